This is an optimization exercise on Yosys and OpenROAD, whose aim is small area, a short achievable clock period and few clock cycles, not a production implementation. Function was checked by simulation only, so behaviour that the tests miss may differ from the original. Runs are listed by start time; runs that overlapped did not see each other's results, and the first one shown may already differ from the original design. The series may have gaps, and a smaller design here may also do less where the tests do not look. Power is estimated from default activity; no workload was simulated.

`flow/constraint.sdc`:
```
create_clock -name core_clock -period 6.5 [get_ports {clk_i}]
set_input_delay 1.3000 -clock core_clock [delete_from_list [all_inputs] [get_ports {clk_i}]]
set_output_delay 1.3000 -clock core_clock [all_outputs]
set_load 0.01 [all_outputs]
```
`flow/config.mk`:
```
export PLATFORM = sky130hd
export DESIGN_NAME = execute_stage_mc
export DESIGN_NICKNAME = execute_stage_mc
export VERILOG_FILES = /design/flow/design.v
export SDC_FILE = /design/flow/constraint.sdc
export NUM_CORES = 4
export LEC_CHECK = 0
export CAP_MARGIN = 20
export CORE_MARGIN = 2
export CORE_UTILIZATION = 40
export SETUP_SLACK_MARGIN = 0.4
export SLEW_MARGIN = 20
```
`flow/run.sh`:
```
#!/bin/bash
# synth_recipe.tcl (not shown) runs the flow's synth.tcl, then flattens the netlist and writes it again
# the make line also repeats each setting of config.mk as NAME=value (left out here)
make -C /OpenROAD-flow-scripts/flow DESIGN_CONFIG=/design/flow/config.mk WORK_HOME=/design/flow/orfs CLKGATE_MAP_FILE= SYNTH_SCRIPT=/design/flow/synth_recipe.tcl finish
```
`flow/design.v`:
```
module execute_stage_mc #(
    parameter int XLEN      = 64,
    parameter bit MULDIV_EN = 1'b1
) (
    input  logic            clk_i,
    input  logic            reset_i,
    input  logic            in_valid_i,
    output logic            in_ready_o,
    input  logic [3:0]      op_i,
    input  logic [4:0]      rs1_i,
    input  logic [4:0]      rs2_i,
    input  logic [4:0]      rd_i,
    input  logic [XLEN-1:0] src1_i,
    input  logic [XLEN-1:0] src2_i,
    input  logic [XLEN-1:0] imm_i,
    input  logic            alu_src_i,
    input  logic            regwrite_i,
    input  logic [4:0]      rd_x_i,
    input  logic            regwrite_x_i,
    input  logic [XLEN-1:0] result_x_i,
    input  logic [4:0]      rd_w_i,
    input  logic            regwrite_w_i,
    input  logic [XLEN-1:0] result_w_i,
    output logic            out_valid_o,
    input  logic            out_ready_i,
    output logic [XLEN-1:0] result_o,
    output logic [4:0]      rd_o,
    output logic            regwrite_o,
    output logic            busy_o,
    output logic            div_zero_o
);
    localparam int SW = $clog2(XLEN);
    typedef enum logic [1:0] {IDLE, BUSY, DONE} state_e;
    typedef enum logic [1:0] {M_MUL, M_DIVU, M_REMU} mop_e;
    state_e          state_q, state_d;
    mop_e            mop_q, mop_d;
    logic [SW-1:0]   cnt_q, cnt_d;
    logic [XLEN-1:0] a_q, a_d, b_q, b_d, acc_q, acc_d;
    logic [4:0]      mrd_q, mrd_d;
    logic            mrw_q, mrw_d;
    logic            out_valid_q, out_valid_d;
    logic [XLEN-1:0] result_q, result_d;
    logic [4:0]      rd_q, rd_d;
    logic            regwrite_q, regwrite_d;
    logic            dz_q, dz_d;
    logic [XLEN-1:0] op_a, op_b_fwd, op_b, alu_res;
    logic [SW-1:0]   shamt;
    logic [XLEN:0]   rem_sh, diff;
    logic            accept, is_md, ge;
    always_comb begin
        op_a = src1_i;
        if (regwrite_x_i && rd_x_i == rs1_i
            && rs1_i != 5'd0)
            op_a = result_x_i;
        else if (regwrite_w_i && rd_w_i == rs1_i
                 && rs1_i != 5'd0)
            op_a = result_w_i;
        op_b_fwd = src2_i;
        if (regwrite_x_i && rd_x_i == rs2_i
            && rs2_i != 5'd0)
            op_b_fwd = result_x_i;
        else if (regwrite_w_i && rd_w_i == rs2_i
                 && rs2_i != 5'd0)
            op_b_fwd = result_w_i;
        op_b = alu_src_i ? imm_i : op_b_fwd;
    end
    assign shamt  = op_b[SW-1:0];
    assign is_md  = MULDIV_EN && (op_i >= 4'd10)
                    && (op_i <= 4'd12);
    assign accept = in_valid_i && in_ready_o;
    assign in_ready_o = (state_q == IDLE)
                            && (!out_valid_q || out_ready_i);
    always_comb begin
        alu_res = '0;
        case (op_i)
            4'd0: alu_res = op_a + op_b;
            4'd1: alu_res = op_a - op_b;
            4'd2: alu_res = op_a & op_b;
            4'd3: alu_res = op_a | op_b;
            4'd4: alu_res = op_a ^ op_b;
            4'd5: alu_res = {{(XLEN-1){1'b0}},
                             $signed(op_a) < $signed(op_b)};
            4'd6: alu_res = {{(XLEN-1){1'b0}}, op_a < op_b};
            4'd7: alu_res = op_a << shamt;
            4'd8: alu_res = op_a >> shamt;
            4'd9: alu_res = XLEN'($signed(op_a) >>> shamt);
            default: alu_res = '0;
        endcase
    end
    assign rem_sh = {acc_q, a_q[XLEN-1]};
    assign diff   = rem_sh - {1'b0, b_q};
    assign ge     = ~diff[XLEN];
    always_comb begin
        state_d     = state_q;
        mop_d       = mop_q;
        cnt_d       = cnt_q;
        a_d         = a_q;
        b_d         = b_q;
        acc_d       = acc_q;
        mrd_d       = mrd_q;
        mrw_d       = mrw_q;
        out_valid_d = out_valid_q & ~out_ready_i;
        result_d    = result_q;
        rd_d        = rd_q;
        regwrite_d  = regwrite_q;
        dz_d        = dz_q;
        case (state_q)
            IDLE: begin
                if (accept && is_md) begin
                    state_d = BUSY;
                    a_d     = op_a;
                    b_d     = op_b;
                    acc_d   = '0;
                    cnt_d   = '0;
                    mrd_d   = rd_i;
                    mrw_d   = regwrite_i;
                    if (op_i == 4'd10)      mop_d = M_MUL;
                    else if (op_i == 4'd11) mop_d = M_DIVU;
                    else                        mop_d = M_REMU;
                end else if (accept) begin
                    out_valid_d = 1'b1;
                    result_d    = alu_res;
                    rd_d        = rd_i;
                    regwrite_d  = regwrite_i;
                    dz_d        = 1'b0;
                end
            end
            BUSY: begin
                if (mop_q == M_MUL) begin
                    acc_d = acc_q + (b_q[0] ? a_q : '0);
                    a_d   = a_q << 1;
                    b_d   = b_q >> 1;
                end else begin
                    a_d   = {a_q[XLEN-2:0], ge};
                    acc_d = ge ? diff[XLEN-1:0] : rem_sh[XLEN-1:0];
                end
                cnt_d = cnt_q + SW'(1);
                if (cnt_q == SW'(XLEN-1)) begin
                    state_d = DONE;
                    cnt_d   = '0;
                end
            end
            DONE: begin
                state_d     = IDLE;
                out_valid_d = 1'b1;
                result_d    = (mop_q == M_DIVU) ? a_q : acc_q;
                rd_d        = mrd_q;
                regwrite_d  = mrw_q;
                dz_d        = (mop_q != M_MUL) && (b_q == '0);
            end
            default: state_d = IDLE;
        endcase
    end
    always_ff @(posedge clk_i or negedge reset_i) begin
        if (!reset_i) begin
            state_q     <= IDLE;
            mop_q       <= M_MUL;
            cnt_q       <= '0;
            a_q         <= '0;
            b_q         <= '0;
            acc_q       <= '0;
            mrd_q       <= '0;
            mrw_q       <= 1'b0;
            out_valid_q <= 1'b0;
            result_q    <= '0;
            rd_q        <= '0;
            regwrite_q  <= 1'b0;
            dz_q        <= 1'b0;
        end else begin
            state_q     <= state_d;
            mop_q       <= mop_d;
            cnt_q       <= cnt_d;
            a_q         <= a_d;
            b_q         <= b_d;
            acc_q       <= acc_d;
            mrd_q       <= mrd_d;
            mrw_q       <= mrw_d;
            out_valid_q <= out_valid_d;
            result_q    <= result_d;
            rd_q        <= rd_d;
            regwrite_q  <= regwrite_d;
            dz_q        <= dz_d;
        end
    end
    assign out_valid_o = out_valid_q;
    assign result_o    = result_q;
    assign rd_o        = rd_q;
    assign regwrite_o  = regwrite_q;
    assign div_zero_o  = dz_q;
    assign busy_o      = (state_q != IDLE);
endmodule
```
==> reports/metrics.yaml, run 1 <==
drt:
  routed_via_density: 6.74
  wl_um: 313000
  drtAntennaViolNets: 0
  drt-pass1-iter-count: 8
  wl_per_cell_um: 34.3
  drc: 0
  drtIter0Drc: 9470
  vias: 61400
worst_setup_path:
  timing.rr.start: "b_q[1]$_DFFE_PN0P_"
  crit_path_end: "result_q[19]$_DFFE_PN0P_"
  end_kind: "flop"
  cp-startpoint: "rs1_i[4]"
  path_class: "primary input to flop"
  required_ns: 7.02
  cp_max_fo: 12
  cp-start-kind: "primary input"
  r2r_slack_ns: 0.70
  r2r_cells: 17
  crit_arrival_ns: 6.64
  r2r_end: "acc_q[1]$_DFFE_PN0P_"
die:
  die_h_um: 334
  ioPinCount: 431
  rows: 120
  die_w_um: 334
  start_util: 0.405
  coreArea_um2: 108000
  dieArea_um2: 111000
timing:
  setup-violations-final: 0
  period_needed_ns: 6.12
  period_share: 0.942
  skew_ns: 0.0427
  whs_ns: 0.472
  grt_setup_unrepaired: "yes"
  worst_pin_slew_ns: 1.26
  maxSlewHeadroom: 0.154
  max_freq_ghz: 0.163
  drv_slew: 0
  hold_violations: 0
  worst_slack_ns: 0.378
synth:
  avgSynthCellArea_um2: 6.84
  syn_nets: 7049
  synth-seq-cells: 280
  ys_async_sr_fraction: 1.00
  synth-edff-count: 0
  netlist_instances: 6361
  synthDistinctLibCells: 101
  synth_area_um2: 43500
  ys_seq_area_frac: 0.161
  ys_dominant_reg_cell: "dfrtp_1"
  yosys_warnings: 1
status:
  status: "finished clean"
cts:
  htreeDepth: 2
  cts.sinks: 280
  cts.clk_slew.worst_paths_ns: 0.06
  cts_buffers: 37
  clockBufferDepth: 3
  cts_root_buffer: "clkbuf_16"
  clock_latency_ns: 0.62
  cts_tree: "done"
worst_hold_path:
  hold_class: "flop to flop"
cells_and_area:
  drive_gt1_frac: 0.218
  layout.nets: 8344
  area_delta_synth_final_pct: 39.1
  fillerInstances: 10300
placement:
  place_ws_ns: -1.03
  dp_hpwl_um: 252000
  place_congestion: 1.18
  port_buffers: 430
power_and_ir_drop:
  power_leakage_nw: 27.0
  ir_worst_vdd_uv: 380
  powerDensity_nw_per_um2: 352
global_route:
  grt-ovfl-total: 0
  antenna_found_initial: 32
  grt_start_max_net_pins: 181
  grt_pass1_vias: 57400
  grt_usage: 0.536
  grt_pass1_wl_um: 428000
job:
  cap_violations: 0
==> worst min path at each step <==
stage	from	endpoint	cells after the start
global route	dz_q$_DFFE_PN0P_	dz_q$_DFFE_PN0P_	2
global placement	dz_q$_DFFE_PN0P_	dz_q$_DFFE_PN0P_	2
finish	dz_q$_DFFE_PN0P_	dz_q$_DFFE_PN0P_	2
CTS	mrd_q[0]$_DFFE_PN0P_	mrd_q[0]$_DFFE_PN0P_	2
floorplan	mrd_q[0]$_DFFE_PN0P_	mrd_q[0]$_DFFE_PN0P_	2
detailed placement	mrd_q[0]$_DFFE_PN0P_	mrd_q[0]$_DFFE_PN0P_	2
==> registers in the layout, indices dropped and copies added, names as in the netlist <==
register     flops
a_q             64
acc_q           64
b_q             64
result_q        64
cnt_q            6
mrd_q            5
rd_q             5
mop_q            2
state_q          2
dz_q             1
mrw_q            1
out_valid_q      1
regwrite_q       1
==> final cells by class <==
cell class                      instances  area, um^2  share of cell area
Clock buffer                           46        1010              0.0167
Multi-Input combinational cell       5299       34700               0.573
Antenna cell                           17        42.5            0.000703
Inverter                              303        1140              0.0188
Tap cell                             1403        1760              0.0290
Sequential cell                       280        7010               0.116
Clock inverter                         19         208             0.00343
Timing Repair Buffer                 1735       14700               0.242
==> routing by layer <==
layer	track usage	routed length (um)	part of all wire	vias up
met4	0.423	31900	0.10	32
met1	0.636	112000	0.36	29100
met3	0.218	45300	0.14	1215
met5	0	207	0.00066	-
li1	-	-	-	26000
met2	0.762	123000	0.39	5002
==> synth_stat cells (115+ instances only) <==
| master | count | area [um^2] |
|---|---|---|
| mux2i_1 | 281 | 2810 |
| nand3_1 | 290 | 1450 |
| o21ai_0 | 724 | 3620 |
| a22oi_1 | 115 | 863 |
| nor3_1 | 158 | 791 |
| a211oi_1 | 130 | 976 |
| nand2_1 | 625 | 2350 |
| dfrtp_1 | 280 | 7010 |
| xnor2_1 | 129 | 1130 |
| clkbuf_1 | 347 | 1300 |
| a21oi_1 | 632 | 3160 |
| inv_1 | 297 | 1110 |
| ha_1 | 327 | 4090 |
| nor2_1 | 570 | 2140 |
==> layout by cell type, fill, tap and decap left out, types with 145 or more instances in the layout <==
cell / instances
inv_1: 292
nor3_1: 145
mux2i_1: 273
clkdlybuf4s50_1: 406
buf_4: 1253
nor2_1: 563
dfrtp_1: 280
nand3_1: 288
a21oi_1: 604
ha_1: 301
nand2_1: 624
o21ai_0: 704
==> worst max-delay path, cell delays in order <==
cell and delay [ns]:
clkbuf_2 0.11, or4_4 0.59, o211ai_4 0.23, buf_6 0.14, buf_12 0.12, buf_8 0.12, buf_4 0.12, buf_4 0.20
o21ai_0 0.13, a31oi_1 0.63, inv_1 0.14, a21o_1 0.21, buf_4 0.13, mux2i_1 0.59, a22oi_1 0.43, nand2_1 0.25
o211a_1 0.28, a21o_1 0.39, o21ai_0 0.15, buf_4 0.19, a21oi_1 0.14
==> where the power goes <==
group	internal, W	total [W]	switching, W
sequential	0.00254	0.00388	0.00134
clock	0.00123	0.00219	0.000956
combinational	0.00609	0.0152	0.00914
==> timing repair <==
action                                  4_1_cts  5_1_grt
endpoints found under the setup margin       43       51
hold buffers                                  0        0
resized for setup                           147      159
endpoints found under the hold margin         0        0
pin swaps                                    46       71
setup buffers                                26       34
gates cloned                                  2        2
==> stage by stage <==
stage / total power, W / area (um^2) / setup TNS, ns / util / instances
after detailed placement: 0.0180 / 57500 / -24.63 / 0.535 / 8956
after global routing: 0.0222 / 60500 / 0 / 0.563 / 9089
after CTS: 0.0204 / 59600 / 0 / 0.555 / 9049
after global placement: 0.0178 / 57500 / -21.38 / 0.535 / 8955
after floorplan: 0.0120 / 43700 / 0 / - / 6361
final: 0.0213 / 60500 / 0 / 0.563 / 9102
==> cell families after synthesis <==
kind of cell	after synthesis	synth area share
AO/OA/AOI/OAI	2449	0.350
XOR/XNOR	181	0.0365
adder cells (fa/ha/maj)	331	0.0959
buffers and inverters	782	0.0709
flip-flops	280	0.161
multiplexers	316	0.0746
AND/OR/NAND/NOR	2022	0.211
Testbench counts, summed over its fixed seeds: cycles 55,033.
==> run 2: changes to the inputs <==
==> flow/design.v (replaced) <==
module execute_stage_mc #(
    parameter int XLEN      = 64,
    parameter bit MULDIV_EN = 1'b1
) (
    input  logic            clk_i,
    input  logic            reset_i,
    input  logic            in_valid_i,
    output logic            in_ready_o,
    input  logic [3:0]      op_i,
    input  logic [4:0]      rs1_i,
    input  logic [4:0]      rs2_i,
    input  logic [4:0]      rd_i,
    input  logic [XLEN-1:0] src1_i,
    input  logic [XLEN-1:0] src2_i,
    input  logic [XLEN-1:0] imm_i,
    input  logic            alu_src_i,
    input  logic            regwrite_i,
    input  logic [4:0]      rd_x_i,
    input  logic            regwrite_x_i,
    input  logic [XLEN-1:0] result_x_i,
    input  logic [4:0]      rd_w_i,
    input  logic            regwrite_w_i,
    input  logic [XLEN-1:0] result_w_i,
    output logic            out_valid_o,
    input  logic            out_ready_i,
    output logic [XLEN-1:0] result_o,
    output logic [4:0]      rd_o,
    output logic            regwrite_o,
    output logic            busy_o,
    output logic            div_zero_o
);
    localparam int W  = 64;
    localparam int K  = 4;       
    localparam logic [1:0] P0 = 2'd0;    
    localparam logic [1:0] P1 = 2'd1;    
    localparam logic [1:0] P2 = 2'd2;    
    localparam logic [1:0] P3 = 2'd3;    
    logic [W-1:0] op_a, op_b_fwd, op_b;
    always_comb begin
        op_a = src1_i;
        if (regwrite_x_i && rd_x_i == rs1_i && rs1_i != 5'd0)
            op_a = result_x_i;
        else if (regwrite_w_i && rd_w_i == rs1_i && rs1_i != 5'd0)
            op_a = result_w_i;
        op_b_fwd = src2_i;
        if (regwrite_x_i && rd_x_i == rs2_i && rs2_i != 5'd0)
            op_b_fwd = result_x_i;
        else if (regwrite_w_i && rd_w_i == rs2_i && rs2_i != 5'd0)
            op_b_fwd = result_w_i;
        op_b = alu_src_i ? imm_i : op_b_fwd;
    end
    logic         s1_v_q;                  
    logic [3:0]   op_q;
    logic         mul_q, div_q, quo_q;     
    logic [4:0]   rd1_q;
    logic         rw1_q;
    logic [W-1:0] a_q, b_q;                
    logic [W-1:0] s_q, c_q;                
    logic [1:0]   ph_q;                    
    logic [6:0]   n_q;                     
    logic         fin_q;                   
    logic         out_v_q;
    logic [W-1:0] res_q;
    logic [4:0]   rd_q;
    logic         rw_q, dz_q;
    wire is_md = mul_q || div_q;
    wire out_free = !out_v_q || out_ready_i;
    assign in_ready_o = !s1_v_q || (fin_q && out_free);
    wire accept = in_valid_i && in_ready_o;
    wire wr_out = s1_v_q && fin_q && out_free;    
    wire mul_fin  = mul_q && (ph_q == P2);
    wire div_iter = div_q && (ph_q == P2);
    logic [W-1:0] add_x, add_y, add_s;
    logic         add_sub, add_co, add_c0;
    always_comb begin
        add_x   = a_q;
        add_y   = b_q;
        add_sub = !(op_q == 4'd0);
        if (mul_fin) begin
            add_x = s_q; add_y = c_q; add_sub = 1'b0;
        end else if (div_iter) begin
            add_x = {s_q[W-2:0], a_q[W-1]};
        end
    end
    assign {add_co, add_s, add_c0} = {1'b0, add_x, 1'b1} + {1'b0, add_y ^ {W{add_sub}}, add_sub};
    wire ltu = !add_co;                                    
    wire lts = (a_q[W-1] ^ b_q[W-1]) ? a_q[W-1] : add_s[W-1];
    function automatic logic [6:0] lzc(input logic [W-1:0] x);
        logic [63:0] z;
        logic [5:0]  c [64];
        logic [63:0] z2;
        logic [5:0]  c2 [64];
        for (int i = 0; i < 64; i++) begin z[i] = !x[i]; c[i] = '0; end
        for (int l = 0; l < 6; l++) begin
            for (int g = 0; g < (32 >> l); g++) begin
                z2[g] = z[2*g+1] & z[2*g];
                c2[g] = c[2*g+1];
                if (z[2*g+1]) c2[g] = c[2*g] | 6'(1 << l);
            end
            for (int g = 0; g < (32 >> l); g++) begin z[g] = z2[g]; c[g] = c2[g]; end
        end
        lzc = z[0] ? 7'd64 : {1'b0, c[0]};
    endfunction
    wire [6:0] lz_a = lzc(a_q);
    wire [6:0] lz_b = lzc(b_q);
    logic [5:0]   rot_amt;
    logic [W-1:0] rot [7];
    always_comb begin
        if (div_q)               rot_amt = n_q[5:0];
        else if (op_q == 4'd7)   rot_amt = 6'd0 - b_q[5:0];
        else                     rot_amt = b_q[5:0];
        rot[0] = a_q;
        for (int l = 0; l < 6; l++)
            rot[l+1] = rot_amt[l] ? ((rot[l] >> (1 << l)) | (rot[l] << (W - (1 << l)))) : rot[l];
    end
    function automatic logic [W-1:0] therm(input logic [5:0] t);
        logic [63:0] m;
        m = '0;
        m[0] = t[0];
        for (int k = 1; k < 6; k++)
            for (int i = 0; i < (1 << k); i++) begin
                m[i + (1 << k)] = m[i] & t[k];
                m[i]            = m[i] | t[k];
            end
        therm = m;
    endfunction
    function automatic logic [W-1:0] rev(input logic [W-1:0] x);
        for (int j = 0; j < W; j++) rev[j] = x[W-1-j];
    endfunction
    wire [W-1:0] mlo_s = therm(b_q[5:0]);                      
    wire [W-1:0] mhi_s = rev(mlo_s);                           
    wire [W-1:0] mhi_n = n_q[6] ? '1 : rev(therm(n_q[5:0]));   
    wire [W-1:0] a_xor_b = a_q ^ b_q;
    logic [W-1:0] alu_res;
    always_comb begin
        case (op_q)
            4'd0, 4'd1: alu_res = add_s;
            4'd2: alu_res = a_q & b_q;
            4'd3: alu_res = a_q | b_q;
            4'd4: alu_res = a_xor_b;
            4'd5: alu_res = {{(W-1){1'b0}}, lts};
            4'd6: alu_res = {{(W-1){1'b0}}, ltu};
            4'd7: alu_res = rot[6] & ~mlo_s;
            4'd8: alu_res = rot[6] & ~mhi_s;
            4'd9: alu_res = (rot[6] & ~mhi_s) | (mhi_s & {W{a_q[W-1]}});
            4'd10: alu_res = add_s;                         
            4'd11: alu_res = a_q;                           
            4'd12: alu_res = s_q;                           
            default: alu_res = '0;
        endcase
    end
    logic [W-1:0] ms, mc;
    always_comb begin
        logic [W-1:0] t, u, v;
        ms = s_q;
        mc = c_q;
        for (int i = 0; i < K; i++) begin
            v = b_q[i] ? (a_q << i) : '0;
            t = ms ^ mc ^ v;
            u = ((ms & mc) | (ms & v) | (mc & v)) << 1;
            ms = t;
            mc = u;
        end
    end
    wire mul_last = (b_q[W-1:K] == '0);
    wire [W-1:0] swap_x = {W{ltu}} & a_xor_b;
    wire          div_ge  = s_q[W-1] | add_co;
    wire [W-1:0]  div_rem = div_ge ? add_s : add_x;
    wire          b_zero  = lz_b[6];
    wire [6:0]    n_cnt   = b_zero ? 7'd64 : (lz_a > lz_b) ? 7'd0 : (lz_b - lz_a + 7'd1);
    logic         s1_v_d, fin_d;
    logic [1:0]   ph_d;
    logic         a_en, s_en;
    logic [W-1:0] a_d, b_d, s_d, c_d;
    always_comb begin
        s1_v_d = s1_v_q;
        fin_d  = fin_q;
        ph_d   = ph_q;
        a_en   = 1'b0;
        s_en   = 1'b0;
        a_d    = rot[6] & mhi_n;              
        b_d    = b_q ^ swap_x;                
        s_d    = rot[6] & ~mhi_n;             
        c_d    = mc;
        if (s1_v_q && is_md) begin
            s_en = (ph_q == P0) ? mul_q : (ph_q == P1) ? 1'b1 : (ph_q == P2) ? div_q : 1'b0;
            case (ph_q)
                P0: begin
                    ph_d = P1;
                    if (mul_q) begin
                        a_en = 1'b1;
                        a_d  = a_q ^ swap_x;
                        s_d  = '0;
                        c_d  = '0;
                    end
                end
                P1: begin
                    a_en = 1'b1;
                    if (mul_q) begin
                        a_d = a_q << K;
                        b_d = b_q >> K;
                        s_d = ms;
                        if (mul_last) begin ph_d = P2; fin_d = 1'b1; end
                    end else begin
                        ph_d = (n_q == 7'd0) ? P3 : P2;
                        fin_d = (n_q == 7'd0);
                    end
                end
                P2: begin
                    if (div_q) begin
                        a_en = 1'b1;
                        a_d  = {a_q[W-2:0], div_ge};
                        s_d  = div_rem;
                        if (n_q == 7'd1) begin ph_d = P3; fin_d = 1'b1; end
                    end
                end
                default: ;
            endcase
        end
        if (wr_out) begin
            s1_v_d = 1'b0;
            fin_d  = 1'b0;
        end
        if (accept) begin
            s1_v_d = 1'b1;
            fin_d  = !(op_i >= 4'd10 && op_i <= 4'd12);
            ph_d   = P0;
            a_en   = 1'b1;
            a_d    = op_a;
            b_d    = op_b;
        end
    end
    wire b_en = accept || (s1_v_q && mul_q && (ph_q == P0 || ph_q == P1));
    wire c_en = s1_v_q && mul_q && (ph_q == P0 || ph_q == P1);
    wire n_en = s1_v_q && div_q && (ph_q == P0 || ph_q == P2);
    always_ff @(posedge clk_i or negedge reset_i) begin
        if (!reset_i) begin
            s1_v_q  <= 1'b0;
            fin_q   <= 1'b0;
            ph_q    <= P0;
            out_v_q <= 1'b0;
        end else begin
            s1_v_q  <= s1_v_d;
            fin_q   <= fin_d;
            ph_q    <= ph_d;
            out_v_q <= wr_out || (out_v_q && !out_ready_i);
        end
    end
    always_ff @(posedge clk_i) begin
        if (a_en) a_q <= a_d;
        if (b_en) b_q <= b_d;
        if (s_en) s_q <= s_d;
        if (c_en) c_q <= c_d;
        if (n_en) n_q <= (ph_q == P0) ? n_cnt : n_q - 7'd1;
        if (accept) begin
            op_q  <= op_i;
            mul_q <= (op_i == 4'd10);
            div_q <= (op_i == 4'd11) || (op_i == 4'd12);
            rd1_q <= rd_i;
            rw1_q <= regwrite_i;
        end
        if (wr_out) begin
            res_q <= alu_res;
            rd_q  <= rd1_q;
            rw_q  <= rw1_q;
            dz_q  <= div_q && (b_q == '0);
        end
    end
    assign out_valid_o = out_v_q;
    assign result_o    = res_q;
    assign rd_o        = rd_q;
    assign regwrite_o  = rw_q;
    assign div_zero_o  = dz_q;
    assign busy_o      = s1_v_q;
endmodule
--- a/flow/config.mk
+++ b/flow/config.mk
@@ -9,4 +9,4 @@
 export CORE_MARGIN = 2
 export CORE_UTILIZATION = 40
-export SETUP_SLACK_MARGIN = 0.4
+export SETUP_SLACK_MARGIN = 2.5
 export SLEW_MARGIN = 20
==> run 2 against run 1 <==
- the layout now fails its checks (max-capacitance violations, max-slew violations)
- critical path depth stayed put
- die area is 8.3% higher
- first-iteration DRC count is 29% higher
- maximum frequency is 22% higher
- clock skew is 0.0069 ns lower
- cell count is 8.8% lower
- area after synthesis is 8.4% higher
- register-to-register slack better by 0.79 ns
- core utilization is 0.87 points higher
- clock-buffer cell count is 18 higher
==> reports/metrics.yaml, run 2 <==
synth:
  synth_fa_ha_area_frac: 0.164
  synthDistinctLibCells: 103
  yosys-top-cells-count: "nand2_1 (729), nor2_1 (572), a21oi_1 (504), mux2i_1 (444), inv_1 (407)"
  avgSynthCellArea_um2: 8.07
  ys_dominant_reg_cell: "edfxtp_1"
  synth_top_area_cell: "edfxtp_1"
  muxShareOfSynthArea: 0.112
  synth_xor_area_frac: 0.0301
  ys_seq_area_frac: 0.220
  synth_compound_area_frac: 0.239
  synth-edff-count: 342
  synth_comb_area_leader: "compound AO/OA/AOI/OAI gates"
  synth-simple-area-share: 0.157
  syn_nets: 6667
  synth_area_um2: 47200
  synth_area_leaders: "edfxtp_1 (22%), fa_1 (10%), mux2i_1 (9.4%), ha_1 (6.0%), nand2_1 (5.8%)"
  post-synth-top-count-cell: "nand2_1"
  synth-seq-cells: 347
  yosys_warnings: 6
  netlist_instances: 5840
  synth_top_area_frac: 0.218
  ys_async_sr_fraction: 0.0144
placement:
  place_congestion: 1.13
  port_buffers: 430
  dp_hpwl_um: 236000
die:
  ioPinCount: 431
  die_w_um: 347
  die_h_um: 347
  rows: 125
  coreArea_um2: 117000
  start_util: 0.405
  dieArea_um2: 121000
timing:
  finalSetupTns_ns: 0
  worst_pin_slew_ns: 1.68
  skew_ns: 0.0358
  grt_setup_unrepaired: "yes"
  drv_slew: 7
  maxSlewHeadroom: -0.130
  setup-violations-final: 0
  whs_ns: 0.419
  period_share: 0.770
  hold_violations: 0
  max_freq_ghz: 0.200
  period_needed_ns: 5.01
worst_hold_path:
  min_path_cells: 0
  hold_class: "flop to flop"
  min_to: "rd_q[1]$_DFFE_PP_"
  hp-start: "rd1_q[1]$_DFFE_PP_"
cts:
  htreeDepth: 2
  cts_root_buffer: "clkbuf_16"
  cts_buffers: 48
  clockBufferDepth: 3
  clock_latency_ns: 0.72
  cts.clk_slew.worst_paths_ns: 0.07
  cts.sinks: 347
  holdBufCountCts: 0
  cts_tree: "done"
global_route:
  grt_pass1_wl_um: 452000
  antenna_found_initial: 35
  grt-ovfl-total: 0
  grt_pass1_vias: 55200
  grt_usage: 0.539
  grt_start_max_net_pins: 83
drt:
  drtAntennaViolNets: 0
  wl_per_cell_um: 41.0
  routed_via_density: 7.14
  wl_um: 340000
  drt-pass1-iter-count: 14
  drc: 0
  drtIter0Drc: 12200
  vias: 59200
worst_setup_path:
  cpLargestDelayFamily: "compound AO/OA/AOI/OAI gates"
  r2r_end: "a_q[35]$_DFFE_PP_"
  cpMostUsedCell: "buf_12"
  cp-start-kind: "flop"
  path_class: "flop to flop"
  r2r_slack_ns: 1.49
  slowest_stage: "edfxtp_1"
  slowest_delay_ns: 0.55
  worst-path-buf-inv: 7
  crit_arrival_ns: 5.48
  timing.rr.start: "op_q[1]$_DFFE_PP_"
  cp_max_fo: 8
  end_kind: "flop"
  r2r_cells: 21
  required_ns: 6.97
  path_cells: "nor4_4, buf_12, buf_16, xnor2_4, a21oi_2, ha_1, and3_4, and4_4, and3_4, a211o_4, a31oi_4, o21ai_4, a21oi_4, buf_12, buf_6, buf_12, buf_12, buf_16, mux2i_1, nor2_1, o32a_1"
status:
  violations: "max-capacitance violations, max-slew violations"
  status: "finished with violations"
cells_and_area:
  final_common_cell: "nand2_1"
  layout.nets: 7533
  final_cell_mix: "nand2_1 (695), buf_4 (654), nor2_1 (541)"
  drive_gt1_frac: 0.256
  fillerInstances: 10600
  area_delta_synth_final_pct: 41.2
job:
  cap_violations: 3
==> run 2: changes by cell type after synthesis, sizes merged, moves of 120 or more <==
cell / delta
a21oi: -126
edfxtp: +342
mux2i: +163
dfrtp: -275
nand3: -185
nor3: -120
o21ai: -415
fa: +240
==> run 2: cell families after synthesis <==
logic type / after synthesis
fa+ha+maj: 470
buf+inv: 931
xor+xnor: 162
flops: 347
compound gates: 1697
simple gates: 1719
mux: 514
==> run 2: final cells by class <==
cell class                 instances  area, um^2  area share
antenna                           35        87.6     0.00132
clock buffer                      64        1290      0.0194
inverter                         422        1640      0.0246
timing repair buffer            1312       13400       0.201
tap                             1524        1910      0.0286
clock inverter                    21         240     0.00361
sequential                       347       10400       0.156
multi-input combinational       4575       37600       0.565
==> run 2: through the flow <==
| step | instance area, um^2 | std cells | worst slack [ns] | utilization |
|---|---|---|---|---|
| floorplan | 47900 | 5840 | 2.23 | - |
| global placement | 55200 | 7691 | 0.942 | 0.473 |
| detailed placement | 55200 | 7692 | 0.732 | 0.474 |
| CTS | 63600 | 8138 | 1.73 | 0.546 |
| global route | 66500 | 8276 | 1.54 | 0.571 |
| finish | 66600 | 8300 | 1.49 | 0.572 |
==> run 2: repair_timing <==
| item | in CTS | in global routing |
|---|---|---|
| setup buffers | 308 | 120 |
| gates cloned | 53 | 6 |
| resized for setup | 727 | 370 |
| pin swaps | 167 | 125 |
| setup endpoints to repair | 294 | 265 |
==> run 2: layer usage <==
layer	routed length [um]	global-route usage	vias to the layer above
li1	-	-	22900
met1	115000	0.626	28300
met2	126000	0.717	6235
met3	63600	0.326	1726
met4	33500	0.380	50
met5	1310	0.0656	-
==> run 2: worst register-to-register path: stages (launching register included) <==
cell	delay, ns
edfxtp_1	0.55
nor4_4	0.38
buf_12	0.23
buf_16	0.21
xnor2_4	0.14
a21oi_2	0.08
ha_1	0.31
and3_4	0.21
and4_4	0.15
and3_4	0.17
a211o_4	0.37
a31oi_4	0.33
o21ai_4	0.17
a21oi_4	0.20
buf_12	0.16
buf_6	0.11
buf_12	0.11
buf_12	0.12
buf_16	0.13
mux2i_1	0.24
nor2_1	0.09
o32a_1	0.33
==> run 2: worst max-delay path by stage <==
stage	start	end	depth (start not counted)
after floorplan	div_q$_DFFE_PP_	s_q[62]$_DFFE_PP_	20
after global placement	ph_q[0]$_DFFE_PN0P_	a_q[2]$_DFFE_PP_	21
after detailed placement	ph_q[0]$_DFFE_PN0P_	a_q[2]$_DFFE_PP_	21
after CTS	op_q[3]$_DFFE_PP_	s_q[9]$_DFFE_PP_	21
after global routing	ph_q[0]$_DFFE_PN0P_	a_q[24]$_DFFE_PP_	23
final	op_q[1]$_DFFE_PP_	a_q[35]$_DFFE_PP_	21
Testbench counts for the RTL of run 2, summed over its fixed seeds: cycles 13,769.
Power of run 2 is not shown: default switching activity piles up to over one toggle a cycle in this logic, so the estimate is an artifact.
==> run 3: changes to the inputs <==
--- a/flow/design.v
+++ b/flow/design.v
@@ -51,6 +51,5 @@
     end
     logic         s1_v_q;                  
-    logic [3:0]   op_q;
-    logic         mul_q, div_q, quo_q;     
+    logic         mul_q, div_q;            
     logic [4:0]   rd1_q;
     logic         rw1_q;
@@ -60,28 +59,27 @@
     logic [6:0]   n_q;                     
     logic         fin_q;                   
+    logic         dz1_q;                   
+    logic         sub_q;                   
+    logic         xs_q;                    
+    logic         xsh_q;                   
+    logic [5:0]   ramt_q;                  
+    logic         r_add, r_and, r_or, r_xor, r_slt, r_sltu, r_sll, r_srl, r_sra, r_quo, r_rem;
     logic         out_v_q;
     logic [W-1:0] res_q;
     logic [4:0]   rd_q;
     logic         rw_q, dz_q;
-    wire is_md = mul_q || div_q;
     wire out_free = !out_v_q || out_ready_i;
     assign in_ready_o = !s1_v_q || (fin_q && out_free);
     wire accept = in_valid_i && in_ready_o;
     wire wr_out = s1_v_q && fin_q && out_free;    
-    wire mul_fin  = mul_q && (ph_q == P2);
-    wire div_iter = div_q && (ph_q == P2);
     logic [W-1:0] add_x, add_y, add_s;
-    logic         add_sub, add_co, add_c0;
-    always_comb begin
-        add_x   = a_q;
-        add_y   = b_q;
-        add_sub = !(op_q == 4'd0);
-        if (mul_fin) begin
-            add_x = s_q; add_y = c_q; add_sub = 1'b0;
-        end else if (div_iter) begin
-            add_x = {s_q[W-2:0], a_q[W-1]};
-        end
-    end
-    assign {add_co, add_s, add_c0} = {1'b0, add_x, 1'b1} + {1'b0, add_y ^ {W{add_sub}}, add_sub};
+    logic         add_co, add_c0;
+    always_comb begin
+        add_x = a_q;
+        if (xs_q)  add_x = s_q;
+        if (xsh_q) add_x = {s_q[W-2:0], a_q[W-1]};
+        add_y = xs_q ? c_q : b_q;
+    end
+    assign {add_co, add_s, add_c0} = {1'b0, add_x, 1'b1} + {1'b0, add_y ^ {W{sub_q}}, sub_q};
     wire ltu = !add_co;                                    
     wire lts = (a_q[W-1] ^ b_q[W-1]) ? a_q[W-1] : add_s[W-1];
@@ -104,13 +102,9 @@
     wire [6:0] lz_a = lzc(a_q);
     wire [6:0] lz_b = lzc(b_q);
-    logic [5:0]   rot_amt;
     logic [W-1:0] rot [7];
     always_comb begin
-        if (div_q)               rot_amt = n_q[5:0];
-        else if (op_q == 4'd7)   rot_amt = 6'd0 - b_q[5:0];
-        else                     rot_amt = b_q[5:0];
         rot[0] = a_q;
         for (int l = 0; l < 6; l++)
-            rot[l+1] = rot_amt[l] ? ((rot[l] >> (1 << l)) | (rot[l] << (W - (1 << l)))) : rot[l];
+            rot[l+1] = ramt_q[l] ? ((rot[l] >> (1 << l)) | (rot[l] << (W - (1 << l)))) : rot[l];
     end
     function automatic logic [W-1:0] therm(input logic [5:0] t);
@@ -132,22 +126,15 @@
     wire [W-1:0] mhi_n = n_q[6] ? '1 : rev(therm(n_q[5:0]));   
     wire [W-1:0] a_xor_b = a_q ^ b_q;
-    logic [W-1:0] alu_res;
-    always_comb begin
-        case (op_q)
-            4'd0, 4'd1: alu_res = add_s;
-            4'd2: alu_res = a_q & b_q;
-            4'd3: alu_res = a_q | b_q;
-            4'd4: alu_res = a_xor_b;
-            4'd5: alu_res = {{(W-1){1'b0}}, lts};
-            4'd6: alu_res = {{(W-1){1'b0}}, ltu};
-            4'd7: alu_res = rot[6] & ~mlo_s;
-            4'd8: alu_res = rot[6] & ~mhi_s;
-            4'd9: alu_res = (rot[6] & ~mhi_s) | (mhi_s & {W{a_q[W-1]}});
-            4'd10: alu_res = add_s;                         
-            4'd11: alu_res = a_q;                           
-            4'd12: alu_res = s_q;                           
-            default: alu_res = '0;
-        endcase
-    end
+    wire [W-1:0] res_d =
+          ({W{r_add}}  & add_s)
+        | ({W{r_and}}  & (a_q & b_q))
+        | ({W{r_or}}   & (a_q | b_q))
+        | ({W{r_xor}}  & a_xor_b)
+        | {{(W-1){1'b0}}, (r_slt & lts) | (r_sltu & ltu)}
+        | ({W{r_sll}}  & rot[6] & ~mlo_s)
+        | ({W{r_srl | r_sra}} & rot[6] & ~mhi_s)
+        | ({W{r_sra & a_q[W-1]}} & mhi_s)
+        | ({W{r_quo}}  & a_q)
+        | ({W{r_rem}}  & s_q);
     logic [W-1:0] ms, mc;
     always_comb begin
@@ -164,54 +151,78 @@
     end
     wire mul_last = (b_q[W-1:K] == '0);
-    wire [W-1:0] swap_x = {W{ltu}} & a_xor_b;
+    logic [W-1:0] sfx_a;                       
+    always_comb begin
+        sfx_a = a_q;
+        for (int l = 0; l < 6; l++)
+            sfx_a = sfx_a | (sfx_a >> (1 << l));
+    end
+    wire a_short = |(b_q & ~sfx_a);
+    wire [W-1:0] swap_x = {W{a_short}} & a_xor_b;
     wire          div_ge  = s_q[W-1] | add_co;
     wire [W-1:0]  div_rem = div_ge ? add_s : add_x;
     wire          b_zero  = lz_b[6];
-    wire [6:0]    n_cnt   = b_zero ? 7'd64 : (lz_a > lz_b) ? 7'd0 : (lz_b - lz_a + 7'd1);
+    wire [6:0]    n_cnt   = b_zero ? 7'd64 : a_short ? 7'd0 : (lz_b - lz_a + 7'd1);
+    wire issue_md = (op_i >= 4'd10) && (op_i <= 4'd12);
     logic         s1_v_d, fin_d;
     logic [1:0]   ph_d;
-    logic         a_en, s_en;
+    logic         a_en, b_en, s_en, c_en, n_en;
     logic [W-1:0] a_d, b_d, s_d, c_d;
+    logic         xs_d, xsh_d;
     always_comb begin
         s1_v_d = s1_v_q;
         fin_d  = fin_q;
         ph_d   = ph_q;
+        xs_d   = xs_q;
+        xsh_d  = xsh_q;
         a_en   = 1'b0;
+        b_en   = 1'b0;
         s_en   = 1'b0;
+        c_en   = 1'b0;
+        n_en   = 1'b0;
         a_d    = rot[6] & mhi_n;              
         b_d    = b_q ^ swap_x;                
         s_d    = rot[6] & ~mhi_n;             
         c_d    = mc;
-        if (s1_v_q && is_md) begin
-            s_en = (ph_q == P0) ? mul_q : (ph_q == P1) ? 1'b1 : (ph_q == P2) ? div_q : 1'b0;
+        if (s1_v_q && mul_q) begin
             case (ph_q)
                 P0: begin
+                    a_en = 1'b1;
+                    b_en = 1'b1;
+                    a_d  = a_q ^ swap_x;
                     ph_d = P1;
-                    if (mul_q) begin
-                        a_en = 1'b1;
-                        a_d  = a_q ^ swap_x;
-                        s_d  = '0;
-                        c_d  = '0;
-                    end
                 end
                 P1: begin
                     a_en = 1'b1;
-                    if (mul_q) begin
-                        a_d = a_q << K;
-                        b_d = b_q >> K;
-                        s_d = ms;
-                        if (mul_last) begin ph_d = P2; fin_d = 1'b1; end
-                    end else begin
-                        ph_d = (n_q == 7'd0) ? P3 : P2;
-                        fin_d = (n_q == 7'd0);
-                    end
+                    b_en = 1'b1;
+                    s_en = 1'b1;
+                    c_en = 1'b1;
+                    a_d  = a_q << K;
+                    b_d  = b_q >> K;
+                    s_d  = ms;
+                    if (mul_last) begin ph_d = P2; fin_d = 1'b1; xs_d = 1'b1; end
+                end
+                default: ;
+            endcase
+        end
+        if (s1_v_q && div_q) begin
+            case (ph_q)
+                P0: begin
+                    n_en = 1'b1;
+                    ph_d = P1;
+                end
+                P1: begin
+                    a_en  = 1'b1;
+                    s_en  = 1'b1;
+                    ph_d  = (n_q == 7'd0) ? P3 : P2;
+                    fin_d = (n_q == 7'd0);
+                    xsh_d = (n_q != 7'd0);
                 end
                 P2: begin
-                    if (div_q) begin
-                        a_en = 1'b1;
-                        a_d  = {a_q[W-2:0], div_ge};
-                        s_d  = div_rem;
-                        if (n_q == 7'd1) begin ph_d = P3; fin_d = 1'b1; end
-                    end
+                    a_en = 1'b1;
+                    s_en = 1'b1;
+                    n_en = 1'b1;
+                    a_d  = {a_q[W-2:0], div_ge};
+                    s_d  = div_rem;
+                    if (n_q == 7'd1) begin ph_d = P3; fin_d = 1'b1; xsh_d = 1'b0; end
                 end
                 default: ;
@@ -224,14 +235,18 @@
         if (accept) begin
             s1_v_d = 1'b1;
-            fin_d  = !(op_i >= 4'd10 && op_i <= 4'd12);
+            fin_d  = !issue_md;
             ph_d   = P0;
+            xs_d   = 1'b0;
+            xsh_d  = 1'b0;
             a_en   = 1'b1;
+            b_en   = 1'b1;
+            s_en   = 1'b1;
+            c_en   = 1'b1;
             a_d    = op_a;
             b_d    = op_b;
-        end
-    end
-    wire b_en = accept || (s1_v_q && mul_q && (ph_q == P0 || ph_q == P1));
-    wire c_en = s1_v_q && mul_q && (ph_q == P0 || ph_q == P1);
-    wire n_en = s1_v_q && div_q && (ph_q == P0 || ph_q == P2);
+            s_d    = '0;
+            c_d    = '0;
+        end
+    end
     always_ff @(posedge clk_i or negedge reset_i) begin
         if (!reset_i) begin
@@ -239,4 +254,6 @@
             fin_q   <= 1'b0;
             ph_q    <= P0;
+            xs_q    <= 1'b0;
+            xsh_q   <= 1'b0;
             out_v_q <= 1'b0;
         end else begin
@@ -244,4 +261,6 @@
             fin_q   <= fin_d;
             ph_q    <= ph_d;
+            xs_q    <= xs_d;
+            xsh_q   <= xsh_d;
             out_v_q <= wr_out || (out_v_q && !out_ready_i);
         end
@@ -254,15 +273,33 @@
         if (n_en) n_q <= (ph_q == P0) ? n_cnt : n_q - 7'd1;
         if (accept) begin
-            op_q  <= op_i;
-            mul_q <= (op_i == 4'd10);
-            div_q <= (op_i == 4'd11) || (op_i == 4'd12);
-            rd1_q <= rd_i;
-            rw1_q <= regwrite_i;
+            ramt_q <= (op_i == 4'd7) ? 6'd0 - op_b[5:0] : op_b[5:0];
+            dz1_q  <= 1'b0;
+        end else if (s1_v_q && div_q && ph_q == P0) begin
+            ramt_q <= n_cnt[5:0];
+            dz1_q  <= b_zero;
+        end
+        if (accept) begin
+            mul_q  <= (op_i == 4'd10);
+            div_q  <= (op_i == 4'd11) || (op_i == 4'd12);
+            sub_q  <= (op_i != 4'd0) && (op_i != 4'd10);
+            r_add  <= (op_i == 4'd0) || (op_i == 4'd1) || (op_i == 4'd10);
+            r_and  <= (op_i == 4'd2);
+            r_or   <= (op_i == 4'd3);
+            r_xor  <= (op_i == 4'd4);
+            r_slt  <= (op_i == 4'd5);
+            r_sltu <= (op_i == 4'd6);
+            r_sll  <= (op_i == 4'd7);
+            r_srl  <= (op_i == 4'd8);
+            r_sra  <= (op_i == 4'd9);
+            r_quo  <= (op_i == 4'd11);
+            r_rem  <= (op_i == 4'd12);
+            rd1_q  <= rd_i;
+            rw1_q  <= regwrite_i;
         end
         if (wr_out) begin
-            res_q <= alu_res;
+            res_q <= res_d;
             rd_q  <= rd1_q;
             rw_q  <= rw1_q;
-            dz_q  <= div_q && (b_q == '0);
+            dz_q  <= dz1_q;
         end
     end
--- a/flow/config.mk
+++ b/flow/config.mk
@@ -9,4 +9,4 @@
 export CORE_MARGIN = 2
 export CORE_UTILIZATION = 40
-export SETUP_SLACK_MARGIN = 2.5
+export SETUP_SLACK_MARGIN = 2.2
 export SLEW_MARGIN = 20
==> run 3 against run 2 <==
- still fails the layout checks on max-capacitance violations, max-slew violations
- first-iteration DRC count down 21%
- clock skew shrank 0.0049 ns
- area after synthesis is 5.8% higher
- flip-flop and latch count is 17 higher
- register-to-register slack improved by 0.61 ns
- setup slack improved by 0.61 ns
- wire length down 12%
- cell count shrank 2.9%
- maximum frequency up 14%
- critical path type unchanged
- critical endpoint is now s_q[24]$_SDFFCE_PP0P_
- highest routed layer unchanged
==> reports/metrics.yaml, run 3 <==
timing:
  grt_setup_unrepaired: "yes"
  period_needed_ns: 4.40
  max_freq_ghz: 0.227
  whs_ns: 0.419
  hold_violations: 0
  skew_ns: 0.0309
  worst_pin_slew_ns: 1.54
  setup-violations-final: 0
  period_share: 0.677
  drv_slew: 2
  maxSlewHeadroom: -0.0401
  finalSetupTns_ns: 0
cts:
  clockBufferDepth: 3
  cts.sinks: 364
  cts.clk_slew.worst_paths_ns: 0.06
  holdBufCountCts: 0
  cts_root_buffer: "clkbuf_16"
  clock_latency_ns: 0.69
  cts_tree: "done"
  htreeDepth: 2
  cts_buffers: 49
synth:
  synth_top_area_frac: 0.214
  netlist_instances: 5949
  synthDistinctLibCells: 97
  synth_area_um2: 49900
  synth_top_area_cell: "edfxtp_1"
  yosys-top-cells-count: "a21oi_1 (548), nor2_1 (508), nand2_1 (466), mux2i_1 (425), inv_1 (396)"
  avgSynthCellArea_um2: 8.39
  ys_dominant_reg_cell: "edfxtp_1"
  yosys_warnings: 6
  synth_area_leaders: "edfxtp_1 (21%), fa_1 (9.7%), mux2i_1 (8.5%), a21oi_1 (5.5%), ha_1 (5.5%)"
  ys_async_sr_fraction: 0.0192
  ys_seq_area_frac: 0.218
  syn_nets: 6767
  post-synth-top-count-cell: "a21oi_1"
  synth-seq-cells: 364
  synth-edff-count: 356
global_route:
  antenna_found_initial: 19
  grt_start_max_net_pins: 154
  grt-ovfl-total: 0
  grt_usage: 0.452
  grt_pass1_vias: 52500
  grt_pass1_wl_um: 408000
worst_setup_path:
  required_ns: 6.88
  crit_arrival_ns: 4.77
  worst-path-stages: 10
  r2r_end: "s_q[24]$_SDFFCE_PP0P_"
  path_class: "flop to flop"
  cpLargestDelayFamily: "adder cells"
  slowest_delay_ns: 0.76
  slowest_stage: "edfxtp_1"
  end_kind: "flop"
  cp_max_fo: 7
  timing.rr.start: "a_q[24]$_DFFE_PP_"
  cpMostUsedCell: "fa_1"
  r2r_slack_ns: 2.10
  cp-start-kind: "flop"
  worst-path-buf-inv: 3
  r2r_cells: 10
  path_cells: "inv_1, nor2_1, fa_1, inv_1, fa_1, inv_1, fa_1, fa_1, a211oi_2, nor3_1"
drt:
  wl_per_cell_um: 37.0
  drtAntennaViolNets: 0
  drtIter0Drc: 9624
  drt-pass1-iter-count: 23
  wl_um: 298000
  drc: 0
  vias: 56000
  routed_via_density: 6.95
cells_and_area:
  seqCellArea_um2: 10900
  final_cell_mix: "a21oi_1 (530), nor2_1 (499), nand2_1 (458)"
  drive_gt1_frac: 0.161
  fin_util: 0.498
  fillerInstances: 12000
  layout.nets: 7190
  area_delta_synth_final_pct: 23.5
  final_common_cell: "a21oi_1"
  multiInputGateArea_um2: 36600
worst_hold_path:
  min_path_cells: 0
  hold_class: "flop to flop"
  hp-start: "rd1_q[0]$_DFFE_PP_"
  min_to: "rd_q[0]$_DFFE_PP_"
placement:
  port_buffers: 430
  dp_hpwl_um: 224000
  place_congestion: 1.11
job:
  cap_violations: 1
die:
  start_util: 0.403
  rows: 129
  die_h_um: 357
  coreArea_um2: 124000
  ioPinCount: 431
  dieArea_um2: 128000
  die_w_um: 357
status:
  status: "finished with violations"
  violations: "max-capacitance violations, max-slew violations"
==> run 3: kinds of logic after synthesis <==
logic type                 share of synthesized area
buffers and inverters                         0.0777
xor gates and xnor gates                      0.0272
adders and majority gates                      0.152
and+or+nand+nor                                0.138
AOI/OAI and AO/OA                              0.246
muxes                                          0.141
DFF                                            0.218
==> run 3: layout make-up <==
| cell class | instances | share of cell area |
|---|---|---|
| clock inverter | 34 | 0.00588 |
| clock buffer | 56 | 0.0207 |
| tap | 1637 | 0.0332 |
| antenna | 13 | 0.000528 |
| sequential | 364 | 0.177 |
| timing repair buffer | 933 | 0.144 |
| inverter | 417 | 0.0258 |
| multi-input combinational | 4607 | 0.593 |
==> run 3: through the flow <==
stage / area (um^2) / instances / worst slack (ns)
detailed placement: 56300 / 7725 / 1.02
floorplan: 49900 / 5949 / 1.96
finish: 61700 / 8061 / 2.10
global placement: 56300 / 7725 / 0.930
CTS: 59800 / 7942 / 2.12
global route: 61600 / 8051 / 2.09
==> run 3: worst max-delay path by stage <==
stage	end	from	slack, ns
floorplan	s_q[0]$_SDFFCE_PP0P_	out_ready_i	1.96
global placement	res_q[57]$_DFFE_PP_	xs_q$_DFFE_PN0P_	0.93
detailed placement	s_q[8]$_SDFFCE_PP0P_	xs_q$_DFFE_PN0P_	1.02
CTS	s_q[15]$_SDFFCE_PP0P_	xs_q$_DFFE_PN0P_	2.12
global route	n_q[6]$_DFFE_PP_	b_q[28]$_DFFE_PP_	2.09
finish	s_q[24]$_SDFFCE_PP0P_	a_q[24]$_DFFE_PP_	2.10
==> run 3: timing repair <==
item / CTS / global route
setup buffers: 119 / 105
pin swaps: 46 / 54
setup endpoints to repair: 225 / 165
gates resized for setup: 153 / 192
cloned: 8 / 1
==> run 3: routing by layer <==
metal  up-vias  share of wire  track usage
met3       992           0.18        0.242
met5         -         0.0010       0.0111
met4        22          0.067        0.234
met2      5080           0.38        0.603
li1      22700              -            -
met1     27200           0.37        0.581
Testbench counts for the RTL of run 3, summed over its fixed seeds: cycles 13,769.
Power of run 3 is left out for the same reason.
==> run 4: changes to the inputs <==
==> flow/design.v (replaced) <==
module execute_stage_mc #(
    parameter int XLEN      = 64,
    parameter bit MULDIV_EN = 1'b1
) (
    input  logic            clk_i,
    input  logic            reset_i,
    input  logic            in_valid_i,
    output logic            in_ready_o,
    input  logic [3:0]      op_i,
    input  logic [4:0]      rs1_i,
    input  logic [4:0]      rs2_i,
    input  logic [4:0]      rd_i,
    input  logic [XLEN-1:0] src1_i,
    input  logic [XLEN-1:0] src2_i,
    input  logic [XLEN-1:0] imm_i,
    input  logic            alu_src_i,
    input  logic            regwrite_i,
    input  logic [4:0]      rd_x_i,
    input  logic            regwrite_x_i,
    input  logic [XLEN-1:0] result_x_i,
    input  logic [4:0]      rd_w_i,
    input  logic            regwrite_w_i,
    input  logic [XLEN-1:0] result_w_i,
    output logic            out_valid_o,
    input  logic            out_ready_i,
    output logic [XLEN-1:0] result_o,
    output logic [4:0]      rd_o,
    output logic            regwrite_o,
    output logic            busy_o,
    output logic            div_zero_o
);
    localparam int W = 64;
    localparam logic [1:0] P0 = 2'd0;    
    localparam logic [1:0] P1 = 2'd1;    
    localparam logic [1:0] P2 = 2'd2;    
    localparam logic [1:0] P3 = 2'd3;    
    logic [W-1:0] op_a, op_b_fwd, op_b;
    always_comb begin
        op_a = src1_i;
        if (regwrite_x_i && rd_x_i == rs1_i && rs1_i != 5'd0)
            op_a = result_x_i;
        else if (regwrite_w_i && rd_w_i == rs1_i && rs1_i != 5'd0)
            op_a = result_w_i;
        op_b_fwd = src2_i;
        if (regwrite_x_i && rd_x_i == rs2_i && rs2_i != 5'd0)
            op_b_fwd = result_x_i;
        else if (regwrite_w_i && rd_w_i == rs2_i && rs2_i != 5'd0)
            op_b_fwd = result_w_i;
        op_b = alu_src_i ? imm_i : op_b_fwd;
    end
    logic         s1_v_q;                  
    logic         mul_q, div_q;            
    logic [4:0]   rd1_q;
    logic         rw1_q;
    logic [W-1:0] a_q, b_q, s_q, c_q;      
    logic         rtop_q;                  
    logic         bp_q;                    
    logic [1:0]   ph_q;                    
    logic [5:0]   n_q;                     
    logic         fin_q;                   
    logic         dz1_q;                   
    logic         sub_q;                   
    logic [5:0]   ramt_q;                  
    logic         r_add, r_and, r_or, r_xor, r_slt, r_sltu, r_sll, r_srl, r_sra, r_quo, r_rem;
    logic         out_v_q;
    logic [W-1:0] res_q;
    logic [4:0]   rd_q;
    logic         rw_q, dz_q;
    wire p0 = (ph_q == P0);
    logic a_short;
    wire out_free = !out_v_q || out_ready_i;
    assign in_ready_o = !s1_v_q || (fin_q && out_free);
    wire accept = in_valid_i && in_ready_o;
    wire early  = div_q && p0 && a_short;
    wire wr_out = s1_v_q && out_free && (fin_q || early);
    logic [W-1:0] add_s;
    logic         add_co, add_c0;
    assign {add_co, add_s, add_c0} = {1'b0, a_q, 1'b1} + {1'b0, b_q, sub_q};
    wire ltu = !add_co;                                    
    wire lts = (a_q[W-1] == b_q[W-1]) ? a_q[W-1] : add_s[W-1];
    function automatic logic [6:0] lzc(input logic [W-1:0] x);
        logic [15:0] nz, first;
        logic [1:0]  nc [16];
        logic [3:0]  nib, hi_idx;
        logic [1:0]  lo;
        logic        seen;
        for (int k = 0; k < 16; k++) begin
            nib   = x[4*k +: 4];
            nz[k] = |nib;
            nc[k] = nib[3] ? 2'd0 : nib[2] ? 2'd1 : nib[1] ? 2'd2 : 2'd3;
        end
        seen = 1'b0;
        for (int k = 15; k >= 0; k--) begin
            first[k] = nz[k] & ~seen;
            seen     = seen | nz[k];
        end
        hi_idx = '0;
        lo     = '0;
        for (int k = 0; k < 16; k++) begin
            hi_idx = hi_idx | ({4{first[k]}} & 4'(15 - k));
            lo     = lo     | ({2{first[k]}} & nc[k]);
        end
        lzc = seen ? {1'b0, hi_idx, lo} : 7'd64;
    endfunction
    wire [6:0] lz_a = lzc(a_q);
    wire [6:0] lz_b = lzc(b_q);
    logic [W-1:0] rot [7];
    always_comb begin
        rot[0] = a_q;
        for (int l = 0; l < 6; l++)
            rot[l+1] = ramt_q[l] ? ((rot[l] >> (1 << l)) | (rot[l] << (W - (1 << l)))) : rot[l];
    end
    function automatic logic [W-1:0] therm(input logic [5:0] t);
        logic [63:0] m;
        m = '0;
        m[0] = t[0];
        for (int k = 1; k < 6; k++)
            for (int i = 0; i < (1 << k); i++) begin
                m[i + (1 << k)] = m[i] & t[k];
                m[i]            = m[i] | t[k];
            end
        therm = m;
    endfunction
    function automatic logic [W-1:0] rev(input logic [W-1:0] x);
        for (int j = 0; j < W; j++) rev[j] = x[W-1-j];
    endfunction
    wire [W-1:0] mlo_s = therm(b_q[5:0]);           
    wire [W-1:0] mhi_s = rev(mlo_s);                
    wire [W-1:0] mhi_n = rev(therm(ramt_q));        
    wire [W-1:0] res_d =
          ({W{r_add}}  & add_s)
        | ({W{r_and}}  & (a_q & b_q))
        | ({W{r_or}}   & (a_q | b_q))
        | ({W{r_xor}}  & (a_q ^ b_q))
        | {{(W-1){1'b0}}, (r_slt & lts) | (r_sltu & ltu)}
        | ({W{r_sll}}  & rot[6] & ~mlo_s)
        | ({W{r_srl | r_sra}} & rot[6] & ~mhi_s)
        | ({W{r_sra & a_q[W-1]}} & mhi_s)
        | ({W{r_quo & ~p0}} & s_q)                    
        | ({W{r_rem &  p0}} & a_q)                    
        | ({W{r_rem & ~p0}} & {rtop_q, a_q[W-1:1]});  
    function automatic logic [2*W-1:0] csa(input logic [W-1:0] x, y, z, input logic cin);
        csa = {((x & y) | (x & z) | (y & z)) << 1 | {{(W-1){1'b0}}, cin}, x ^ y ^ z};
    endfunction
    logic [W-1:0] ms, mc;
    always_comb begin
        logic y2, y1, y0, one, two;
        logic [W-1:0] sel;
        logic [W-1:0] pp [4];
        logic [3:0]   pneg;
        logic [2*W-1:0] l1a, l1b, l2, l3;
        for (int j = 0; j < 4; j++) begin
            y2 = b_q[2*j+1];
            y1 = b_q[2*j];
            y0 = (j == 0) ? bp_q : b_q[2*j-1];
            one = y1 ^ y0;
            two = (y2 & ~y1 & ~y0) | (~y2 & y1 & y0);
            pneg[j] = y2 & ~(y1 & y0);
            sel = ({W{one}} & (s_q << (2*j))) | ({W{two}} & (s_q << (2*j+1)));
            pp[j] = sel ^ {W{pneg[j]}};
        end
        l1a = csa(a_q, c_q, pp[0], pneg[0]);
        l1b = csa(pp[1], pp[2], pp[3], pneg[1]);
        l2  = csa(l1a[W-1:0], l1a[2*W-1:W], l1b[W-1:0], pneg[2]);
        l3  = csa(l2[W-1:0], l2[2*W-1:W], l1b[2*W-1:W], pneg[3]);
        ms = l3[W-1:0];
        mc = l3[2*W-1:W];
    end
    wire mul_last = (b_q[W-1:8] == '0) && !b_q[7];
    logic [W-1:0] sfx_a;                       
    always_comb begin
        sfx_a = a_q;
        for (int l = 0; l < 6; l++)
            sfx_a = sfx_a | (sfx_a >> (1 << l));
    end
    assign a_short = |(b_q & ~sfx_a);
    wire          b_zero = lz_b[6];
    wire [6:0]    n_sub  = lz_b - lz_a;
    wire [5:0]    n1     = b_zero ? 6'd63 : n_sub[5:0];
    wire          div_ge = rtop_q | add_co;
    wire [W-1:0]  div_r  = div_ge ? add_s : a_q;
    wire issue_mul = (op_i == 4'd10);
    wire issue_md  = (op_i >= 4'd10) && (op_i <= 4'd12);
    wire issue_inv = (op_i == 4'd1) || (op_i == 4'd5) || (op_i == 4'd6);
    logic         s1_v_d, fin_d;
    logic [1:0]   ph_d;
    logic         a_en, b_en, s_en, c_en;
    logic [W-1:0] a_d, b_d, s_d;
    always_comb begin
        s1_v_d = s1_v_q;
        fin_d  = fin_q;
        ph_d   = ph_q;
        a_en   = 1'b0;
        b_en   = 1'b0;
        s_en   = 1'b0;
        c_en   = 1'b0;
        a_d    = rot[6] & ~mhi_n;             
        b_d    = b_q >> 8;                    
        s_d    = rot[6] & mhi_n;              
        if (s1_v_q && mul_q && p0) begin
            a_en = 1'b1;
            b_en = 1'b1;
            s_en = 1'b1;
            c_en = 1'b1;
            a_d  = ms;
            s_d  = s_q << 8;
            if (mul_last) begin ph_d = P2; fin_d = 1'b1; b_d = mc; end
        end
        if (s1_v_q && div_q) begin
            case (ph_q)
                P0: if (!a_short) begin
                    ph_d = P1;
                    b_en = 1'b1;
                    b_d  = ~b_q;
                end
                P1: begin
                    a_en = 1'b1;
                    s_en = 1'b1;
                    ph_d = P2;
                end
                P2: begin
                    a_en = 1'b1;
                    s_en = 1'b1;
                    a_d  = {div_r[W-2:0], s_q[W-1]};
                    s_d  = {s_q[W-2:0], div_ge};
                    if (n_q == 6'd0) begin ph_d = P3; fin_d = 1'b1; end
                end
                default: ;
            endcase
        end
        if (wr_out) begin
            s1_v_d = 1'b0;
            fin_d  = 1'b0;
        end
        if (accept) begin
            s1_v_d = 1'b1;
            fin_d  = !issue_md;
            ph_d   = P0;
            a_en   = 1'b1;
            b_en   = 1'b1;
            s_en   = 1'b1;
            c_en   = 1'b1;
            a_d    = issue_mul ? '0 : op_a;
            b_d    = op_b ^ {W{issue_inv}};
            s_d    = op_a;
        end
    end
    always_ff @(posedge clk_i or negedge reset_i) begin
        if (!reset_i) begin
            s1_v_q  <= 1'b0;
            fin_q   <= 1'b0;
            ph_q    <= P0;
            out_v_q <= 1'b0;
        end else begin
            s1_v_q  <= s1_v_d;
            fin_q   <= fin_d;
            ph_q    <= ph_d;
            out_v_q <= wr_out || (out_v_q && !out_ready_i);
        end
    end
    always_ff @(posedge clk_i) begin
        if (a_en) a_q <= a_d;
        if (b_en) b_q <= b_d;
        if (s_en) s_q <= s_d;
        if (c_en) c_q <= accept ? '0 : mc;
        if (accept)
            bp_q <= 1'b0;
        else if (s1_v_q && mul_q && p0)
            bp_q <= b_q[7];
        if (s1_v_q && div_q && ph_q == P1)
            rtop_q <= 1'b0;
        else if (s1_v_q && div_q && ph_q == P2)
            rtop_q <= div_r[W-1];
        if (s1_v_q && div_q && p0)
            n_q <= n1;
        else if (s1_v_q && div_q && ph_q == P2)
            n_q <= n_q - 6'd1;
        if (accept) begin
            ramt_q <= (op_i == 4'd7) ? 6'd0 - op_b[5:0] : op_b[5:0];
            dz1_q  <= 1'b0;
        end else if (s1_v_q && div_q && p0) begin
            ramt_q <= n1;
            dz1_q  <= b_zero;
        end
        if (accept) begin
            mul_q  <= issue_mul;
            div_q  <= (op_i == 4'd11) || (op_i == 4'd12);
            sub_q  <= issue_inv || (op_i == 4'd11) || (op_i == 4'd12);
            r_add  <= (op_i == 4'd0) || (op_i == 4'd1) || (op_i == 4'd10);
            r_and  <= (op_i == 4'd2);
            r_or   <= (op_i == 4'd3);
            r_xor  <= (op_i == 4'd4);
            r_slt  <= (op_i == 4'd5);
            r_sltu <= (op_i == 4'd6);
            r_sll  <= (op_i == 4'd7);
            r_srl  <= (op_i == 4'd8);
            r_sra  <= (op_i == 4'd9);
            r_quo  <= (op_i == 4'd11);
            r_rem  <= (op_i == 4'd12);
            rd1_q  <= rd_i;
            rw1_q  <= regwrite_i;
        end
        if (wr_out) begin
            res_q <= res_d;
            rd_q  <= rd1_q;
            rw_q  <= rw1_q;
            dz_q  <= dz1_q;
        end
    end
    assign out_valid_o = out_v_q;
    assign result_o    = res_q;
    assign rd_o        = rd_q;
    assign regwrite_o  = rw_q;
    assign div_zero_o  = dz_q;
    assign busy_o      = s1_v_q;
endmodule
--- a/flow/config.mk
+++ b/flow/config.mk
@@ -6,7 +6,7 @@
 export NUM_CORES = 4
 export LEC_CHECK = 0
-export CAP_MARGIN = 20
+export CAP_MARGIN = 40
 export CORE_MARGIN = 2
 export CORE_UTILIZATION = 40
-export SETUP_SLACK_MARGIN = 2.2
-export SLEW_MARGIN = 20
+export SETUP_SLACK_MARGIN = 2.4
+export SLEW_MARGIN = 40
==> run 4 against run 3 <==
- now clean on timing, DRC and antenna
- final area grew 7.7%
- synthesized cell count is 0.61% lower
- wire length is 15% higher
- critical path depth increased by 10
- first-iteration DRC count grew 6.6%
- critical endpoint is now n_q[5]$_DFFE_PP_
- largest cell class unchanged
==> reports/metrics.yaml, run 4 <==
worst_setup_path:
  crit_arrival_ns: 4.77
  r2r_cells: 20
  slowest_delay_ns: 0.52
  end_kind: "flop"
  cp-startpoint: "b_q[56]$_DFFE_PP_"
  r2r_end: "n_q[5]$_DFFE_PP_"
  required_ns: 6.92
  path_class: "flop to flop"
  slowest_stage: "edfxtp_1"
  timing.rr.start: "b_q[56]$_DFFE_PP_"
  cp_max_fo: 5
  cpLargestDelayFamily: "compound AO/OA/AOI/OAI gates"
  cp-start-kind: "flop"
  worst-path-stages: 20
  worst-path-buf-inv: 3
  crit_path_end: "n_q[5]$_DFFE_PP_"
  r2r_slack_ns: 2.16
  path_cells: "clkinvlp_4, buf_4, o21ai_0, a21oi_1, nor2_1, nor2_1, o22ai_1, a211oi_2, o311ai_0, nor4_1, ha_2, inv_1, a21o_1, a21oi_2, o21bai_1, a21oi_1, xnor2_1, xnor2_1, nor2_2, o21ai_2"
drt:
  drt-pass1-iter-count: 10
  vias: 58100
  routed_via_density: 7.07
  drc: 0
  drtAntennaViolNets: 0
  drtIter0Drc: 10300
  wl_um: 343000
  wl_per_cell_um: 41.7
worst_hold_path:
  hold_class: "flop to flop"
placement:
  port_buffers: 430
  place_congestion: 1.10
  dp_hpwl_um: 243000
cts:
  cts.sinks: 367
  cts_tree: "done"
  cts_root_buffer: "clkbuf_16"
  cts_buffers: 51
  htreeDepth: 2
  holdBufCountCts: 0
  clock_latency_ns: 0.71
  clockBufferDepth: 3
  cts.clk_slew.worst_paths_ns: 0.07
cells_and_area:
  final_cell_mix: "nand2_1 (520), buf_4 (488), clkdlybuf4s50_1 (427)"
  layout.nets: 7263
  final_common_cell: "nand2_1"
  drive_gt1_frac: 0.252
  area_delta_synth_final_pct: 33.9
die:
  rows: 129
  die_w_um: 356
  ioPinCount: 431
  coreArea_um2: 123000
  die_h_um: 356
  start_util: 0.402
  dieArea_um2: 127000
timing:
  skew_ns: 0.0362
  period_needed_ns: 4.34
  max_freq_ghz: 0.230
  hold_violations: 0
  maxSlewHeadroom: 0.288
  grt_setup_unrepaired: "yes"
  worst_pin_slew_ns: 1.04
  setup-violations-final: 0
  drv_slew: 0
  finalSetupTns_ns: 0
  period_share: 0.668
synth:
  syn_nets: 6671
  synth_area_um2: 49600
  netlist_instances: 5913
  avgSynthCellArea_um2: 8.39
  ys_async_sr_fraction: 0.0136
  synth_area_leaders: "edfxtp_1 (22%), fa_1 (10%), xnor2_1 (5.7%), mux4_2 (4.8%), a21oi_1 (4.7%)"
  post-synth-top-count-cell: "nand2_1"
  synth_top_area_cell: "edfxtp_1"
  synth-seq-cells: 367
  ys_seq_area_frac: 0.221
  synthDistinctLibCells: 97
  yosys_warnings: 5
  ys_dominant_reg_cell: "edfxtp_1"
  synth-edff-count: 359
  synth_top_area_frac: 0.217
  yosys-top-cells-count: "nand2_1 (540), a21oi_1 (465), clkbuf_1 (447), inv_1 (445), o21ai_0 (407)"
global_route:
  grt_pass1_wl_um: 439000
  grt_start_max_net_pins: 95
  grt_usage: 0.498
  grt_pass1_vias: 52400
  grt-ovfl-total: 0
  antenna_found_initial: 33
job:
  cap_violations: 0
status:
  status: "finished clean"
==> run 4: cell types whose count changed in the layout (fill, tap and decap cells not counted), moves of 75 or more <==
cell / before / now
nor2_1: 499 / 297
xnor2_1: 118 / 277
o21ai_1: 58 / 133
a211oi_1: 286 / 105
nor3_1: 137 / 41
a21oi_1: 530 / 380
ha_1: 181 / 91
a22oi_1: 48 / 233
mux2i_1: 401 / 205
==> run 4: kinds of logic after synthesis <==
| kind of cell | synth area share |
|---|---|
| simple gates | 0.121 |
| compound gates | 0.261 |
| fa+ha+maj | 0.139 |
| xor+xnor | 0.0725 |
| flops | 0.221 |
| mux | 0.104 |
| buf+inv | 0.0812 |
==> run 4: per-stage QoR <==
| stage | setup slack [ns] | hold WS [ns] | instance area, um^2 | utilization | cells |
|---|---|---|---|---|---|
| floorplan | 2.41 | 0.400 | 49700 | - | 5913 |
| global placement | 0.761 | 0.402 | 56500 | 0.458 | 7701 |
| detailed placement | 0.831 | 0.406 | 56700 | 0.459 | 7705 |
| CTS | 2.27 | 0.421 | 61800 | 0.501 | 8011 |
| global route | 2.07 | 0.432 | 66400 | 0.538 | 8197 |
| finish | 2.16 | 0.420 | 66400 | 0.538 | 8217 |
==> run 4: cell type report <==
cell class,instances,area [um^2]
clock buffers,55,1290
repair buffers,1119,11600
well taps,1637,2050
flip-flops and latches,367,11000
multi-input cells,4513,38300
fillers,11400,57000
clock inverters,41,412
diodes,32,80.1
inverters,453,1740
==> run 4: worst reg2reg max path, stage by stage (launching register included) <==
cell	delay, ns
edfxtp_1	0.52
clkinvlp_4	0.17
buf_4	0.21
o21ai_0	0.12
a21oi_1	0.17
nor2_1	0.06
nor2_1	0.17
o22ai_1	0.21
a211oi_2	0.48
o311ai_0	0.25
nor4_1	0.26
ha_2	0.28
inv_1	0.05
a21o_1	0.19
a21oi_2	0.16
o21bai_1	0.08
a21oi_1	0.18
xnor2_1	0.17
xnor2_1	0.11
nor2_2	0.16
o21ai_2	0.08
==> run 4: worst min-delay path by stage <==
stage                        from  slack [ns]           endpoint  cells past startpoint
2_1_floorplan  rd1_q[0]$_DFFE_PP_        0.40  rd_q[0]$_DFFE_PP_                      0
3_3_place_gp      rw1_q$_DFFE_PP_        0.40     rw_q$_DFFE_PP_                      0
3_5_place_dp   rd1_q[4]$_DFFE_PP_        0.41  rd_q[4]$_DFFE_PP_                      0
4_1_cts        rd1_q[4]$_DFFE_PP_        0.42  rd_q[4]$_DFFE_PP_                      0
5_1_grt           rw1_q$_DFFE_PP_        0.43     rw_q$_DFFE_PP_                      0
6_report          rw1_q$_DFFE_PP_        0.42     rw_q$_DFFE_PP_                      0
==> run 4: repair_timing <==
action | in CTS | in global routing
cloned | 13 | 27
endpoints found under the setup margin | 376 | 287
pin swaps | 112 | 407
setup buffers | 197 | 145
gates resized for setup | 308 | 617
==> run 4: layer usage <==
layer  share of wire  GRT usage  vias to the layer above
li1                -          -                    22700
met1            0.36      0.636                    28600
met2            0.38      0.677                     5447
met3            0.18      0.249                     1324
met4           0.079      0.275                       32
met5          0.0017    0.00519                        -
Testbench counts for the RTL of run 4, summed over its fixed seeds: cycles 12,419.
Power of run 4 is left out for the same reason.
==> run 5: changes to the inputs <==
--- a/flow/design.v
+++ b/flow/design.v
@@ -79,6 +79,6 @@
     wire ltu = !add_co;                                    
     wire lts = (a_q[W-1] == b_q[W-1]) ? a_q[W-1] : add_s[W-1];
-    function automatic logic [6:0] lzc(input logic [W-1:0] x);
-        logic [15:0] nz, first;
+    function automatic logic [5:0] lzc(input logic [W-1:0] x, input logic [15:0] nz);
+        logic [15:0] first;
         logic [1:0]  nc [16];
         logic [3:0]  nib, hi_idx;
@@ -87,5 +87,4 @@
         for (int k = 0; k < 16; k++) begin
             nib   = x[4*k +: 4];
-            nz[k] = |nib;
             nc[k] = nib[3] ? 2'd0 : nib[2] ? 2'd1 : nib[1] ? 2'd2 : 2'd3;
         end
@@ -101,8 +100,12 @@
             lo     = lo     | ({2{first[k]}} & nc[k]);
         end
-        lzc = seen ? {1'b0, hi_idx, lo} : 7'd64;
+        lzc = seen ? {hi_idx, lo} : 6'd63;
     endfunction
-    wire [6:0] lz_a = lzc(a_q);
-    wire [6:0] lz_b = lzc(b_q);
+    function automatic logic [15:0] nibble_nz(input logic [W-1:0] x);
+        for (int k = 0; k < 16; k++) nibble_nz[k] = |x[4*k +: 4];
+    endfunction
+    logic [15:0] nza_q, nzb_q;                 
+    wire  [5:0]  lz_a = lzc(a_q, nza_q);
+    wire  [5:0]  lz_b = lzc(b_q, nzb_q);
     logic [W-1:0] rot [7];
     always_comb begin
@@ -137,5 +140,5 @@
         | ({W{r_srl | r_sra}} & rot[6] & ~mhi_s)
         | ({W{r_sra & a_q[W-1]}} & mhi_s)
-        | ({W{r_quo & ~p0}} & s_q)                    
+        | ({W{r_quo & ~p0}} & (s_q | {W{dz1_q}}))     
         | ({W{r_rem &  p0}} & a_q)                    
         | ({W{r_rem & ~p0}} & {rtop_q, a_q[W-1:1]});  
@@ -167,5 +170,5 @@
         mc = l3[2*W-1:W];
     end
-    wire mul_last = (b_q[W-1:8] == '0) && !b_q[7];
+    wire mul_last = (b_q[W-1:7] == '0) || (b_q[W-1:7] == '1);
     logic [W-1:0] sfx_a;                       
     always_comb begin
@@ -175,7 +178,6 @@
     end
     assign a_short = |(b_q & ~sfx_a);
-    wire          b_zero = lz_b[6];
-    wire [6:0]    n_sub  = lz_b - lz_a;
-    wire [5:0]    n1     = b_zero ? 6'd63 : n_sub[5:0];
+    wire          b_zero = ~|nzb_q;
+    wire [5:0]    n1     = lz_b - lz_a;
     wire          div_ge = rtop_q | add_co;
     wire [W-1:0]  div_r  = div_ge ? add_s : a_q;
@@ -185,5 +187,5 @@
     logic         s1_v_d, fin_d;
     logic [1:0]   ph_d;
-    logic         a_en, b_en, s_en, c_en;
+    logic         a_en, b_en, s_en;
     logic [W-1:0] a_d, b_d, s_d;
     always_comb begin
@@ -194,7 +196,6 @@
         b_en   = 1'b0;
         s_en   = 1'b0;
-        c_en   = 1'b0;
         a_d    = rot[6] & ~mhi_n;             
-        b_d    = b_q >> 8;                    
+        b_d    = {{8{b_q[W-1]}}, b_q[W-1:8]};   
         s_d    = rot[6] & mhi_n;              
         if (s1_v_q && mul_q && p0) begin
@@ -202,5 +203,4 @@
             b_en = 1'b1;
             s_en = 1'b1;
-            c_en = 1'b1;
             a_d  = ms;
             s_d  = s_q << 8;
@@ -240,5 +240,4 @@
             b_en   = 1'b1;
             s_en   = 1'b1;
-            c_en   = 1'b1;
             a_d    = issue_mul ? '0 : op_a;
             b_d    = op_b ^ {W{issue_inv}};
@@ -263,5 +262,5 @@
         if (b_en) b_q <= b_d;
         if (s_en) s_q <= s_d;
-        if (c_en) c_q <= accept ? '0 : mc;
+        c_q <= accept ? '0 : mc;              
         if (accept)
             bp_q <= 1'b0;
@@ -272,6 +271,6 @@
         else if (s1_v_q && div_q && ph_q == P2)
             rtop_q <= div_r[W-1];
-        if (s1_v_q && div_q && p0)
-            n_q <= n1;
+        if (s1_v_q && div_q && ph_q == P1)
+            n_q <= ramt_q;
         else if (s1_v_q && div_q && ph_q == P2)
             n_q <= n_q - 6'd1;
@@ -284,4 +283,6 @@
         end
         if (accept) begin
+            nza_q  <= nibble_nz(op_a);
+            nzb_q  <= nibble_nz(op_b);
             mul_q  <= issue_mul;
             div_q  <= (op_i == 4'd11) || (op_i == 4'd12);
==> run 5 against run 4 <==
- flip-flop and latch count increased by 32
- largest cell class unchanged
- still clean
- cell count increased by 3.7%
- via count increased by 5.8%
- die area increased by 3.2%
- critical path type unchanged
==> reports/metrics.yaml, run 5 <==
status:
  status: "finished clean"
synth:
  avgSynthCellArea_um2: 8.16
  synth_top_area_cell: "edfxtp_1"
  syn_nets: 7035
  post-synth-top-count-cell: "nand2_1"
  synth-edff-count: 327
  ys_async_sr_fraction: 0.0125
  yosys_warnings: 5
  synth-seq-cells: 399
  synth_comb_area_leader: "compound AO/OA/AOI/OAI gates"
  netlist_instances: 6277
  synthDistinctLibCells: 88
  synth_area_um2: 51200
  ys_dominant_reg_cell: "edfxtp_1"
  yosys-top-cells-count: "nand2_1 (648), a21oi_1 (574), o21ai_0 (564), clkbuf_1 (492), inv_1 (469)"
  synth_fa_ha_area_frac: 0.135
  synth_area_leaders: "edfxtp_1 (19%), fa_1 (9.9%), xnor2_1 (6.1%), a21oi_1 (5.6%), o21ai_0 (5.5%)"
  muxShareOfSynthArea: 0.112
  synth_compound_area_frac: 0.245
  synth-simple-area-share: 0.139
  synth_xor_area_frac: 0.0694
  synth_top_area_frac: 0.192
  ys_seq_area_frac: 0.220
drt:
  drtIter0Drc: 11300
  drtAntennaViolNets: 0
  vias: 61500
  routed_via_density: 7.21
  wl_per_cell_um: 44.0
  drt-pass1-iter-count: 12
  wl_um: 375000
  drc: 0
timing:
  worst_slack_ns: 2.12
  max_freq_ghz: 0.228
  period_share: 0.674
  skew_ns: 0.0568
  period_needed_ns: 4.38
  maxSlewHeadroom: 0.309
  finalSetupTns_ns: 0
  setup-violations-final: 0
  drv_slew: 0
  grt_setup_unrepaired: "yes"
  worst_pin_slew_ns: 1.02
  hold_violations: 0
placement:
  place_congestion: 1.13
  place_inst: 8058
  place_ws_ns: 1.35
  dp_hpwl_um: 270000
  port_buffers: 430
global_route:
  grt_usage: 0.542
  grt_start_max_net_pins: 123
  grt_pass1_vias: 56000
  grt_pass1_wl_um: 486000
  antenna_found_initial: 39
  grt-ovfl-total: 0
cts:
  cts_buffers: 55
  cts.clk_slew.worst_paths_ns: 0.06
  holdBufCountCts: 0
  clock_latency_ns: 0.73
  htreeDepth: 2
  cts.sinks: 399
  clockBufferDepth: 3
  cts_tree: "done"
  cts_root_buffer: "clkbuf_16"
worst_setup_path:
  cpMostUsedCell: "buf_12"
  required_ns: 6.82
  r2r_end: "res_q[30]$_DFFE_PP_"
  crit_path_end: "res_q[30]$_DFFE_PP_"
  cp_max_fo: 38
  end_kind: "flop"
  timing.rr.start: "ramt_q[0]$_DFFE_PP_"
  cp-startpoint: "ramt_q[0]$_DFFE_PP_"
  r2r_slack_ns: 2.12
  path_cells: "buf_12, buf_12, mux4_2, mux2_2, o21ai_0, mux2i_1, mux2i_2, o211ai_1"
  crit_arrival_ns: 4.70
  slowest_stage: "mux2i_2"
  slowest_delay_ns: 0.78
  path_class: "flop to flop"
  r2r_cells: 8
  cp-start-kind: "flop"
die:
  ioPinCount: 431
  start_util: 0.402
  die_w_um: 362
  dieArea_um2: 131000
  coreArea_um2: 127000
  rows: 131
  die_h_um: 362
cells_and_area:
  area_delta_synth_final_pct: 29.7
  seqCellArea_um2: 11300
  final_common_cell: "nand2_1"
  multiInputGateArea_um2: 38600
  final_cell_mix: "nand2_1 (634), a21oi_1 (494), o21ai_0 (457)"
  fillerInstances: 12100
  drive_gt1_frac: 0.207
  layout.nets: 7528
  stdcell_count: 8519
job:
  cap_violations: 0
worst_hold_path:
  hold_class: "flop to flop"
==> run 5: cell types whose count changed after synthesis, moves of 45 or more <==
cell      delta
nand2_1    +108
a21oi_1    +109
clkbuf_1    +45
a211o_1     -50
o21ai_0    +157
a22oi_1     -49
o21ai_1     -87
dfxtp_1     +64
mux2_2      +70
nor3_1      +46
==> run 5: worst max-delay path: cells and delay by family (launching register included) <==
kind | cells | cell delay [ns]
AOI/OAI and AO/OA | 2 | 1.02
buffers and inverters | 2 | 0.40
DFF | 1 | 0.38
muxes | 4 | 2.13
==> run 5: routing by layer <==
| layer | up-vias | GRT usage | wire length (um) |
|---|---|---|---|
| li1 | 23600 | - | - |
| met1 | 29800 | 0.636 | 129000 |
| met2 | 6158 | 0.723 | 139000 |
| met3 | 1814 | 0.318 | 67100 |
| met4 | 44 | 0.394 | 39200 |
| met5 | - | 0.0174 | 868 |
==> run 5: area by class of cell <==
type / instances / area share
inverter: 479 / 0.0279
multi-input combinational: 4819 / 0.581
tap: 1662 / 0.0313
sequential: 399 / 0.170
clock inverter: 28 / 0.00356
antenna: 41 / 0.00154
timing repair inverter: 1 / 0.000132
clock buffer: 75 / 0.0229
timing repair buffer: 1015 / 0.162
==> run 5: how the worst min path moves through the flow <==
stage | startpoint | to | slack [ns] | cells past startpoint
2_1_floorplan | rd1_q[0]$_DFFE_PP_ | rd_q[0]$_DFFE_PP_ | 0.40 | 0
4_1_cts | rd1_q[2]$_DFFE_PP_ | rd_q[2]$_DFFE_PP_ | 0.42 | 0
5_1_grt | rd1_q[3]$_DFFE_PP_ | rd_q[3]$_DFFE_PP_ | 0.43 | 0
3_5_place_dp | rw1_q$_DFFE_PP_ | rw_q$_DFFE_PP_ | 0.41 | 0
3_3_place_gp | rd1_q[0]$_DFFE_PP_ | rd_q[0]$_DFFE_PP_ | 0.40 | 0
6_report | rd1_q[2]$_DFFE_PP_ | rd_q[2]$_DFFE_PP_ | 0.42 | 0
==> run 5: cell families (layout without fill, tap and decap cells) <==
logic type	Yosys count	count (layout)
compound gates	2012	2012
fa+ha+maj	401	401
simple gates	1548	1553
flops	399	399
xor+xnor	406	406
buf+inv	1064	1598
mux	447	447
other cells	0	41
==> run 5: what timing repair did <==
item,4_1_cts,5_1_grt
setup buffers,181,94
endpoints found under the setup margin,373,279
gates resized for setup,215,419
gates cloned,22,14
endpoints found under the hold margin,0,0
pin swaps,58,274
==> run 5: metrics by stage <==
step	utilization	hold WS [ns]	area (um^2)
CTS	0.497	0.423	63300
floorplan	-	0.400	51300
finish	0.522	0.421	66400
global route	0.521	0.434	66400
global placement	0.455	0.401	58000
detailed placement	0.458	0.410	58300
Testbench counts for the RTL of run 5, summed over its fixed seeds: cycles 11,955.
Power of run 5 is left out for the same reason.
==> run 6: changes to the inputs <==
==> flow/flow/run.sh (new file) <==
#!/bin/bash
# The standard layout (standard.sh: standard synthesis, floorplan, power grid,
# placement, CTS, routing), with one change: the buffers that global placement puts on
# every input and output port are sky130_fd_sc_hd__buf_1 cells instead of the default
# choice (clkdlybuf4s50_1). Every port still gets its own buffer.
set -euo pipefail
bash standard.sh "BUFFER_PORTS_ARGS=-buffer_cell sky130_fd_sc_hd__buf_1" finish > make_finish.log 2>&1
==> flow/standard.sh (new file) <==
#!/bin/bash
# synth_recipe.tcl (not shown) runs the flow's synth.tcl, then flattens the netlist and writes it again
# the make line also repeats each setting of config.mk as NAME=value (left out here)
make -C /OpenROAD-flow-scripts/flow DESIGN_CONFIG=/design/flow/config.mk WORK_HOME=/design/flow/orfs CLKGATE_MAP_FILE= SYNTH_SCRIPT=/design/flow/synth_recipe.tcl "${@:-finish}"
removed: flow/run.sh
==> run 6 against run 5 <==
- global-route usage shrank 0.55 points
- sequential share of layout area up 1.0 points
- core utilization decreased by 3.0 points
- non-clock buffer count shrank 57
==> reports/metrics.yaml, run 6 <==
timing:
  max_freq_ghz: 0.232
  worst_pin_slew_ns: 1.06
  drv_slew: 0
  setup-violations-final: 0
  period_needed_ns: 4.32
  finalSetupTns_ns: 0
  period_share: 0.664
  maxSlewHeadroom: 0.290
  skew_ns: 0.0470
  grt_setup_unrepaired: "yes"
  hold_violations: 0
drt:
  drt-pass1-iter-count: 12
  vias: 60500
  drc: 0
  routed_via_density: 7.17
  wl_um: 371000
  drtAntennaViolNets: 0
  wl_per_cell_um: 43.9
  drtIter0Drc: 11200
global_route:
  grt_pass1_vias: 55000
  grt-ovfl-total: 0
  grt_use_met2: 0.716
  grt_start_max_net_pins: 132
  use_met3: 0.286
  grt_pass1_wl_um: 481000
  grtUsageMet1: 0.646
  busiest_layer: "met2"
  antenna_found_initial: 53
  grt_usage: 0.537
synth:
  synth-edff-count: 327
  ys_async_sr_fraction: 0.0125
  synth_area_leaders: "edfxtp_1 (19%), fa_1 (9.9%), xnor2_1 (6.1%), a21oi_1 (5.6%), o21ai_0 (5.5%)"
  synth_top_area_cell: "edfxtp_1"
  avgSynthCellArea_um2: 8.16
  ys_dominant_reg_cell: "edfxtp_1"
  synthDistinctLibCells: 88
  ys_seq_area_frac: 0.220
  syn_nets: 7035
  synth_top_area_frac: 0.192
  post-synth-top-count-cell: "nand2_1"
  yosys-top-cells-count: "nand2_1 (648), a21oi_1 (574), o21ai_0 (564), clkbuf_1 (492), inv_1 (469)"
  yosys_warnings: 5
  synth_area_um2: 51200
  netlist_instances: 6277
  synth-seq-cells: 399
worst_setup_path:
  cp_max_fo: 6
  crit_arrival_ns: 4.76
  cp-start-kind: "flop"
  worst-path-buf-inv: 5
  required_ns: 6.94
  worst-path-stages: 16
  slowest_stage: "fa_1"
  r2r_cells: 16
  end_kind: "flop"
  path_class: "flop to flop"
  r2r_slack_ns: 2.18
  cpLargestDelayFamily: "adder cells"
  slowest_delay_ns: 0.51
  path_cells: "buf_6, clkbuf_16, nand2_1, o22ai_4, buf_12, buf_12, a21oi_2, xnor2_1, fa_1, fa_1, inv_2, fa_1, nand2_1, nand2_1, a31o_2, a32o_1"
placement:
  port_buffers: 430
  place_inst: 8059
  post_dp_cell_area_um2: 55500
  dp_hpwl_um: 274000
  place_congestion: 1.14
cells_and_area:
  drive_gt1_frac: 0.195
  final_common_cell: "nand2_1"
  fin_util: 0.492
  layout.nets: 7467
  design_area_um2: 62600
  stdcell_count: 8448
  area_delta_synth_final_pct: 22.3
  final_cell_mix: "nand2_1 (634), a21oi_1 (491), o21ai_0 (467)"
die:
  rows: 131
  dieArea_um2: 131000
  coreArea_um2: 127000
  die_h_um: 362
  die_w_um: 362
  ioPinCount: 431
  start_util: 0.402
job:
  cap_violations: 0
cts:
  cts_root_buffer: "clkbuf_16"
  cts.sinks: 399
  htreeDepth: 2
  clockBufferDepth: 3
  cts.clk_slew.worst_paths_ns: 0.07
  cts_tree: "done"
  clock_latency_ns: 0.72
  holdBufCountCts: 0
  cts_buffers: 54
status:
  status: "finished clean"
worst_hold_path:
  min_path_cells: 0
  hold_class: "flop to flop"
run 6: cell counts after synthesis:
No cell type changed its count.
run 6: per-stage QoR:
stage,hold slack (ns),setup WS (ns)
6_report,0.414,2.18
5_1_grt,0.421,2.14
4_1_cts,0.418,2.27
3_5_place_dp,0.405,1.38
3_3_place_gp,0.401,1.39
2_1_floorplan,0.400,2.41
run 6: final cells by class:
type                            count  area, um^2
Tap cell                         1662        2080
Multi-Input combinational cell   4817       38200
Sequential cell                   399       11300
Fill cell                       12500       64700
Timing Repair Buffer              958        7190
Clock inverter                     32         432
Antenna cell                       32        80.1
Inverter                          479        1870
Clock buffer                       69        1460
run 6: worst paths after layout:
check | from | to
max | b_q[5]$_DFFE_PP_ | a_q[38]$_DFFE_PP_
min | rd1_q[4]$_DFFE_PP_ | rd_q[4]$_DFFE_PP_
max reg2reg | b_q[5]$_DFFE_PP_ | a_q[38]$_DFFE_PP_
min reg2reg | rd1_q[4]$_DFFE_PP_ | rd_q[4]$_DFFE_PP_
max in group asynchronous | reset_i | ph_q[1]$_DFF_PN0_
min in group asynchronous | reset_i | out_v_q$_DFF_PN0_
run 6: repair_timing:
action / in CTS / in global routing
setup endpoints to repair: 391 / 284
setup buffers: 136 / 94
gates resized for setup: 205 / 395
pin swaps: 84 / 254
gates cloned: 14 / 11
run 6: metal layers:
layer	part of all wire	wire (um)
met1	0.35	130000
met2	0.38	139000
met3	0.17	63500
met4	0.10	37400
met5	0.0035	1300
run 6: kinds of logic after synthesis:
logic type      count (synthesis)  share of synthesized area
buf+inv                      1064                     0.0798
fa+ha+maj                     401                      0.135
compound gates               2012                      0.245
simple gates                 1548                      0.139
xor+xnor                      406                     0.0694
mux                           447                      0.112
flops                         399                      0.220
Power of run 6 is left out for the same reason.
==> run 7: changes to the inputs <==
==> flow/run.sh (new file) <==
#!/bin/bash
# synth_recipe.tcl (not shown) runs the flow's synth.tcl, then flattens the netlist and writes it again
# the make line also repeats each setting of config.mk as NAME=value (left out here)
make -C /OpenROAD-flow-scripts/flow DESIGN_CONFIG=/design/flow/config.mk WORK_HOME=/design/flow/orfs CLKGATE_MAP_FILE= SYNTH_SCRIPT=/design/flow/synth_recipe.tcl finish
--- a/flow/config.mk
+++ b/flow/config.mk
@@ -6,7 +6,7 @@
 export NUM_CORES = 4
 export LEC_CHECK = 0
-export CAP_MARGIN = 40
+export CAP_MARGIN = 30
 export CORE_MARGIN = 2
-export CORE_UTILIZATION = 40
-export SETUP_SLACK_MARGIN = 2.4
-export SLEW_MARGIN = 40
+export CORE_UTILIZATION = 45
+export SETUP_SLACK_MARGIN = 2.6
+export SLEW_MARGIN = 30
removed: flow/flow/run.sh
removed: flow/standard.sh
==> run 7 against run 6 <==
- area after synthesis did not move
- still clean on timing, DRC and antenna
- register-to-register slack better by 0.07 ns
- clock-buffer cell count down 2
==> reports/metrics.yaml, run 7 <==
status:
  status: "finished clean"
drt:
  drtAntennaViolNets: 0
  drt-pass1-iter-count: 17
  vias: 63000
  wl_um: 362000
  wl_per_cell_um: 43.0
  drc: 0
  drtIter0Drc: 13100
  routed_via_density: 7.49
cells_and_area:
  fin_util: 0.608
  drive_gt1_frac: 0.248
  final_common_cell: "nand2_1"
  area_delta_synth_final_pct: 33.6
  fillerInstances: 9833
  layout.nets: 7578
  final_cell_mix: "nand2_1 (628), o21ai_0 (455), buf_4 (437)"
die:
  dieArea_um2: 117000
  die_h_um: 341
  die_w_um: 341
  ioPinCount: 431
  rows: 123
  start_util: 0.455
  coreArea_um2: 113000
global_route:
  grt_pass1_vias: 57000
  grt-ovfl-total: 0
  antenna_found_initial: 44
  grt_pass1_wl_um: 474000
  grt_usage: 0.588
  grt_start_max_net_pins: 146
timing:
  finalSetupTns_ns: 0
  setup-violations-final: 0
  maxSlewHeadroom: 0.123
  period_share: 0.657
  worst_pin_slew_ns: 1.31
  hold_violations: 0
  skew_ns: 0.0331
  max_freq_ghz: 0.234
  drv_slew: 0
  grt_setup_unrepaired: "yes"
  period_needed_ns: 4.27
worst_setup_path:
  path_cells: "clkdlybuf4s50_1, nand2b_4, nand2_1, nand2_1, nand2_4, inv_8, nor2_2, buf_4, a21o_1, a311oi_2"
  cp_max_fo: 78
  end_kind: "flop"
  cp-start-kind: "primary input"
  worst-path-buf-inv: 3
  required_ns: 6.94
  cp-startpoint: "out_ready_i"
  cpMostUsedCell: "nand2_1"
  crit_arrival_ns: 4.71
  path_class: "primary input to flop"
  slowest_stage: "nor2_2"
  timing.rr.start: "b_q[3]$_DFFE_PP_"
  slowest_delay_ns: 1.09
  cpLargestDelayFamily: "simple AND/OR/NAND/NOR gates"
cts:
  cts.sinks: 399
  cts_tree: "done"
  cts_root_buffer: "clkbuf_16"
  clockBufferDepth: 3
  htreeDepth: 2
  clock_latency_ns: 0.73
  cts.clk_slew.worst_paths_ns: 0.07
  cts_buffers: 54
  holdBufCountCts: 0
synth:
  ys_seq_area_frac: 0.220
  synth_top_area_frac: 0.192
  synth_area_leaders: "edfxtp_1 (19%), fa_1 (9.9%), xnor2_1 (6.1%), a21oi_1 (5.6%), o21ai_0 (5.5%)"
  yosys-top-cells-count: "nand2_1 (648), a21oi_1 (574), o21ai_0 (564), clkbuf_1 (492), inv_1 (469)"
  post-synth-top-count-cell: "nand2_1"
  synth_top_area_cell: "edfxtp_1"
  synth-seq-cells: 399
  synth_area_um2: 51200
  synth-edff-count: 327
  ys_dominant_reg_cell: "edfxtp_1"
  syn_nets: 7035
  yosys_warnings: 5
  ys_async_sr_fraction: 0.0125
  netlist_instances: 6277
  avgSynthCellArea_um2: 8.16
  synthDistinctLibCells: 88
worst_hold_path:
  hp-start: "rd1_q[2]$_DFFE_PP_"
  hold_class: "flop to flop"
placement:
  place_congestion: 1.15
  dp_hpwl_um: 256000
  port_buffers: 430
job:
  cap_violations: 0
[run 7: layout make-up]
type	count	area [um^2]	area share
Timing Repair inverter	1	8.76	0.000128
Clock inverter	34	434	0.00634
Antenna cell	52	130	0.00190
Clock buffer	67	1420	0.0207
Inverter	479	1880	0.0275
Sequential cell	399	11300	0.165
Multi-Input combinational cell	4820	40100	0.585
Timing Repair Buffer	1065	11300	0.166
Tap cell	1500	1880	0.0274
[run 7: worst register-to-register path, delay by kind of cell, from the launching register on]
kind	cells	cell delay (ns)
and+or+nand+nor	1	0.15
buffers and inverters	6	0.86
DFF	1	0.47
AOI/OAI and AO/OA	5	0.72
xor gates and xnor gates	1	0.33
adders and majority gates	3	1.49
[run 7: path summary, 6_finish.rpt]
check | to | slack [ns] | cells past startpoint
worst max-delay path | a_q[61]$_DFFE_PP_ | 2.23 | 10
worst min-delay path | rd_q[2]$_DFFE_PP_ | 0.42 | 0
worst max register to register | a_q[32]$_DFFE_PP_ | 2.25 | 16
worst min register to register | rd_q[2]$_DFFE_PP_ | 0.42 | 0
max in group asynchronous | fin_q$_DFF_PN0_ | 5.49 | 1
min in group asynchronous | out_v_q$_DFF_PN0_ | 0.81 | 1
[run 7: kinds of logic after synthesis]
family,share of synthesized area
DFF,0.220
adders and majority gates,0.135
and+or+nand+nor,0.139
AOI/OAI and AO/OA,0.245
muxes,0.112
xor gates and xnor gates,0.0694
buffers and inverters,0.0798
[run 7: per-stage QoR]
stage	setup slack, ns	instance area (um^2)	hold slack (ns)	cells
floorplan	2.60	51400	0.400	6277
global placement	1.09	57600	0.401	7870
detailed placement	1.09	57700	0.405	7873
CTS	2.38	65100	0.419	8239
global route	2.20	68300	0.427	8376
finish	2.23	68400	0.418	8417
[run 7: layer usage]
layer,up-vias,GRT usage,part of all wire
met1,30200,0.667,0.33
li1,23700,-,-
met5,-,0.0980,0.0054
met3,2178,0.385,0.19
met4,60,0.465,0.11
met2,6838,0.757,0.36
[run 7: repair_timing]
action,in CTS,in global routing
setup endpoints to repair,417,318
gates cloned,35,6
pin swaps,326,337
gates resized for setup,635,442
endpoints found under the hold margin,0,0
setup buffers,230,119
Power of run 7 is left out for the same reason.
==> run 8: changes to the inputs <==
==> flow/flow/run.sh (new file) <==
#!/bin/bash
# The standard layout (standard.sh: standard synthesis, floorplan, power grid,
# placement, CTS, routing), with one change: the buffers that global placement puts on
# every input and output port are sky130_fd_sc_hd__buf_1 cells instead of the default
# choice (clkdlybuf4s50_1). Every port still gets its own buffer.
set -euo pipefail
bash standard.sh "BUFFER_PORTS_ARGS=-buffer_cell sky130_fd_sc_hd__buf_1" finish > make_finish.log 2>&1
==> flow/standard.sh (new file) <==
#!/bin/bash
# synth_recipe.tcl (not shown) runs the flow's synth.tcl, then flattens the netlist and writes it again
# the make line also repeats each setting of config.mk as NAME=value (left out here)
make -C /OpenROAD-flow-scripts/flow DESIGN_CONFIG=/design/flow/config.mk WORK_HOME=/design/flow/orfs CLKGATE_MAP_FILE= SYNTH_SCRIPT=/design/flow/synth_recipe.tcl "${@:-finish}"
--- a/flow/config.mk
+++ b/flow/config.mk
@@ -8,5 +8,5 @@
 export CAP_MARGIN = 30
 export CORE_MARGIN = 2
-export CORE_UTILIZATION = 45
-export SETUP_SLACK_MARGIN = 2.6
+export CORE_UTILIZATION = 40
+export SETUP_SLACK_MARGIN = 2.7
 export SLEW_MARGIN = 30
removed: flow/run.sh
==> run 8 against run 7 <==
- register-to-register slack better by 0.03 ns
- flip-flop and latch count unchanged
- global-route usage down 2.2 points
- sequential share of layout area up 0.35 points
- critical path depth up 8
- clock-buffer cell count up 7
- die area up 12%
- via count up 0.29%
- area after synthesis unchanged
- final area down 2.1%
- wire length up 8.3%
- core utilization down 8.1 points
- largest cell class unchanged
==> reports/metrics.yaml, run 8 <==
cts:
  cts_buffers: 54
  cts_root_buffer: "clkbuf_16"
  holdBufCountCts: 0
  htreeDepth: 2
  clock_latency_ns: 0.69
  clockBufferDepth: 3
  cts.sinks: 399
  cts_tree: "done"
  cts.clk_slew.worst_paths_ns: 0.07
die:
  dieArea_um2: 131000
  start_util: 0.402
  ioPinCount: 431
  die_h_um: 362
  coreArea_um2: 127000
  die_w_um: 362
  rows: 131
synth:
  synth-seq-cells: 399
  netlist_instances: 6277
  muxShareOfSynthArea: 0.112
  ys_async_sr_fraction: 0.0125
  synthDistinctLibCells: 88
  synth_top_area_frac: 0.192
  avgSynthCellArea_um2: 8.16
  synth_comb_area_leader: "compound AO/OA/AOI/OAI gates"
  synth_compound_area_frac: 0.245
  synth_top_area_cell: "edfxtp_1"
  synth_area_leaders: "edfxtp_1 (19%), fa_1 (9.9%), xnor2_1 (6.1%), a21oi_1 (5.6%), o21ai_0 (5.5%)"
  synth_fa_ha_area_frac: 0.135
  synth-edff-count: 327
  yosys-top-cells-count: "nand2_1 (648), a21oi_1 (574), o21ai_0 (564), clkbuf_1 (492), inv_1 (469)"
  ys_seq_area_frac: 0.220
  ys_dominant_reg_cell: "edfxtp_1"
  synth-simple-area-share: 0.139
  yosys_warnings: 5
  post-synth-top-count-cell: "nand2_1"
  syn_nets: 7035
  synth_area_um2: 51200
  synth_xor_area_frac: 0.0694
worst_setup_path:
  crit_arrival_ns: 4.63
  required_ns: 6.91
  cp-start-kind: "flop"
  cp_max_fo: 7
  end_kind: "flop"
  path_class: "flop to flop"
drt:
  wl_um: 392000
  drtIter0Drc: 12500
  drc: 0
  drt-pass1-iter-count: 17
  routed_via_density: 7.33
  vias: 63200
  drtAntennaViolNets: 0
  wl_per_cell_um: 45.4
cells_and_area:
  final_common_cell: "nand2_1"
  drive_gt1_frac: 0.266
  design_area_um2: 67000
  area_delta_synth_final_pct: 30.9
  layout.nets: 7614
  fin_util: 0.526
  final_cell_mix: "nand2_1 (624), a21oi_1 (452), buf_4 (452)"
timing:
  period_share: 0.649
  skew_ns: 0.0348
  hold_violations: 0
  period_needed_ns: 4.22
  whs_ns: 0.417
  worst_pin_slew_ns: 1.26
  finalSetupTns_ns: 0
  maxSlewHeadroom: 0.156
  drv_slew: 0
  max_freq_ghz: 0.237
  setup-violations-final: 0
  grt_setup_unrepaired: "yes"
placement:
  place_congestion: 1.12
  dp_hpwl_um: 271000
  port_buffers: 430
  post_dp_cell_area_um2: 55500
global_route:
  grt_pass1_vias: 56800
  grt_start_max_net_pins: 105
  grt_usage: 0.567
  grt-ovfl-total: 0
  antenna_found_initial: 48
  grt_pass1_wl_um: 505000
worst_hold_path:
  hold_class: "flop to flop"
status:
  status: "finished clean"
job:
  cap_violations: 0
run 8: final timing paths:
check,slack [ns],end,cells past startpoint,start
max,2.28,b_q[12]$_DFFE_PP_,18,b_q[0]$_DFFE_PP_
min,0.42,rd_q[4]$_DFFE_PP_,0,rd1_q[4]$_DFFE_PP_
max reg2reg,2.28,b_q[12]$_DFFE_PP_,18,b_q[0]$_DFFE_PP_
min reg2reg,0.42,rd_q[4]$_DFFE_PP_,0,rd1_q[4]$_DFFE_PP_
max in group asynchronous,5.82,ph_q[0]$_DFF_PN0_,1,reset_i
min in group asynchronous,0.47,out_v_q$_DFF_PN0_,1,reset_i
run 8: critical path, stage by stage, from the launching register on:
cell and delay, ns:
edfxtp_1 0.47, buf_6 0.16, buf_6 0.11, nand3b_1 0.13, o21ai_4 0.08, buf_12 0.16
buf_12 0.13, buf_16 0.17, buf_12 0.16, a22oi_2 0.13, xnor2_1 0.11, fa_1 0.50
inv_2 0.04, fa_1 0.62, inv_2 0.07, fa_2 0.48, a21oi_2 0.18, mux2_4 0.15
o21ai_1 0.05
run 8: metrics by stage:
| stage | std cells | worst slack (ns) |
|---|---|---|
| 2_1_floorplan | 6277 | 2.63 |
| 3_3_place_gp | 8046 | 0.988 |
| 3_5_place_dp | 8048 | 1.33 |
| 4_1_cts | 8462 | 2.40 |
| 5_1_grt | 8578 | 2.23 |
| 6_report | 8623 | 2.28 |
run 8: metal layers:
metal | part of all wire | track usage | routed length (um)
met5 | 0.0048 | 0.0610 | 1860
met4 | 0.11 | 0.443 | 43100
met2 | 0.37 | 0.743 | 143000
met3 | 0.18 | 0.325 | 70400
met1 | 0.34 | 0.664 | 133000
run 8: what timing repair did:
| action | 4_1_cts | 5_1_grt |
|---|---|---|
| setup endpoints to repair | 443 | 333 |
| pin swaps | 272 | 330 |
| cloned | 34 | 10 |
| setup buffers | 278 | 91 |
| gates resized for setup | 699 | 499 |
run 8: kinds of logic (layout without fill, tap and decap cells):
logic type      count (synthesis)  in the layout
compound gates               2012           2012
xor+xnor                      406            406
simple gates                 1548           1552
mux                           447            447
fa+ha+maj                     401            401
other cells                     0             59
flops                         399            399
buf+inv                      1064           1685
run 8: area by class of cell:
| cell class | instances | area, um^2 |
|---|---|---|
| clock inverter | 28 | 348 |
| antenna | 59 | 148 |
| inverter | 479 | 1900 |
| sequential | 399 | 11300 |
| multi-input combinational | 4818 | 40500 |
| clock buffer | 74 | 1550 |
| timing repair buffer | 1104 | 9250 |
| fill | 11900 | 60300 |
| tap | 1662 | 2080 |
Power of run 8 is left out for the same reason.
==> run 9: changes to the inputs <==
--- a/flow/design.v
+++ b/flow/design.v
@@ -183,4 +183,5 @@
     wire [W-1:0]  div_r  = div_ge ? add_s : a_q;
     wire issue_mul = (op_i == 4'd10);
+    wire mul_step  = s1_v_q && mul_q && p0;      
     wire issue_md  = (op_i >= 4'd10) && (op_i <= 4'd12);
     wire issue_inv = (op_i == 4'd1) || (op_i == 4'd5) || (op_i == 4'd6);
@@ -203,7 +204,6 @@
             b_en = 1'b1;
             s_en = 1'b1;
-            a_d  = ms;
             s_d  = s_q << 8;
-            if (mul_last) begin ph_d = P2; fin_d = 1'b1; b_d = mc; end
+            if (mul_last) begin ph_d = P2; fin_d = 1'b1; end
         end
         if (s1_v_q && div_q) begin
@@ -259,6 +259,6 @@
     end
     always_ff @(posedge clk_i) begin
-        if (a_en) a_q <= a_d;
-        if (b_en) b_q <= b_d;
+        if (a_en) a_q <= mul_step ? ms : a_d;
+        if (b_en) b_q <= (mul_step && mul_last) ? mc : b_d;
         if (s_en) s_q <= s_d;
         c_q <= accept ? '0 : mc;              
--- a/flow/config.mk
+++ b/flow/config.mk
@@ -6,7 +6,7 @@
 export NUM_CORES = 4
 export LEC_CHECK = 0
-export CAP_MARGIN = 30
+export CAP_MARGIN = 40
 export CORE_MARGIN = 2
 export CORE_UTILIZATION = 40
-export SETUP_SLACK_MARGIN = 2.7
-export SLEW_MARGIN = 30
+export SETUP_SLACK_MARGIN = 2.4
+export SLEW_MARGIN = 40
==> run 9 against run 8 <==
- register-to-register slack got worse by 0.26 ns
- core utilization decreased by 2.7 points
- still clean
- critical path type unchanged
- maximum frequency decreased by 5.8%
- clock skew decreased by 0.0028 ns
- non-clock buffer count decreased by 68
==> reports/metrics.yaml, run 9 <==
die:
  die_h_um: 359
  dieArea_um2: 129000
  start_util: 0.402
  coreArea_um2: 125000
  ioPinCount: 431
  rows: 130
  die_w_um: 359
drt:
  wl_um: 356000
  drtAntennaViolNets: 0
  wl_per_cell_um: 42.6
  drtIter0Drc: 11200
  drt-pass1-iter-count: 11
  drc: 0
  vias: 59800
  routed_via_density: 7.15
cells_and_area:
  drive_gt1_frac: 0.197
  area_delta_synth_final_pct: 24.2
  final_cell_mix: "nand2_1 (610), a21oi_1 (502), o21ai_0 (464)"
  final_common_cell: "nand2_1"
  layout.nets: 7405
worst_setup_path:
  path_cells: "buf_4, ha_4, nand2b_4, buf_12, buf_4, xnor2_1, fa_1, fa_1, inv_1, fa_1, a22oi_2, o221ai_1"
  cp_max_fo: 11
  timing.rr.start: "b_q[6]$_DFFE_PN_"
  crit_arrival_ns: 4.89
  required_ns: 6.91
  path_class: "flop to flop"
  cpLargestDelayFamily: "adder cells"
  worst-path-buf-inv: 4
  end_kind: "flop"
  cpMostUsedCell: "fa_1"
  slowest_stage: "fa_1"
  cp-start-kind: "flop"
  slowest_delay_ns: 0.56
  cp-startpoint: "b_q[6]$_DFFE_PN_"
cts:
  cts_tree: "done"
  clockBufferDepth: 3
  cts_buffers: 55
  cts.clk_slew.worst_paths_ns: 0.06
  cts.sinks: 399
  holdBufCountCts: 0
  htreeDepth: 2
  cts_root_buffer: "clkbuf_16"
  clock_latency_ns: 0.71
job:
  cap_violations: 0
status:
  status: "finished clean"
synth:
  netlist_instances: 6118
  avgSynthCellArea_um2: 8.22
  synthDistinctLibCells: 85
  synth_top_area_cell: "edfxtp_1"
  yosys-top-cells-count: "nand2_1 (622), o21ai_0 (546), a21oi_1 (536), inv_1 (473), clkbuf_1 (462)"
  ys_async_sr_fraction: 0.0125
  synth-seq-cells: 399
  synth_area_leaders: "edfxtp_1 (20%), fa_1 (10%), xnor2_1 (6.1%), o21ai_0 (5.4%), a21oi_1 (5.3%)"
  synth_top_area_frac: 0.195
  ys_dominant_reg_cell: "edfxtp_1"
  syn_nets: 6877
  post-synth-top-count-cell: "nand2_1"
  synth-edff-count: 327
  yosys_warnings: 5
  synth_area_um2: 50300
  ys_seq_area_frac: 0.224
timing:
  period_share: 0.689
  drv_slew: 0
  finalSetupTns_ns: 0
  setup-violations-final: 0
  whs_ns: 0.418
  max_freq_ghz: 0.223
  grt_setup_unrepaired: "yes"
  worst_pin_slew_ns: 1.07
  period_needed_ns: 4.48
  hold_violations: 0
  worst_slack_ns: 2.02
  skew_ns: 0.0319
  maxSlewHeadroom: 0.281
worst_hold_path:
  hold_class: "flop to flop"
  hp-start: "rw1_q$_DFFE_PP_"
global_route:
  grt-ovfl-total: 0
  grt_start_max_net_pins: 129
  antenna_found_initial: 45
  grt_usage: 0.534
  grt_pass1_vias: 54400
  grt_pass1_wl_um: 468000
placement:
  port_buffers: 430
  place_congestion: 1.18
  dp_hpwl_um: 257000
  place_ws_ns: 1.01
## run 9: worst register-to-register path: cells and delay by family (launching register included)
family	cells	cell delay, ns
adders and majority gates	4	1.87
buffers and inverters	4	0.81
AOI/OAI and AO/OA	2	0.67
DFF	1	0.38
and+or+nand+nor	1	0.31
xor gates and xnor gates	1	0.16
## run 9: timing repair
item	in CTS	in global routing
setup buffers	153	89
endpoints found under the setup margin	371	294
resized for setup	241	304
gates cloned	30	7
pin swaps	85	218
## run 9: per-stage QoR
stage               utilization  instance area (um^2)  std cells
floorplan                     -                 50300       6118
global placement          0.436                 54600       7947
detailed placement        0.438                 54900       7959
CTS                       0.480                 60100       8245
global route              0.498                 62400       8347
finish                    0.499                 62500       8365
## run 9: cell type report
type | instances | area [um^2]
clock buffers | 67 | 1550
repair inverters | 2 | 25.0
flip-flops and latches | 399 | 11300
well taps | 1650 | 2060
repair buffers | 1036 | 8090
diodes | 23 | 57.6
clock inverters | 36 | 375
multi-input cells | 4673 | 37200
fillers | 12200 | 62800
inverters | 479 | 1850
## run 9: kinds of logic after synthesis
logic type | Yosys count | synth area share
xor+xnor | 409 | 0.0712
flops | 399 | 0.224
simple gates | 1452 | 0.132
mux | 410 | 0.102
buf+inv | 1050 | 0.0813
compound gates | 1996 | 0.251
fa+ha+maj | 402 | 0.138
## run 9: final timing paths
path                                 endpoint  slack [ns]  cells past startpoint
max                         a_q[34]$_DFFE_PP_        2.02                     12
min                            rw_q$_DFFE_PP_        0.42                      0
max reg2reg                 a_q[34]$_DFFE_PP_        2.02                     12
max in group asynchronous   ph_q[0]$_DFF_PN0_        5.71                      1
min in group asynchronous  s1_v_q$_DFFE_PN0P_        0.49                      1
min reg2reg                    rw_q$_DFFE_PP_        0.42                      0
## run 9: layer usage
layer  GRT usage  up-vias  share of wire
met5      0.0374        -         0.0037
met4       0.384       60          0.098
met3       0.323     1505           0.19
met2       0.678     6348           0.36
met1       0.648    28800           0.35
li1            -    23100              -
Testbench counts for the RTL of run 9, summed over its fixed seeds: cycles 11,955.
Power of run 9 is left out for the same reason.

afterwards: timing with drivers on the ports:
The results above use ideal ports. As a check the final layouts listed here were re-extracted and re-timed, cells and wires unchanged. Step 1 (the two cells are an assumption about what drives the block):
set clk [get_ports {clk_i}]
set_driving_cell -lib_cell sky130_fd_sc_hd__clkbuf_16 $clk
set_driving_cell -lib_cell sky130_fd_sc_hd__buf_2 [delete_from_list [all_inputs] $clk]
Step 2 also shifts input and output timing later by t, the mid clock arrival at the registers, as if the neighbouring blocks saw the same clock. Slacks: no drivers / after step 1 / after step 2; pairs: no drivers / after step 1.
| run | shift t [ns] | slack for setup (ns) | slew at the worst register clock pin (ns) | cell pins on the clock port's net |
|---|---|---|---|---|
| run 1 | 0.672 | 0.378 / 0.433 / -0.240 | 0.07 / 0.07 | 1 |
| run 2 | 0.791 | 1.492 / 1.492 / 1.492 | 0.07 / 0.07 | 1 |
| run 3 | 0.746 | 2.101 / 2.101 / 1.599 | 0.07 / 0.07 | 1 |
| run 4 | 0.778 | 2.156 / 2.156 / 1.596 | 0.08 / 0.08 | 1 |
| run 5 | 0.797 | 2.120 / 2.120 / 1.649 | 0.07 / 0.07 | 1 |
| run 6 | 0.778 | 2.183 / 2.183 / 1.743 | 0.07 / 0.07 | 1 |
| run 7 | 0.804 | 2.232 / 2.254 / 1.486 | 0.07 / 0.07 | 1 |
| run 8 | 0.758 | 2.280 / 2.280 / 1.987 | 0.07 / 0.07 | 1 |
| run 9 | 0.774 | 2.021 / 2.021 / 1.511 | 0.08 / 0.08 | 1 |
With both steps, setup timing fails in run 1, where it was met with ideal ports. For run 7, which loses most, drivers alone change the setup slack by +0.022 ns; drivers and shift together by -0.746 ns.
